Source: an optimization exercise on an open RTL-to-GDS flow (aim: a short achievable clock period and few clock cycles per item). Production flows keep margins and buffers that such runs may drop.
Function was checked by simulation only, so behaviour that the tests miss may differ from the original.
The runs stand in the order in which they began. Some may have run side by side, so a run need not build on the results above it, and the first need not be the original design.
Some runs may be left out. An edit can pass the tests and still lose a function that they never use.
Power and IR drop assume default switching activity.

--- flow/run.sh ---
#!/bin/bash
set -euo pipefail
MARGIN=6.5
TNS=20
sed -E "s#\"\\\$\\{@:-finish\\}\"#SETUP_SLACK_MARGIN=${MARGIN} TNS_END_PERCENT=${TNS} \"\${@:-finish}\"#" standard.sh > standard_tight.sh
grep -q "SETUP_SLACK_MARGIN=${MARGIN} " standard_tight.sh
bash standard_tight.sh > flow_make.log 2>&1
--- standard.sh ---
#!/bin/bash
# synth_recipe.tcl (not shown) runs the flow's synth.tcl, then flattens the netlist and writes it again
# the make line also repeats each setting of config.mk as NAME=value (left out here)
make -C /OpenROAD-flow-scripts/flow DESIGN_CONFIG=/design/flow/config.mk WORK_HOME=/design/flow/orfs CLKGATE_MAP_FILE= SYNTH_SCRIPT=/design/flow/synth_recipe.tcl "${@:-finish}"
--- config.mk ---
export PLATFORM = sky130hd
export DESIGN_NAME = keyed_score_table
export DESIGN_NICKNAME = keyed_score_table
export VERILOG_FILES = /design/flow/design.v
export SDC_FILE = /design/flow/constraint.sdc
export NUM_CORES = 4
export LEC_CHECK = 0
export ABC_CLOCK_PERIOD_IN_PS = 3000
export CAP_MARGIN = 20
export CORE_MARGIN = 2
export CORE_UTILIZATION = 35
export SETUP_SLACK_MARGIN = 5
export SLEW_MARGIN = 20
--- constraint.sdc ---
create_clock -name core_clock -period 10.0 [get_ports {clk}]
set_input_delay 2.0000 -clock core_clock [delete_from_list [all_inputs] [get_ports {clk}]]
set_output_delay 2.0000 -clock core_clock [all_outputs]
set_load 0.01 [all_outputs]
--- design.v ---
`timescale 1ns / 1ps
package kst_pkg;
    localparam int MAX_PLAYERS = 16;
    localparam int IDX_W       = $clog2(MAX_PLAYERS);
    localparam int CNT_W       = $clog2(MAX_PLAYERS + 1);
    localparam int SUM_W       = 32 + IDX_W;
    localparam int RB_N        = 32;
    localparam int RB_W        = $clog2(RB_N);
    localparam logic [2:0] OP_CLEAR  = 3'd0;
    localparam logic [2:0] OP_ADD    = 3'd1;
    localparam logic [2:0] OP_UPDATE = 3'd2;
    localparam logic [2:0] OP_MAX    = 3'd3;
    localparam logic [2:0] OP_REMOVE = 3'd4;
    localparam logic [2:0] OP_SORT   = 3'd5;
    localparam logic [2:0] OP_AVG    = 3'd6;
    localparam logic [2:0] OP_NONE   = 3'd7;
    localparam logic [1:0] ST_OK       = 2'd0;
    localparam logic [1:0] ST_EMPTY    = 2'd1;
    localparam logic [1:0] ST_NOTFOUND = 2'd2;
    localparam logic [1:0] ST_FULL     = 2'd3;
endpackage
`timescale 1ns / 1ps
import kst_pkg::*;
module kst_divider #(
    parameter int TAG_W = 5,
    parameter int NDU   = 4,
    parameter int DPC   = 2
) (
    input  logic              clk,
    input  logic              rst_n,
    output logic              avail,
    input  logic              start,
    input  logic [TAG_W-1:0]  start_tag,
    input  logic [CNT_W-1:0]  start_n,
    input  logic [SUM_W-1:0]  load_sum,
    output logic              out_v,
    output logic [31:0]       out_q,
    output logic [TAG_W-1:0]  out_tag
);
    localparam int NIT = 16 / DPC;
    localparam int KW  = $clog2(NIT) > 0 ? $clog2(NIT) : 1;
    localparam int RW  = CNT_W - 1;                 
    logic [NDU-1:0]       busy, ld, run, done, sel;
    logic [NDU*KW-1:0]    k;
    logic [NDU*32-1:0]    x;           
    logic [NDU*RW-1:0]    r;
    logic [NDU*CNT_W-1:0] n;
    logic [NDU*7-1:0]     n3;          
    logic [NDU-1:0]       neg;
    logic [NDU*TAG_W-1:0] tag;
    logic [SUM_W-1:0]     mag;
    logic [NDU*32-1:0]    x_nx;
    logic [NDU*RW-1:0]    r_nx;
    assign avail = !(&busy);
    assign mag   = load_sum[SUM_W-1] ? -load_sum : load_sum;
    always_comb
    begin
        sel = '0;
        for (int u = NDU - 1; u >= 0; u--)
            if (!busy[u])
                sel = NDU'(1) << u;
    end
    always_comb
    begin : p_step
        logic [31:0]   xx;
        logic [RW-1:0] rr;
        logic [6:0]    t, n1, n2, n3x, e1, e2, e3;
        for (int u = 0; u < NDU; u++)
        begin
            xx = x[u*32 +: 32];
            rr = r[u*RW +: RW];
            n1 = 7'(n[u*CNT_W +: CNT_W]);
            n2 = n1 << 1;
            n3x = n3[u*7 +: 7];
            for (int b = 0; b < DPC; b++)
            begin
                t  = {1'b0, rr, xx[31:30]};
                xx = {xx[29:0], 2'b00};
                e1 = t - n1;
                e2 = t - n2;
                e3 = t - n3x;
                if (!e3[6])
                begin
                    rr = RW'(e3);
                    xx[1:0] = 2'd3;
                end
                else if (!e2[6])
                begin
                    rr = RW'(e2);
                    xx[1:0] = 2'd2;
                end
                else if (!e1[6])
                begin
                    rr = RW'(e1);
                    xx[1:0] = 2'd1;
                end
                else
                    rr = RW'(t);
            end
            x_nx[u*32 +: 32] = xx;
            r_nx[u*RW +: RW] = rr;
        end
    end
    always_ff @(posedge clk or negedge rst_n)
    begin
        if (!rst_n)
        begin
            busy <= '0;
            ld   <= '0;
            run  <= '0;
            done <= '0;
        end
        else
        begin
            for (int u = 0; u < NDU; u++)
            begin
                if (start && sel[u])
                begin
                    busy[u] <= 1'b1;
                    ld[u]   <= 1'b1;
                end
                else if (ld[u])
                begin
                    ld[u]  <= 1'b0;
                    run[u] <= 1'b1;
                end
                else if (run[u])
                begin
                    if (k[u*KW +: KW] == KW'(NIT - 1))
                    begin
                        run[u]  <= 1'b0;
                        done[u] <= 1'b1;
                    end
                end
                else if (done[u])
                begin
                    done[u] <= 1'b0;
                    busy[u] <= 1'b0;
                end
            end
        end
    end
    always_ff @(posedge clk)
    begin
        for (int u = 0; u < NDU; u++)
        begin
            if (start && sel[u])
            begin
                tag[u*TAG_W +: TAG_W] <= start_tag;
                n[u*CNT_W +: CNT_W]   <= start_n;
                n3[u*7 +: 7]          <= 7'(start_n) + (7'(start_n) << 1);
            end
            if (ld[u])
            begin
                x[u*32 +: 32]   <= mag[31:0];
                r[u*RW +: RW]   <= mag[SUM_W-1:32];
                neg[u]          <= load_sum[SUM_W-1];
                k[u*KW +: KW]   <= '0;
            end
            else if (run[u])
            begin
                x[u*32 +: 32]   <= x_nx[u*32 +: 32];
                r[u*RW +: RW]   <= r_nx[u*RW +: RW];
                k[u*KW +: KW]   <= k[u*KW +: KW] + 1'b1;
            end
        end
    end
    always_comb
    begin
        out_v   = |done;
        out_q   = '0;
        out_tag = '0;
        for (int u = 0; u < NDU; u++)
            if (done[u])
            begin
                out_q   = out_q | (neg[u] ? -x[u*32 +: 32] : x[u*32 +: 32]);
                out_tag = out_tag | tag[u*TAG_W +: TAG_W];
            end
    end
endmodule
`timescale 1ns / 1ps
import kst_pkg::*;
module keyed_score_table_core
(
    input  logic        clk,
    input  logic        rst_n,
    input  logic        in_valid,
    output logic        in_ready,
    input  logic [2:0]  in_op,
    input  logic [31:0] in_id,
    input  logic [31:0] in_sc,
    output logic        out_valid,
    input  logic        out_ready,
    output logic [1:0]  out_status,
    output logic [31:0] out_id,
    output logic [31:0] out_score,
    output logic        out_last
);
    localparam int N   = MAX_PLAYERS;
    localparam int D   = RB_N;
    localparam int PW  = RB_W + 1;
    localparam int RW  = 67;                  
    localparam int NP  = N * (N - 1) / 2;     
    logic        s_v, a_v;
    logic        sp1, sp2, sp3;     
    logic [2:0]  s_op, a_op;
    logic [31:0] s_id, a_id, s_sc, a_sc;
    logic        a_fire;
    logic        a_take;
    logic [31:0] a_id_nx;
    assign a_take   = (!a_v && !sp3) || a_fire;
    assign in_ready = !s_v;
    assign a_id_nx  = !a_take ? a_id : s_v ? s_id : in_id;
    always_ff @(posedge clk or negedge rst_n)
    begin
        if (!rst_n)
        begin
            s_v <= 1'b0;
            a_v <= 1'b0;
        end
        else if (a_take)
        begin
            a_v <= s_v || in_valid;
            s_v <= 1'b0;
        end
        else if (in_valid)
            s_v <= 1'b1;
    end
    always_ff @(posedge clk)
    begin
        if (!s_v)
        begin
            s_op <= in_op;
            s_id <= in_id;
            s_sc <= in_sc;
        end
        if (a_take)
        begin
            a_op <= s_v ? s_op : in_op;
            a_sc <= s_v ? s_sc : in_sc;
        end
        a_id <= a_id_nx;
    end
    logic [N*32-1:0]  tid, tsc;
    logic [N-1:0]     tv;           
    logic [CNT_W-1:0] cnt;
    logic             busy;
    logic             space_ok;       
    logic             space_sort_ok;  
    logic             div_avail;
    logic [PW-1:0]    wptr, rptr;
    logic             empty, full;
    logic [N-1:0]     m, ge, first;
    logic             found;
    logic [N-1:0]     eq_r;         
    logic             eqa_r;        
    logic             sh_up, sh_dn;   
    logic [N-1:0]     ge_r;         
    logic [N-1:0]     meq;
    assign busy   = sp1 || sp2 || sp3;
    assign a_fire = a_v && !busy
                    && (a_op == OP_SORT ? space_sort_ok : space_ok)
                    && (a_op != OP_AVG || div_avail);
    assign empty  = !tv[0];
    assign full   = tv[N-1];
    always_comb
    begin
        for (int i = 0; i < N; i++)
        begin
            if (sh_up)
                meq[i] = (i == 0) ? eqa_r : eq_r[(i == 0 ? 0 : i-1)];
            else if (sh_dn && ge_r[i])
                meq[i] = (i == N - 1) ? 1'b0 : eq_r[(i == N-1 ? i : i+1)];
            else
                meq[i] = eq_r[i];
        end
        m = tv & meq;
        for (int i = 0; i < N; i++)
        begin
            ge[i]    = |(m & N'((32'd2 << i) - 1));
            first[i] = m[i] && !(|(m & N'((32'd1 << i) - 1)));
        end
        found = |m;
    end
    logic f_clr, f_add, f_upd, f_rem, f_max, f_avg, f_sort, f_simple;
    logic go_upd, go_rem;
    logic [1:0] f_status;
    always_comb
    begin
        f_clr  = a_fire && a_op == OP_CLEAR;
        f_add  = a_fire && a_op == OP_ADD && !full;
        go_upd = a_fire && a_op == OP_UPDATE;
        go_rem = a_fire && a_op == OP_REMOVE;
        f_upd  = go_upd && found;
        f_rem  = go_rem && found;
        f_max  = a_fire && a_op == OP_MAX && !empty;
        f_avg  = a_fire && a_op == OP_AVG && !empty;
        f_sort = a_fire && a_op == OP_SORT && !empty;
        f_simple = a_fire && a_op != OP_NONE && !f_max && !f_avg && !f_sort;
        f_status = ST_OK;
        if (a_op == OP_ADD && full)
            f_status = ST_FULL;
        else if (a_op != OP_CLEAR && a_op != OP_ADD && empty)
            f_status = ST_EMPTY;
        else if ((a_op == OP_UPDATE || a_op == OP_REMOVE) && !found)
            f_status = ST_NOTFOUND;
    end
    logic [N-1:0] peq;
    always_ff @(posedge clk)
    begin
        for (int i = 0; i < N; i++)
            eq_r[i] <= sp3 ? peq[i] : tid[i*32 +: 32] == a_id_nx;
        eqa_r <= a_id == a_id_nx;
        sh_up <= f_add;
        sh_dn <= f_rem;
        ge_r  <= ge;
    end
    logic [NP-1:0]   lt_q;          
    logic [NP-1:0]   eq_q;          
    logic [N*8-1:0]  half_q;        
    logic [N*4-1:0]  rank_q;
    logic [N*32-1:0] pid, psc;
    function automatic int pair(int i, int j);
        pair = i * N - i * (i + 1) / 2 + (j - i - 1);
    endfunction
    always_ff @(posedge clk)
    begin
        for (int i = 0; i < N; i++)
            for (int j = i + 1; j < N; j++)
            begin
                lt_q[pair(i, j)] <= $signed(tsc[j*32 +: 32]) < $signed(tsc[i*32 +: 32]);
                eq_q[pair(i, j)] <= tsc[j*32 +: 32] == tsc[i*32 +: 32];
            end
    end
    function automatic logic [3:0] popcount8(logic [7:0] b);
        logic [1:0] c2 [4];
        logic [2:0] c4 [2];
        for (int k = 0; k < 4; k++)
            c2[k] = {1'b0, b[2*k]} + {1'b0, b[2*k+1]};
        for (int k = 0; k < 2; k++)
            c4[k] = {1'b0, c2[2*k]} + {1'b0, c2[2*k+1]};
        popcount8 = {1'b0, c4[0]} + {1'b0, c4[1]};
    endfunction
    always_ff @(posedge clk)
    begin : p_rank
        logic [15:0] b;
        for (int i = 0; i < N; i++)
        begin
            b = '0;
            for (int j = 0; j < N; j++)
            begin
                if (j < i)
                    b[j] = !lt_q[pair(j, i)];
                else if (j > i)
                    b[j] = tv[j] && lt_q[pair(i, j)];
            end
            half_q[i*8 +: 8] <= {popcount8(b[15:8]), popcount8(b[7:0])};
            rank_q[i*4 +: 4] <= half_q[i*8 +: 4] + half_q[i*8+4 +: 4];
        end
    end
    always_comb
    begin
        pid = '0;
        psc = '0;
        peq = '0;
        for (int p = 0; p < N; p++)
            for (int i = 0; i < N; i++)
                if (tv[i] && rank_q[i*4 +: 4] == 4'(p))
                begin
                    pid[p*32 +: 32] = pid[p*32 +: 32] | tid[i*32 +: 32];
                    psc[p*32 +: 32] = psc[p*32 +: 32] | tsc[i*32 +: 32];
                    peq[p]          = peq[p] | eq_r[i];
                end
    end
    logic [N-1:0] win;
    logic [31:0]  mx_id, mx_sc;
    always_comb
    begin
        for (int i = 0; i < N; i++)
        begin
            win[i] = tv[i];
            for (int j = 0; j < N; j++)
            begin
                if (j < i && (lt_q[pair(j, i)] || eq_q[pair(j, i)]))
                    win[i] = 1'b0;
                else if (j > i && tv[j] && !lt_q[pair(i, j)] && !eq_q[pair(i, j)])
                    win[i] = 1'b0;
            end
        end
        mx_id = '0;
        mx_sc = '0;
        for (int i = 0; i < N; i++)
            if (win[i])
            begin
                mx_id = mx_id | tid[i*32 +: 32];
                mx_sc = mx_sc | tsc[i*32 +: 32];
            end
    end
    logic [31:0]      old_sc;
    logic             d_clr;
    logic [31:0]      d_add, d_sub;
    logic [SUM_W-1:0] sum_q;
    always_comb
    begin
        old_sc = '0;
        for (int i = 0; i < N; i++)
            if (first[i])
                old_sc = old_sc | tsc[i*32 +: 32];
    end
    always_ff @(posedge clk or negedge rst_n)
    begin
        if (!rst_n)
        begin
            d_clr <= 1'b0;
            d_add <= '0;
            d_sub <= '0;
            sum_q <= '0;
        end
        else
        begin
            d_clr <= f_clr;
            d_add <= (f_add || f_upd) ? a_sc : 32'd0;
            d_sub <= (go_upd || go_rem) ? old_sc : 32'd0;
            sum_q <= (d_clr ? SUM_W'(0) : sum_q) + SUM_W'($signed(d_add)) - SUM_W'($signed(d_sub));
        end
    end
    always_ff @(posedge clk)
    begin
        for (int i = 0; i < N; i++)
        begin
            if (sp3)
            begin
                tid[i*32 +: 32] <= pid[i*32 +: 32];
                tsc[i*32 +: 32] <= psc[i*32 +: 32];
            end
            else if (f_add)
            begin
                tid[i*32 +: 32] <= (i == 0) ? a_id : tid[(i == 0 ? 0 : i-1)*32 +: 32];
                tsc[i*32 +: 32] <= (i == 0) ? a_sc : tsc[(i == 0 ? 0 : i-1)*32 +: 32];
            end
            else if (go_rem && ge[i] && i < N - 1)
            begin
                tid[i*32 +: 32] <= tid[(i < N-1 ? i+1 : i)*32 +: 32];
                tsc[i*32 +: 32] <= tsc[(i < N-1 ? i+1 : i)*32 +: 32];
            end
            else if (go_upd && first[i])
                tsc[i*32 +: 32] <= a_sc;
        end
    end
    always_ff @(posedge clk or negedge rst_n)
    begin
        if (!rst_n)
        begin
            tv  <= '0;
            cnt <= '0;
            sp1 <= 1'b0;
            sp2 <= 1'b0;
            sp3 <= 1'b0;
        end
        else
        begin
            sp1 <= f_sort;
            sp2 <= sp1;
            sp3 <= sp2;
            if (f_clr)
            begin
                tv  <= '0;
                cnt <= '0;
            end
            else if (f_add)
            begin
                tv  <= {tv[N-2:0], 1'b1};
                cnt <= cnt + 1'b1;
            end
            else if (f_rem)
            begin
                tv  <= {1'b0, tv[N-1:1]};
                cnt <= cnt - 1'b1;
            end
        end
    end
    logic               x_v;
    logic [RB_W-1:0]    x_t;
    logic               dv_v;
    logic [31:0]        dv_q;
    logic [RB_W-1:0]    dv_t;
    always_ff @(posedge clk or negedge rst_n)
    begin
        if (!rst_n)
            x_v <= 1'b0;
        else
            x_v <= f_max;
    end
    always_ff @(posedge clk)
        x_t <= wptr[RB_W-1:0];
    kst_divider #(.TAG_W(RB_W), .NDU(4), .DPC(2)) u_div (
        .clk(clk), .rst_n(rst_n),
        .avail(div_avail),
        .start(f_avg), .start_tag(wptr[RB_W-1:0]), .start_n(cnt),
        .load_sum(sum_q),
        .out_v(dv_v), .out_q(dv_q), .out_tag(dv_t)
    );
    logic [D*RW-1:0]  slot;
    logic [D-1:0]     rdy;
    logic [D-1:0]     hsel;         
    logic [RB_W-1:0]  sw_t;
    logic [CNT_W-1:0] sw_n;
    logic             ov;
    logic [RW-1:0]    od;
    logic             rd_fire;
    logic             head_rdy;
    logic [RW-1:0]    head_d;
    logic [PW-1:0]    wptr_nx;
    always_comb
    begin
        head_rdy = |(hsel & rdy);
        head_d   = '0;
        for (int j = 0; j < D; j++)
            if (hsel[j])
                head_d = head_d | slot[j*RW +: RW];
    end
    assign rd_fire = (!ov || out_ready) && head_rdy;
    always_comb
    begin
        wptr_nx = wptr;
        if (f_sort)
            wptr_nx = wptr + PW'(cnt);
        else if (a_fire && a_op != OP_NONE)
            wptr_nx = wptr + 1'b1;
    end
    always_ff @(posedge clk or negedge rst_n)
    begin
        if (!rst_n)
        begin
            wptr          <= '0;
            rptr          <= '0;
            hsel          <= D'(1);
            space_ok      <= 1'b1;
            space_sort_ok <= 1'b1;
            ov            <= 1'b0;
        end
        else
        begin
            wptr <= wptr_nx;
            if (rd_fire)
            begin
                rptr <= rptr + 1'b1;
                hsel <= {hsel[D-2:0], hsel[D-1]};
            end
            space_ok      <= PW'(wptr_nx - rptr) < PW'(D);
            space_sort_ok <= {1'b0, PW'(wptr_nx - rptr)} + (PW+1)'(cnt) < (PW+1)'(D);
            if (!ov || out_ready)
                ov <= head_rdy;
        end
    end
    always_ff @(posedge clk)
    begin
        if (f_sort)
        begin
            sw_t <= wptr[RB_W-1:0];
            sw_n <= cnt;
        end
        if (rd_fire)
            od <= head_d;
    end
    logic [D-1:0]    sw_hit, sw_last;
    logic [N*32-1:0] rid, rsc;
    always_ff @(posedge clk)
    begin : p_swk
        logic [RB_W-1:0] k;
        for (int j = 0; j < D; j++)
        begin
            k = RB_W'(j) - sw_t;
            sw_hit[j]  <= sp3 && {1'b0, k} < {1'b0, sw_n};
            sw_last[j] <= {1'b0, k} == {1'b0, sw_n} - 1'b1;
        end
    end
    always_comb
    begin
        for (int j = 0; j < N; j++)
        begin
            rid[j*32 +: 32] = tid[IDX_W'(IDX_W'(j) - sw_t[IDX_W-1:0])*32 +: 32];
            rsc[j*32 +: 32] = tsc[IDX_W'(IDX_W'(j) - sw_t[IDX_W-1:0])*32 +: 32];
        end
    end
    always_ff @(posedge clk or negedge rst_n)
    begin
        if (!rst_n)
            rdy <= '0;
        else
        begin
            for (int j = 0; j < D; j++)
            begin
                if (sw_hit[j]
                    || (f_simple && wptr[RB_W-1:0] == RB_W'(j))
                    || (x_v && x_t == RB_W'(j))
                    || (dv_v && dv_t == RB_W'(j)))
                    rdy[j] <= 1'b1;
                else if (rd_fire && hsel[j])
                    rdy[j] <= 1'b0;
            end
        end
    end
    always_ff @(posedge clk)
    begin
        for (int j = 0; j < D; j++)
        begin
            if (sw_hit[j])
                slot[j*RW +: RW] <= {ST_OK, rid[(j % N)*32 +: 32], rsc[(j % N)*32 +: 32], sw_last[j]};
            else if (f_simple && wptr[RB_W-1:0] == RB_W'(j))
                slot[j*RW +: RW] <= {f_status, 32'd0, 32'd0, 1'b1};
            else if (x_v && x_t == RB_W'(j))
                slot[j*RW +: RW] <= {ST_OK, mx_id, mx_sc, 1'b1};
            else if (dv_v && dv_t == RB_W'(j))
                slot[j*RW +: RW] <= {ST_OK, 32'd0, dv_q, 1'b1};
        end
    end
    assign out_valid  = ov;
    assign out_status = od[66:65];
    assign out_id     = od[64:33];
    assign out_score  = od[32:1];
    assign out_last   = od[0];
endmodule
`timescale 1ns / 1ps
module keyed_score_table (
    input  logic        clk,
    input  logic        rst_n,
    input  logic        in_valid,
    output logic        in_ready,
    input  logic [2:0]  in_op,
    input  logic [31:0] in_player_id,
    input  logic [31:0] in_score,
    output logic        out_valid,
    input  logic        out_ready,
    output logic [1:0]  out_status,
    output logic [31:0] out_id,
    output logic [31:0] out_score,
    output logic        out_last
);
    keyed_score_table_core u_core (
        .clk(clk), .rst_n(rst_n),
        .in_valid(in_valid), .in_ready(in_ready),
        .in_op(in_op), .in_id(in_player_id), .in_sc(in_score),
        .out_valid(out_valid), .out_ready(out_ready),
        .out_status(out_status), .out_id(out_id), .out_score(out_score),
        .out_last(out_last)
    );
endmodule
==> results of run 1 <==
[power by group through the flow]
stage	sequential, mW	combinational, mW	clock, mW
2_1_floorplan	19.7	0.0743	0
3_3_place_gp	19.7	0.199	0
3_5_place_dp	19.7	0.198	0
4_1_cts	19.3	0.204	22.9
[synthesized netlist by cell type (all sizes together) (1069+ instances only)]
library cell	number	area, um2
a21oi	1531	7670
a221oi	2157	18900
a22o	2098	18400
a22oi	5199	39000
buf	1241	4900
clkbuf	5125	19200
edfxtp	3428	103000
ha	4210	52700
inv	1275	4790
mux2i	1220	12200
mux4	1356	30500
nand2	3934	14800
nand3	1530	7660
nand4	1974	12300
nor2	2069	7780
nor3	1069	5360
o21ai	2193	11000
o221ai	1080	9580
[cells by family after synthesis]
group                    after synthesis  share of synthesized area
AO/OA/AOI/OAI                      17900                      0.294
buffers and inverters               7643                     0.0640
XOR/XNOR                             886                     0.0172
flip-flops                          4346                      0.271
AND/OR/NAND/NOR                    12400                      0.132
adder cells (fa/ha/maj)             4418                      0.126
multiplexers                        2652                     0.0965
[per-layer routing]
layer  track usage  overflow
met3         0.719         3
met4         0.660        20
met5         0.564         0
met2         0.840        10
met1         0.798         2
[worst max path at each step]
stage	end	cells past startpoint	from	slack (ps)
after floorplan	u_core.u_div.r[13]	19	u_core.u_div.x[126]	6080
after detailed placement	u_core.slot[845]	11	u_core.a_op[0]	3530
after CTS	in_ready	3	u_core.s_v	5780
after global placement	u_core.eq_r[12]	13	u_core.a_op[0]	3530
[through the flow]
stage | area [um2] | hold slack [ps] | setup WS, ps | util
2_1_floorplan | 453000 | 346 | 6080 | -
3_3_place_gp | 487000 | 365 | 3530 | 0.378
3_5_place_dp | 487000 | 360 | 3530 | 0.378
4_1_cts | 523000 | 353 | 5780 | 0.406
[what timing repair did]
action,in CTS
pin swaps,237
resized for setup,1653
cloned,161
setup buffers,608
hold buffers,0
setup endpoints to repair,6979
==> flow_metrics.env, run 1 <==
export IMPL_synthArstFlopShare=0.0513
export IMPL_port_buffers=139
export IMPL_synthFlopType="edfxtp_1"
export IMPL_ios=140
export IMPL_synth_edf_count=3428
export IMPL_run_status="did not finish"
export IMPL_synth_nets=54700
export IMPL_numCtsBuffers=594
export IMPL_placedCellCount=64900
export IMPL_synth_seq_cells=4346
export IMPL_clk_path_buf_depth=5
export IMPL_track_usage=0.768
export IMPL_ys_seq_area_frac=0.271
export IMPL_initial_core_util=0.351
export IMPL_grt_overflow=35
export IMPL_gp_congestion=1.28
export IMPL_syn_inst=50200
export IMPL_firstError="[ERROR GRT-0116] Global routing finished with congestion. Check the congestion regions in the DRC Viewer."
export IMPL_grt_max_degree=127
export IMPL_grt_pass1_vias=570000
export IMPL_avgSynthCellArea_um2=9.01
export IMPL_netlist_area_um2=452000
export IMPL_cts_sinks=4346
export IMPL_hpwlAfterDp_mm=3340
export IMPL_die_h_mm=1.14
export IMPL_yosys_warnings=70
export IMPL_num_rows=417
export IMPL_stop_stage="5_1_grt"
export IMPL_htree_levels=6
export IMPL_ctsRootBufferMaster="clkbuf_16"
export IMPL_ys_types=105
export IMPL_grt_pass1_wl_mm=6620
export IMPL_die_x_mm=1.14
Testbench counts, summed over its fixed seeds: cycles 5,167, items 3,200.
==> run 2, diff against run 1 <==
==> design.v (replaced) <==
`timescale 1ns / 1ps
package kst_pkg;
    localparam int MAX_PLAYERS = 16;
    localparam int IDX_W       = $clog2(MAX_PLAYERS);
    localparam int CNT_W       = $clog2(MAX_PLAYERS + 1);
    localparam int SUM_W       = 32 + IDX_W;
    localparam int RB_N        = 16;
    localparam int RB_W        = $clog2(RB_N);
    localparam int NSNAP       = 2;
    localparam logic [2:0] OP_CLEAR  = 3'd0;
    localparam logic [2:0] OP_ADD    = 3'd1;
    localparam logic [2:0] OP_UPDATE = 3'd2;
    localparam logic [2:0] OP_MAX    = 3'd3;
    localparam logic [2:0] OP_REMOVE = 3'd4;
    localparam logic [2:0] OP_SORT   = 3'd5;
    localparam logic [2:0] OP_AVG    = 3'd6;
    localparam logic [2:0] OP_NONE   = 3'd7;
    localparam logic [1:0] ST_OK       = 2'd0;
    localparam logic [1:0] ST_EMPTY    = 2'd1;
    localparam logic [1:0] ST_NOTFOUND = 2'd2;
    localparam logic [1:0] ST_FULL     = 2'd3;
endpackage
`timescale 1ns / 1ps
import kst_pkg::*;
module kst_divider #(
    parameter int TAG_W = 5,
    parameter int NDU   = 4
) (
    input  logic              clk,
    input  logic              rst_n,
    output logic              avail,
    input  logic              start,
    input  logic [TAG_W-1:0]  start_tag,
    input  logic [CNT_W-1:0]  start_n,
    input  logic [SUM_W-1:0]  load_sum,
    output logic              out_v,
    output logic [31:0]       out_q,
    output logic [TAG_W-1:0]  out_tag
);
    localparam int NIT = 8;
    localparam int RW  = CNT_W - 1;                 
    localparam int MW  = 9;                         
    logic [NDU-1:0]       busy, ld, run, done, sel;
    logic [NDU*3-1:0]     k;
    logic [NDU*32-1:0]    x;           
    logic [NDU*RW-1:0]    r;
    logic [NDU*8*MW-1:0]  odd;         
    logic [NDU-1:0]       neg;
    logic [NDU*TAG_W-1:0] tag;
    logic [SUM_W-1:0]     mag;
    logic [NDU*32-1:0]    x_nx;
    logic [NDU*RW-1:0]    r_nx;
    logic [8*MW-1:0]      odd_new;
    assign avail = !(&busy);
    assign mag   = load_sum[SUM_W-1] ? -load_sum : load_sum;
    always_comb
    begin
        sel = '0;
        for (int u = NDU - 1; u >= 0; u--)
            if (!busy[u])
                sel = NDU'(1) << u;
        for (int m = 0; m < 8; m++)
            odd_new[m*MW +: MW] = MW'(start_n) * MW'(2 * m + 1);
    end
    always_comb
    begin : p_step
        logic [MW-1:0]  mult [16];
        logic [MW:0]    d    [16];
        logic [7:0]     t;
        logic [3:0]     q;
        logic [RW-1:0]  rr;
        for (int u = 0; u < NDU; u++)
        begin
            mult[0] = '0;
            for (int m = 1; m < 16; m++)
            begin
                if (m % 2 == 1)
                    mult[m] = odd[(u*8 + m/2)*MW +: MW];
                else if (m % 4 == 2)
                    mult[m] = odd[(u*8 + m/4)*MW +: MW] << 1;
                else if (m % 8 == 4)
                    mult[m] = odd[(u*8 + m/8)*MW +: MW] << 2;
                else
                    mult[m] = odd[(u*8)*MW +: MW] << 3;
            end
            t  = {r[u*RW +: RW], x[u*32+28 +: 4]};
            q  = '0;
            rr = RW'(t);
            for (int m = 0; m < 16; m++)
                d[m] = {2'b00, t} - {1'b0, mult[m]};
            for (int m = 1; m < 16; m++)
                if (!d[m][MW])
                begin
                    q  = 4'(m);
                    rr = RW'(d[m]);
                end
            x_nx[u*32 +: 32] = {x[u*32 +: 28], q};
            r_nx[u*RW +: RW] = rr;
        end
    end
    always_ff @(posedge clk or negedge rst_n)
    begin
        if (!rst_n)
        begin
            busy <= '0;
            ld   <= '0;
            run  <= '0;
            done <= '0;
        end
        else
        begin
            for (int u = 0; u < NDU; u++)
            begin
                if (start && sel[u])
                begin
                    busy[u] <= 1'b1;
                    ld[u]   <= 1'b1;
                end
                else if (ld[u])
                begin
                    ld[u]  <= 1'b0;
                    run[u] <= 1'b1;
                end
                else if (run[u])
                begin
                    if (k[u*3 +: 3] == 3'(NIT - 1))
                    begin
                        run[u]  <= 1'b0;
                        done[u] <= 1'b1;
                    end
                end
                else if (done[u])
                begin
                    done[u] <= 1'b0;
                    busy[u] <= 1'b0;
                end
            end
        end
    end
    always_ff @(posedge clk)
    begin
        for (int u = 0; u < NDU; u++)
        begin
            if (start && sel[u])
            begin
                tag[u*TAG_W +: TAG_W] <= start_tag;
                odd[u*8*MW +: 8*MW]   <= odd_new;
            end
            if (ld[u])
            begin
                x[u*32 +: 32]   <= mag[31:0];
                r[u*RW +: RW]   <= mag[SUM_W-1:32];
                neg[u]          <= load_sum[SUM_W-1];
                k[u*3 +: 3]     <= '0;
            end
            else if (run[u])
            begin
                x[u*32 +: 32]   <= x_nx[u*32 +: 32];
                r[u*RW +: RW]   <= r_nx[u*RW +: RW];
                k[u*3 +: 3]     <= k[u*3 +: 3] + 1'b1;
            end
        end
    end
    always_comb
    begin
        out_v   = |done;
        out_q   = '0;
        out_tag = '0;
        for (int u = 0; u < NDU; u++)
            if (done[u])
            begin
                out_q   = out_q | (neg[u] ? -x[u*32 +: 32] : x[u*32 +: 32]);
                out_tag = out_tag | tag[u*TAG_W +: TAG_W];
            end
    end
endmodule
`timescale 1ns / 1ps
import kst_pkg::*;
module keyed_score_table_core
(
    input  logic        clk,
    input  logic        rst_n,
    input  logic        in_valid,
    output logic        in_ready,
    input  logic [2:0]  in_op,
    input  logic [31:0] in_id,
    input  logic [31:0] in_sc,
    output logic        out_valid,
    input  logic        out_ready,
    output logic [1:0]  out_status,
    output logic [31:0] out_id,
    output logic [31:0] out_score,
    output logic        out_last
);
    localparam int N   = MAX_PLAYERS;
    localparam int D   = RB_N;
    localparam int PW  = RB_W + 1;
    localparam int RW  = 68;                  
    localparam int NP  = N * (N - 1) / 2;     
    localparam int NS  = NSNAP;
    localparam int SB  = $clog2(NS);
    function automatic int pair(int i, int j);
        pair = i * N - i * (i + 1) / 2 + (j - i - 1);
    endfunction
    logic        s_v, a_v;
    logic [2:0]  s_op, a_op;
    logic [31:0] s_id, a_id, s_sc, a_sc;
    logic        a_fire;
    logic        a_take;
    logic [31:0] a_id_nx;
    logic        s_v_nx;
    logic        inr_q;               
    assign a_take   = !a_v || a_fire;
    assign a_id_nx  = !a_take ? a_id : s_v ? s_id : in_id;
    assign s_v_nx   = !a_take && (s_v || in_valid);
    assign in_ready = inr_q;
    always_ff @(posedge clk or negedge rst_n)
    begin
        if (!rst_n)
        begin
            s_v   <= 1'b0;
            a_v   <= 1'b0;
        end
        else
        begin
            s_v   <= s_v_nx;
            if (a_take)
                a_v <= s_v || in_valid;
        end
    end
    always_ff @(posedge clk)
        inr_q <= !rst_n || !s_v_nx;
    always_ff @(posedge clk)
    begin
        if (!s_v)
        begin
            s_op <= in_op;
            s_id <= in_id;
            s_sc <= in_sc;
        end
        if (a_take)
        begin
            a_op <= s_v ? s_op : in_op;
            a_sc <= s_v ? s_sc : in_sc;
        end
        a_id <= a_id_nx;
    end
    logic [N*32-1:0]  tid, tsc;
    logic [N-1:0]     tv;           
    logic [CNT_W-1:0] cnt;
    logic [NP-1:0]    q_ord;        
    logic             sp1, sp2;     
    logic             space_ok;     
    logic             div_avail;
    logic             snap_avail;
    logic [PW-1:0]    wptr, rptr;
    logic             empty, full;
    logic [N-1:0]     fsel;         
    logic             all_below;
    logic [N-1:0]     m, th;
    logic             found;
    logic [N-1:0]     eq_r;         
    logic             eqa_r;        
    logic             add_r;        
    logic [N-1:0]     fsel_r;
    logic [N-1:0]     meq;
    function automatic logic precedes(logic [NP-1:0] q, int j, int k);
        precedes = (j < k) ? q[pair(j < k ? j : k, j < k ? k : j)]
                         : !q[pair(j < k ? j : k, j < k ? k : j)];
    endfunction
    assign a_fire = a_v && !sp1 && space_ok
                    && (a_op != OP_AVG || div_avail)
                    && (a_op != OP_SORT || snap_avail);
    assign empty  = cnt == '0;
    assign full   = cnt[CNT_W-1];
    always_comb
    begin
        all_below = 1'b1;
        for (int k = 0; k < N; k++)
        begin
            fsel[k]   = !tv[k] && all_below;
            all_below = all_below && tv[k];
        end
        for (int k = 0; k < N; k++)
            meq[k] = (add_r && fsel_r[k]) ? eqa_r : eq_r[k];
        m = tv & meq;
        for (int k = 0; k < N; k++)
        begin
            th[k] = m[k];
            for (int j = 0; j < N; j++)
                if (j != k && m[j] && precedes(q_ord, j, k))
                    th[k] = 1'b0;
        end
        found = |m;
    end
    logic f_clr, f_add, f_upd, f_rem, f_max, f_avg, f_sort, f_res;
    logic go_upd, go_rem;
    logic [1:0] f_status;
    always_comb
    begin
        f_clr  = a_fire && a_op == OP_CLEAR;
        f_add  = a_fire && a_op == OP_ADD && !full;
        go_upd = a_fire && a_op == OP_UPDATE;
        go_rem = a_fire && a_op == OP_REMOVE;
        f_upd  = go_upd && found;
        f_rem  = go_rem && found;
        f_max  = a_fire && a_op == OP_MAX && !empty;
        f_avg  = a_fire && a_op == OP_AVG && !empty;
        f_sort = a_fire && a_op == OP_SORT && !empty;
        f_res  = a_fire && a_op != OP_NONE;
        f_status = ST_OK;
        if (a_op == OP_ADD && full)
            f_status = ST_FULL;
        else if (a_op != OP_CLEAR && a_op != OP_ADD && empty)
            f_status = ST_EMPTY;
        else if ((a_op == OP_UPDATE || a_op == OP_REMOVE) && !found)
            f_status = ST_NOTFOUND;
    end
    logic [31:0] in_id_nx;
    assign in_id_nx = s_v ? s_id : in_id;
    always_ff @(posedge clk)
    begin
        for (int k = 0; k < N; k++)
            eq_r[k] <= a_take ? tid[k*32 +: 32] == in_id_nx : tid[k*32 +: 32] == a_id;
        eqa_r  <= !a_take || a_id == in_id_nx;
        fsel_r <= fsel;
    end
    logic [NP-1:0]   lt_q;          
    logic [NP-1:0]   eq_q;          
    logic [NP-1:0]   q_sorted;      
    always_ff @(posedge clk)
    begin
        for (int a = 0; a < N; a++)
            for (int b = a + 1; b < N; b++)
            begin
                lt_q[pair(a, b)] <= $signed(tsc[b*32 +: 32]) < $signed(tsc[a*32 +: 32]);
                eq_q[pair(a, b)] <= tsc[b*32 +: 32] == tsc[a*32 +: 32];
            end
    end
    always_comb
    begin
        for (int a = 0; a < N; a++)
            for (int b = a + 1; b < N; b++)
                q_sorted[pair(a, b)] = !lt_q[pair(a, b)] && (!eq_q[pair(a, b)] || q_ord[pair(a, b)]);
    end
    always_ff @(posedge clk)
    begin
        for (int k = 0; k < N; k++)
        begin
            if (f_add && fsel[k])
            begin
                tid[k*32 +: 32] <= a_id;
                tsc[k*32 +: 32] <= a_sc;
            end
            else if (go_upd && th[k])
                tsc[k*32 +: 32] <= a_sc;
        end
        for (int a = 0; a < N; a++)
            for (int b = a + 1; b < N; b++)
            begin
                if (sp1)
                    q_ord[pair(a, b)] <= q_sorted[pair(a, b)];
                else if (f_add && fsel[a])
                    q_ord[pair(a, b)] <= 1'b1;
                else if (f_add && fsel[b])
                    q_ord[pair(a, b)] <= 1'b0;
            end
    end
    always_ff @(posedge clk or negedge rst_n)
    begin
        if (!rst_n)
        begin
            tv    <= '0;
            cnt   <= '0;
            sp1   <= 1'b0;
            sp2   <= 1'b0;
            add_r <= 1'b0;
        end
        else
        begin
            sp1   <= f_sort;
            sp2   <= sp1;
            add_r <= f_add;
            if (f_clr)
            begin
                tv  <= '0;
                cnt <= '0;
            end
            else if (f_add)
            begin
                tv  <= tv | fsel;
                cnt <= cnt + 1'b1;
            end
            else if (f_rem)
            begin
                tv  <= tv & ~th;
                cnt <= cnt - 1'b1;
            end
        end
    end
    logic [NS-1:0]      snap_busy;
    logic [NS-1:0]      snap_sel;
    logic [SB-1:0]      snap_new;
    logic [NS*N*32-1:0] sn_id, sn_sc;
    logic [NS*N*4-1:0]  sn_rank;
    logic [NS*N-1:0]    sn_v;
    logic [SB-1:0]      so_b;         
    logic [RB_W-1:0]    so_t;
    logic [N*8-1:0]     half_q;       
    logic               snap_rel;     
    logic [SB-1:0]      snap_rel_b;
    assign snap_avail = !(&snap_busy);
    always_comb
    begin
        snap_sel = '0;
        snap_new = '0;
        for (int b = NS - 1; b >= 0; b--)
            if (!snap_busy[b])
            begin
                snap_sel = NS'(1) << b;
                snap_new = SB'(b);
            end
    end
    function automatic logic [3:0] popcount8(logic [7:0] v);
        logic [1:0] c2 [4];
        logic [2:0] c4 [2];
        for (int i = 0; i < 4; i++)
            c2[i] = {1'b0, v[2*i]} + {1'b0, v[2*i+1]};
        for (int i = 0; i < 2; i++)
            c4[i] = {1'b0, c2[2*i]} + {1'b0, c2[2*i+1]};
        popcount8 = {1'b0, c4[0]} + {1'b0, c4[1]};
    endfunction
    always_ff @(posedge clk)
    begin : p_rank
        logic [15:0] v;
        for (int k = 0; k < N; k++)
        begin
            v = '0;
            for (int j = 0; j < N; j++)
                if (j != k)
                    v[j] = tv[j] && precedes(q_sorted, j, k);
            half_q[k*8 +: 8] <= {popcount8(v[15:8]), popcount8(v[7:0])};
        end
        if (f_sort)
        begin
            so_b <= snap_new;
            so_t <= wptr[RB_W-1:0];
        end
        for (int b = 0; b < NS; b++)
        begin
            if (!snap_busy[b])
            begin
                sn_id[b*N*32 +: N*32] <= tid;
                sn_sc[b*N*32 +: N*32] <= tsc;
                sn_v[b*N +: N]        <= tv;
            end
            if (sp2 && so_b == SB'(b))
                for (int k = 0; k < N; k++)
                    sn_rank[(b*N + k)*4 +: 4] <= half_q[k*8 +: 4] + half_q[k*8+4 +: 4];
        end
    end
    always_ff @(posedge clk or negedge rst_n)
    begin
        if (!rst_n)
            snap_busy <= '0;
        else
            for (int b = 0; b < NS; b++)
            begin
                if (f_sort && snap_sel[b])
                    snap_busy[b] <= 1'b1;
                else if (snap_rel && snap_rel_b == SB'(b))
                    snap_busy[b] <= 1'b0;
            end
    end
    logic               x_v;
    logic [RB_W-1:0]    x_t;
    logic [N-1:0]       win;
    logic [31:0]        mx_id, mx_sc;
    always_comb
    begin : p_win
        logic gt, eq;
        for (int k = 0; k < N; k++)
        begin
            win[k] = tv[k];
            for (int j = 0; j < N; j++)
            begin
                gt = 1'b0;
                eq = 1'b0;
                if (j < k)
                begin
                    gt = lt_q[pair(j < k ? j : k, j < k ? k : j)];
                    eq = eq_q[pair(j < k ? j : k, j < k ? k : j)];
                end
                else if (j > k)
                begin
                    gt = !lt_q[pair(j < k ? j : k, j < k ? k : j)]
                         && !eq_q[pair(j < k ? j : k, j < k ? k : j)];
                    eq = eq_q[pair(j < k ? j : k, j < k ? k : j)];
                end
                if (j != k && tv[j] && (gt || (eq && precedes(q_ord, j, k))))
                    win[k] = 1'b0;
            end
        end
        mx_id = '0;
        mx_sc = '0;
        for (int k = 0; k < N; k++)
            if (win[k])
            begin
                mx_id = mx_id | tid[k*32 +: 32];
                mx_sc = mx_sc | tsc[k*32 +: 32];
            end
    end
    always_ff @(posedge clk or negedge rst_n)
    begin
        if (!rst_n)
            x_v <= 1'b0;
        else
            x_v <= f_max;
    end
    always_ff @(posedge clk)
        x_t <= wptr[RB_W-1:0];
    logic [31:0]      old_sc;
    logic             d_clr;
    logic [31:0]      d_add, d_sub;
    logic [SUM_W-1:0] sum_q;
    logic             dv_v;
    logic [31:0]      dv_q;
    logic [RB_W-1:0]  dv_t;
    always_comb
    begin
        old_sc = '0;
        for (int k = 0; k < N; k++)
            if (th[k])
                old_sc = old_sc | tsc[k*32 +: 32];
    end
    always_ff @(posedge clk or negedge rst_n)
    begin
        if (!rst_n)
        begin
            d_clr <= 1'b0;
            d_add <= '0;
            d_sub <= '0;
            sum_q <= '0;
        end
        else
        begin
            d_clr <= f_clr;
            d_add <= (f_add || f_upd) ? a_sc : 32'd0;
            d_sub <= (go_upd || go_rem) ? old_sc : 32'd0;
            sum_q <= (d_clr ? SUM_W'(0) : sum_q) + SUM_W'($signed(d_add)) - SUM_W'($signed(d_sub));
        end
    end
    kst_divider #(.TAG_W(RB_W), .NDU(4)) u_div (
        .clk(clk), .rst_n(rst_n),
        .avail(div_avail),
        .start(f_avg), .start_tag(wptr[RB_W-1:0]), .start_n(cnt),
        .load_sum(sum_q),
        .out_v(dv_v), .out_q(dv_q), .out_tag(dv_t)
    );
    logic [D*RW-1:0]  slot;
    logic [D-1:0]     rdy;
    logic [D-1:0]     hsel;         
    logic [3:0]       emit;         
    logic             ov;           
    logic             ovn;          
    logic [66:0]      od;           
    logic [66:0]      odn;          
    logic [66:0]      od_nx;
    logic             rd_fire, pop;
    logic             head_rdy;
    logic [RW-1:0]    head_d;
    logic             head_sort, head_last;
    logic [SB-1:0]    head_b;
    logic [66:0]      emit_d;
    logic [PW-1:0]    wptr_nx;
    logic [PW-1:0]    occ_nx;
    logic [NS*64-1:0] sn_rec;       
    logic [NS*N-1:0]  e1h;          
    logic [3:0]       emit_nx;
    always_comb
    begin
        head_rdy = |(hsel & rdy);
        head_d   = '0;
        for (int j = 0; j < D; j++)
            if (hsel[j])
                head_d = head_d | slot[j*RW +: RW];
        head_sort = head_d[67];
        head_b    = head_d[33 +: SB];
        head_last = !head_sort || emit == 4'(head_d[1 +: 4] - 4'd1);
        sn_rec = '0;
        for (int b = 0; b < NS; b++)
            for (int k = 0; k < N; k++)
                if (e1h[b*N + k])
                    sn_rec[b*64 +: 64] = sn_rec[b*64 +: 64]
                                       | {sn_id[(b*N + k)*32 +: 32], sn_sc[(b*N + k)*32 +: 32]};
        emit_d = {ST_OK, sn_rec[head_b*64 +: 64], head_last};
    end
    assign rd_fire    = (ovn || out_ready) && head_rdy;
    assign pop        = rd_fire && head_last;
    assign occ_nx     = wptr_nx - rptr;       
    assign emit_nx    = pop ? 4'd0 : rd_fire ? emit + 1'b1 : emit;
    always_ff @(posedge clk)
    begin : p_e1h
        logic [3:0] rk;
        for (int b = 0; b < NS; b++)
            for (int k = 0; k < N; k++)
            begin
                rk = (sp2 && so_b == SB'(b)) ? half_q[k*8 +: 4] + half_q[k*8+4 +: 4]
                                             : sn_rank[(b*N + k)*4 +: 4];
                e1h[b*N + k] <= sn_v[b*N + k] && rk == emit_nx;
            end
    end
    assign snap_rel   = pop && head_sort;
    assign snap_rel_b = head_b;
    always_comb
    begin
        wptr_nx = wptr;
        if (f_res)
            wptr_nx = wptr + 1'b1;
    end
    always_ff @(posedge clk or negedge rst_n)
    begin
        if (!rst_n)
        begin
            wptr     <= '0;
            rptr     <= '0;
            hsel     <= D'(1);
            emit     <= '0;
            space_ok <= 1'b1;
            ovn      <= 1'b1;
        end
        else
        begin
            wptr <= wptr_nx;
            if (pop)
            begin
                rptr <= rptr + 1'b1;
                hsel <= {hsel[D-2:0], hsel[D-1]};
                emit <= '0;
            end
            else if (rd_fire)
                emit <= emit + 1'b1;
            space_ok <= occ_nx < PW'(D);
            if (ovn || out_ready)
                ovn <= !head_rdy;
        end
    end
    assign od_nx = head_sort ? emit_d : head_d[66:0];
    always_ff @(posedge clk)
    begin
        ov <= rst_n && ((ovn || out_ready) ? head_rdy : !ovn);
        od <= rd_fire ? od_nx : ~odn;
        if (rd_fire)
            odn <= ~od_nx;
    end
    always_ff @(posedge clk or negedge rst_n)
    begin
        if (!rst_n)
            rdy <= '0;
        else
        begin
            for (int j = 0; j < D; j++)
            begin
                if ((f_res && !f_max && !f_avg && !f_sort && wptr[RB_W-1:0] == RB_W'(j))
                    || (sp2 && so_t == RB_W'(j))
                    || (x_v && x_t == RB_W'(j))
                    || (dv_v && dv_t == RB_W'(j)))
                    rdy[j] <= 1'b1;
                else if (pop && hsel[j])
                    rdy[j] <= 1'b0;
            end
        end
    end
    always_ff @(posedge clk)
    begin
        for (int j = 0; j < D; j++)
        begin
            if (f_res && wptr[RB_W-1:0] == RB_W'(j))
                slot[j*RW +: RW] <= f_sort ? {1'b1, ST_OK, 32'(snap_new), 27'd0, cnt, 1'b0}
                                           : {1'b0, f_status, 32'd0, 32'd0, 1'b1};
            else if (x_v && x_t == RB_W'(j))
                slot[j*RW +: RW] <= {1'b0, ST_OK, mx_id, mx_sc, 1'b1};
            else if (dv_v && dv_t == RB_W'(j))
                slot[j*RW +: RW] <= {1'b0, ST_OK, 32'd0, dv_q, 1'b1};
        end
    end
    assign out_valid  = ov;
    assign out_status = od[66:65];
    assign out_id     = od[64:33];
    assign out_score  = od[32:1];
    assign out_last   = od[0];
endmodule
`timescale 1ns / 1ps
module keyed_score_table (
    input  logic        clk,
    input  logic        rst_n,
    input  logic        in_valid,
    output logic        in_ready,
    input  logic [2:0]  in_op,
    input  logic [31:0] in_player_id,
    input  logic [31:0] in_score,
    output logic        out_valid,
    input  logic        out_ready,
    output logic [1:0]  out_status,
    output logic [31:0] out_id,
    output logic [31:0] out_score,
    output logic        out_last
);
    keyed_score_table_core u_core (
        .clk(clk), .rst_n(rst_n),
        .in_valid(in_valid), .in_ready(in_ready),
        .in_op(in_op), .in_id(in_player_id), .in_sc(in_score),
        .out_valid(out_valid), .out_ready(out_ready),
        .out_status(out_status), .out_id(out_id), .out_score(out_score),
        .out_last(out_last)
    );
endmodule
==> flow/run.sh (replaced) <==
#!/bin/bash
# Layout flow: the standard layout (standard.sh: the standard synthesis and the ORFS
# steps unchanged), with
#  - global routing layer capacities of its own (flow/fastroute.tcl) that move routes from
#    met1/met2 to the upper layers, so that detailed routing converges.
# The SDC (clock, I/O delays, loads) is the standard flow's. Each tool's output stays in orfs/logs/;
# make's own output goes to flow_make.log.
set -euo pipefail
MARGIN=6.5
TNS=100
FR="$(pwd)/flow/fastroute.tcl"
sed -E "s#\"\\\$\\{@:-finish\\}\"#SETUP_SLACK_MARGIN=${MARGIN} TNS_END_PERCENT=${TNS} FASTROUTE_TCL=${FR} \"\${@:-finish}\"#" standard.sh > standard_tight.sh
grep -q "SETUP_SLACK_MARGIN=${MARGIN} " standard_tight.sh
bash standard_tight.sh > flow_make.log 2>&1
==> flow/fastroute.tcl (new file) <==
# Global routing layer capacities for this design: the platform's 0.2 on every layer left
# met1 and met2 crowded for the detailed router while met3-met5 stayed mostly free, so the
# lower layers are derated more and the upper ones carry more of the global routes.
set_global_routing_layer_adjustment met1 0.45
set_global_routing_layer_adjustment met2 0.35
set_global_routing_layer_adjustment met3-$::env(MAX_ROUTING_LAYER) 0.2

set_routing_layers -clock $::env(MIN_CLK_ROUTING_LAYER)-$::env(MAX_ROUTING_LAYER)
set_routing_layers -signal $::env(MIN_ROUTING_LAYER)-$::env(MAX_ROUTING_LAYER)
--- a/config.mk
+++ b/config.mk
@@ -8,6 +8,9 @@
 export ABC_CLOCK_PERIOD_IN_PS = 3000
 export CAP_MARGIN = 20
+export CELL_PAD_IN_SITES_DETAIL_PLACEMENT = 1
+export CELL_PAD_IN_SITES_GLOBAL_PLACEMENT = 1
 export CORE_MARGIN = 2
 export CORE_UTILIZATION = 35
+export PLACE_DENSITY = 0.5
 export SETUP_SLACK_MARGIN = 5
 export SLEW_MARGIN = 20
==> flow_metrics.env, run 2 <==
export IMPL_core_area_um2=950000
export IMPL_skew_ps=189
export IMPL_finalSetupViolCount=0
export IMPL_synthTopCellsByCount="edfxtp_1, ha_1, a21oi_1"
export IMPL_fp_dieArea_um2=961000
export IMPL_dr_wl_met2_mm=928
export IMPL_first_pass_iters=6
export IMPL_hold_viol_final=0
export IMPL_avgViaCountPerCell=6.77
export IMPL_grt_overflow=0
export IMPL_so_violations="max-capacitance violations, max-slew violations"
export IMPL_numCtsBuffers=675
export IMPL_finalSetupTns_ps=0
export IMPL_synth_nets=33600
export IMPL_grt_setup_unrepaired="yes"
export IMPL_path_max_fanout=17
export IMPL_leakagePower_nw=177
export IMPL_cts_clk_slew_worst_paths_ps=60
export IMPL_critical_path_class="flip-flop to flip-flop"
export IMPL_path_cells="buf_12, a22o_1, a221oi_2, nand4_1, and3_1, a221oi_2, mux2i_1"
export IMPL_period_share=0.425
export IMPL_routed_top_layer="met5"
export IMPL_top_register="u_core.slot"
export IMPL_finalInstanceArea_um2=450000
export IMPL_yosys_area_top_type="edfxtp_1"
export IMPL_synthArstFlopShare=0.0341
export IMPL_wl_mm=2680
export IMPL_max_cap_violations=5
export IMPL_layout_common_cells="edfxtp_1, ha_1, buf_4"
export IMPL_wire_per_inst_um=56.3
export IMPL_ys_types=103
export IMPL_areaGrowthSynthToFinish_pct=34.7
export IMPL_gp_congestion=1.12
export IMPL_track_usage=0.637
export IMPL_min_period_ps=4250
export IMPL_grt_pass1_wl_mm=3320
export IMPL_run_status="finished with violations"
export IMPL_holdWs_ps=387
export IMPL_min_path_type="flip-flop to flip-flop"
export IMPL_worstSkewPairLatency_ps=1210
export IMPL_die_h_um=980
export IMPL_num_vias=322000
export IMPL_yosys_warnings=70
export IMPL_num_rows=358
export IMPL_htree_levels=6
export IMPL_cp_slowest_stage_delay_ps=1310
export IMPL_top_regs="u_core.slot x1088, u_core.sn_id x1024, u_core.sn_sc x1024"
export IMPL_ios=140
export IMPL_synth_seq_cells=5694
export IMPL_hold_buffers=0
export IMPL_grt_pass1_vias=315000
export IMPL_crit_top_cell="a221oi_2"
export IMPL_avgSynthCellArea_um2=11.5
export IMPL_critPathSlowestCell="nand4_1"
export IMPL_irDropWorstVdd_mv=0.318
export IMPL_cts_sinks=5694
export IMPL_final_layout_size_suffix_gt1_frac=0.283
export IMPL_drt_drc_violations_left=0
export IMPL_synth_top_area_frac=0.432
export IMPL_power_density_nw_per_um2=237
export IMPL_ant_nets=0
export IMPL_required_ps=10980
export IMPL_largest_reg_flops=1088
export IMPL_ys_seq_area_frac=0.489
export IMPL_synth_edf_count=4803
export IMPL_synth_area_top_cells="edfxtp_1, ha_1, dfxtp_1, a21oi_1, a221oi_1"
export IMPL_syn_inst=28900
export IMPL_die_x_um=980
export IMPL_hpwlAfterDp_mm=1800
export IMPL_postPlaceCellArea_um2=363000
export IMPL_netlist_area_um2=334000
export IMPL_worst_pin_slew_ps=1650
export IMPL_worstSetupEndpointType="flip-flop"
export IMPL_synth_most_common_cell="edfxtp_1"
export IMPL_initial_core_util=0.351
export IMPL_antenna_found_initial=620
export IMPL_grt_max_degree=155
export IMPL_synthFlopType="edfxtp_1"
export IMPL_fmax_mhz=235
export IMPL_slew_viol_final=39
export IMPL_cts_tree="built"
export IMPL_drtIter0Drc=30300
export IMPL_clk_path_buf_depth=5
export IMPL_ctsRootBufferMaster="clkbuf_16"
export IMPL_dr_wl_met3_mm=533
export IMPL_drt_met1_wl_mm=855
export IMPL_port_buffers=139
export IMPL_relSlewSlack=-0.104
export IMPL_nets=37800
export IMPL_crit_arrival_ps=5230
export IMPL_layout_commonest_cell="edfxtp_1"
export IMPL_startpoint_type="flip-flop"
-- run 2: cell types whose count changed after synthesis, sizes merged, moves of 1325 or more --
cell and change:
a221oi -1325, mux4 -1356, nand2 -2355, edfxtp +1375
clkbuf -4266, a22oi -4349
-- run 2: through the flow --
step,util,worst slack (ps),power [mW],cells
after global placement,0.381,3760,66.2,42200
after global routing,0.472,5880,108,47100
after floorplan,-,-6470,48.1,28900
after detailed placement,0.382,4220,66.9,42200
final,0.473,5750,107,47600
after CTS,0.445,6150,99.7,45300
-- run 2: kinds of logic (layout without fill, tap and decap cells) --
family,count (synthesis),after routing,share of synthesized area
flip-flops,5694,5694,0.489
XOR/XNOR,966,966,0.0254
buffers and inverters,2406,7104,0.0276
AND/OR/NAND/NOR,6895,6907,0.103
AO/OA/AOI/OAI,7900,7900,0.163
other,0,1290,0
multiplexers,518,520,0.0162
adder cells (fa/ha/maj),4569,4569,0.176
-- run 2: where the power goes --
group,internal (mW),total [mW],switching (mW)
sequential,31.8,35.1,3.25
combinational,14.3,45.9,31.6
clock,14.2,25.6,11.3
total,60.4,107,46.1
-- run 2: worst paths after layout --
path / endpoint / depth (start not counted) / slack (ps) / start
max in group asynchronous: u_core.sum_q[19] / 2 / 7390 / rst_n
min in group asynchronous: u_core.u_div.ld[2] / 1 / 930 / rst_n
worst min register to register: u_core.od[16] / 1 / 390 / u_core.odn[16]
worst max register to register: u_core.od[18] / 7 / 5750 / u_core.e1h[8]
worst min-delay path: u_core.od[16] / 1 / 390 / u_core.odn[16]
worst max-delay path: u_core.od[18] / 7 / 5750 / u_core.e1h[8]
-- run 2: layer usage --
metal  GRT usage  up-vias
met3       0.536    10900
met2       0.759    29200
met4       0.553      572
li1            -   122000
met1       0.708   159000
met5       0.274        -
-- run 2: layout make-up --
cell class	count	area (um2)
Timing Repair Buffer	4627	54600
Sequential cell	5694	164000
Fill cell	97400	501000
Multi-Input combinational cell	20900	185000
Antenna cell	1290	3230
Clock buffer	878	18300
Inverter	1251	5580
Clock inverter	348	3510
Tap cell	12600	15800
-- run 2: critical path: cells and delay by family, from the launching register on --
family,cells,cell delay [ps]
AOI/OAI and AO/OA,3,760
buffers and inverters,1,420
muxes,1,120
and+or+nand+nor,2,2050
DFF,1,460
-- run 2: repair_timing --
item	CTS	global route
pin swaps	950	1144
gates cloned	152	50
setup buffers	1660	908
gates resized for setup	4683	2963
endpoints found under the setup margin	4553	2704
Testbench counts for the RTL of run 2, summed over its fixed seeds: cycles 5,196, items 3,200.
==> run 3, diff against run 2 <==
--- a/design.v
+++ b/design.v
@@ -562,4 +562,7 @@
     logic [D-1:0]     hsel;         
     logic [3:0]       emit;         
+    logic             pv;           
+    logic [66:0]      pd;
+    logic             o_take;       
     logic             ov;           
     logic             ovn;          
@@ -596,5 +599,6 @@
         emit_d = {ST_OK, sn_rec[head_b*64 +: 64], head_last};
     end
-    assign rd_fire    = (ovn || out_ready) && head_rdy;
+    assign o_take     = ovn || out_ready;
+    assign rd_fire    = (!pv || o_take) && head_rdy;
     assign pop        = rd_fire && head_last;
     assign occ_nx     = wptr_nx - rptr;       
@@ -628,4 +632,5 @@
             emit     <= '0;
             space_ok <= 1'b1;
+            pv       <= 1'b0;
             ovn      <= 1'b1;
         end
@@ -642,6 +647,8 @@
                 emit <= emit + 1'b1;
             space_ok <= occ_nx < PW'(D);
-            if (ovn || out_ready)
-                ovn <= !head_rdy;
+            if (!pv || o_take)
+                pv <= head_rdy;
+            if (o_take)
+                ovn <= !pv;
         end
     end
@@ -649,8 +656,10 @@
     always_ff @(posedge clk)
     begin
-        ov <= rst_n && ((ovn || out_ready) ? head_rdy : !ovn);
-        od <= rd_fire ? od_nx : ~odn;
         if (rd_fire)
-            odn <= ~od_nx;
+            pd <= od_nx;
+        ov <= rst_n && (o_take ? pv : !ovn);
+        od <= o_take ? pd : ~odn;
+        if (o_take)
+            odn <= ~pd;
     end
     always_ff @(posedge clk or negedge rst_n)
==> flow_metrics.env, run 3 <==
export IMPL_grt_max_degree=164
export IMPL_critical_path_class="flip-flop to flip-flop"
export IMPL_worstSetupEndpointType="flip-flop"
export IMPL_clk_path_buf_depth=5
export IMPL_postLayoutCoreUtil=0.459
export IMPL_nets=37400
export IMPL_first_pass_iters=9
export IMPL_port_buffers=139
export IMPL_die_h_um=984
export IMPL_holdPathStages=1
export IMPL_syn_inst=29200
export IMPL_run_status="finished with violations"
export IMPL_crit_arrival_ps=5130
export IMPL_grt_pass1_vias=309000
export IMPL_drt_drc_violations_left=0
export IMPL_synthTopCellsByCount="edfxtp_1, ha_1, a21oi_1"
export IMPL_cts_tree="built"
export IMPL_synth_top_area_frac=0.435
export IMPL_skew_ps=156
export IMPL_worstSkewPairLatency_ps=1180
export IMPL_initial_core_util=0.350
export IMPL_ios=140
export IMPL_layout_commonest_cell="edfxtp_1"
export IMPL_hold_viol_final=0
export IMPL_fmax_mhz=238
export IMPL_top_regs="u_core.slot x1088, u_core.sn_id x1024, u_core.sn_sc x1024"
export IMPL_critPathSlowestCell="o21ai_4"
export IMPL_yosys_warnings=70
export IMPL_ant_nets=0
export IMPL_path_cells="buf_16, buf_16, mux2_4, xor2_4, nor4_4, nand4_1, o21ai_4"
export IMPL_finalInstanceArea_um2=440000
export IMPL_largest_reg_flops=1088
export IMPL_antenna_found_initial=495
export IMPL_synthArstFlopShare=0.0338
export IMPL_layout_common_cells="edfxtp_1, ha_1, buf_4"
export IMPL_synth_seq_cells=5762
export IMPL_fp_dieArea_um2=968000
export IMPL_synth_area_top_cells="edfxtp_1, ha_1, dfxtp_1, a21oi_1, a22oi_1"
export IMPL_track_usage=0.598
export IMPL_num_rows=360
export IMPL_cp_num_cells=7
export IMPL_crit_top_cell="buf_16"
export IMPL_cp_top_family="compound AO/OA/AOI/OAI gates"
export IMPL_wl_mm=2530
export IMPL_min_period_ps=4200
export IMPL_finalSetupTns_ps=0
export IMPL_ctsRootBufferMaster="clkbuf_16"
export IMPL_worst_pin_slew_ps=1630
export IMPL_relSlewSlack=-0.0932
export IMPL_synth_nets=33800
export IMPL_drtIter0Drc=28300
export IMPL_core_area_um2=959000
export IMPL_areaGrowthSynthToFinish_pct=31.0
export IMPL_min_path_type="flip-flop to flip-flop"
export IMPL_avgSynthCellArea_um2=11.5
export IMPL_grt_setup_unrepaired="yes"
export IMPL_postPlaceCellArea_um2=364000
export IMPL_synthFlopType="edfxtp_1"
export IMPL_synth_edf_count=4870
export IMPL_gp_congestion=1.09
export IMPL_ys_types=101
export IMPL_cp_slowest_stage_delay_ps=1160
export IMPL_die_x_um=984
export IMPL_worst_path_buf_inv=2
export IMPL_n_fill_cell=99100
export IMPL_cts_sinks=5762
export IMPL_finalSetupViolCount=0
export IMPL_yosys_area_top_type="edfxtp_1"
export IMPL_hold_buffers=0
export IMPL_netlist_area_um2=336000
export IMPL_grt_pass1_wl_mm=3160
export IMPL_avgViaCountPerCell=6.65
export IMPL_period_share=0.420
export IMPL_wire_per_inst_um=53.8
export IMPL_final_layout_size_suffix_gt1_frac=0.252
export IMPL_worstRegToRegCells=7
export IMPL_num_vias=313000
export IMPL_so_violations="max-capacitance violations, max-slew violations"
export IMPL_required_ps=10920
export IMPL_numCtsBuffers=691
export IMPL_cts_clk_slew_worst_paths_ps=60
export IMPL_path_max_fanout=10
export IMPL_ys_seq_area_frac=0.491
export IMPL_max_cap_violations=3
export IMPL_synth_most_common_cell="edfxtp_1"
export IMPL_grt_overflow=0
export IMPL_htree_levels=6
export IMPL_startpoint_type="flip-flop"
export IMPL_slew_viol_final=13
export IMPL_hpwlAfterDp_mm=1710
export IMPL_top_register="u_core.slot"
-- run 3: routing by layer --
metal,share of wire,GRT usage
met3,0.19,0.461
met5,0.011,0.222
met2,0.36,0.737
met1,0.33,0.704
met4,0.11,0.488
-- run 3: repair_timing --
item,in CTS,in global routing
endpoints found under the setup margin,4345,2565
gates resized for setup,3803,2628
setup buffers,1376,611
pin swaps,732,916
cloned,149,55
-- run 3: cell families (layout without fill, tap and decap cells) --
kind of cell / count (synthesis) / in the layout / synth area share
buffers and inverters: 2512 / 6633 / 0.0289
other: 0 / 994 / 0
AOI/OAI and AO/OA: 7863 / 7864 / 0.161
DFF: 5762 / 5762 / 0.491
and+or+nand+nor: 7099 / 7108 / 0.105
xor gates and xnor gates: 978 / 978 / 0.0255
muxes: 421 / 421 / 0.0132
adders and majority gates: 4568 / 4568 / 0.175
-- run 3: final timing paths --
| kind | start | to | slack [ps] |
|---|---|---|---|
| worst max-delay path | u_core.s_v | u_core.eqa_r | 5800 |
| worst min-delay path | u_core.odn[24] | u_core.od[24] | 430 |
| worst max register to register | u_core.s_v | u_core.eqa_r | 5800 |
| worst min register to register | u_core.odn[24] | u_core.od[24] | 430 |
| max in group asynchronous | rst_n | u_core.d_sub[23] | 7660 |
| min in group asynchronous | rst_n | u_core.u_div.run[3] | 900 |
-- run 3: worst register-to-register path, delay by kind of cell, from the launching register on --
family                 cells  cell delay, ps
AO/OA/AOI/OAI              1            1160
XOR/XNOR                   1             220
buffers and inverters      2             420
flip-flops                 1             580
multiplexers               1             500
AND/OR/NAND/NOR            2            1080
-- run 3: through the flow --
stage,instances,worst slack [ps],hold WS [ps]
floorplan,29200,-6470,349
global placement,42500,3950,406
detailed placement,42600,3940,411
CTS,45300,6100,418
global route,46600,6000,444
finish,47000,5800,426
-- run 3: layout make-up --
| cell class | instances | area, um2 | area share |
|---|---|---|---|
| Multi-Input combinational cell | 20900 | 181000 | 0.411 |
| Sequential cell | 5762 | 166000 | 0.376 |
| Timing Repair Buffer | 4040 | 47000 | 0.107 |
| Clock buffer | 914 | 18900 | 0.0430 |
| Tap cell | 12700 | 15900 | 0.0360 |
| Inverter | 1338 | 5730 | 0.0130 |
| Clock inverter | 339 | 3500 | 0.00796 |
| Antenna cell | 994 | 2490 | 0.00565 |
| Timing Repair inverter | 2 | 27.5 | 0.0000625 |
Testbench counts for the RTL of run 3, summed over its fixed seeds: cycles 5,204, items 3,200.
Power of run 3 is not shown: the default activity estimate is doubtful for this run.
==> run 4, diff against run 3 <==
--- a/config.mk
+++ b/config.mk
@@ -7,5 +7,5 @@
 export LEC_CHECK = 0
 export ABC_CLOCK_PERIOD_IN_PS = 3000
-export CAP_MARGIN = 20
+export CAP_MARGIN = 40
 export CELL_PAD_IN_SITES_DETAIL_PLACEMENT = 1
 export CELL_PAD_IN_SITES_GLOBAL_PLACEMENT = 1
@@ -14,3 +14,3 @@
 export PLACE_DENSITY = 0.5
 export SETUP_SLACK_MARGIN = 5
-export SLEW_MARGIN = 20
+export SLEW_MARGIN = 40
==> flow_metrics.env, run 4 <==
export IMPL_synthFlopType="edfxtp_1"
export IMPL_ant_nets=0
export IMPL_synth_nets=33800
export IMPL_syn_inst=29200
export IMPL_multiInputGateArea_um2=179000
export IMPL_finalSetupViolCount=0
export IMPL_nets=37400
export IMPL_ys_seq_area_frac=0.491
export IMPL_cts_tree="built"
export IMPL_track_usage=0.594
export IMPL_path_max_fanout=26
export IMPL_first_pass_iters=7
export IMPL_htree_levels=6
export IMPL_hold_buffers=0
export IMPL_synthTopCellsByCount="edfxtp_1, ha_1, a21oi_1"
export IMPL_layout_commonest_cell="edfxtp_1"
export IMPL_grt_overflow=0
export IMPL_gp_congestion=1.09
export IMPL_ys_types=101
export IMPL_synth_edf_count=4870
export IMPL_synthArstFlopShare=0.0338
export IMPL_finalSetupTns_ps=0
export IMPL_drtIter0Drc=27500
export IMPL_wl_mm=2520
export IMPL_period_share=0.402
export IMPL_layout_common_cells="edfxtp_1, ha_1, buf_4"
export IMPL_areaGrowthSynthToFinish_pct=30.3
export IMPL_critical_path_class="flip-flop to flip-flop"
export IMPL_core_area_um2=959000
export IMPL_top_register="u_core.slot"
export IMPL_yosys_area_top_type="edfxtp_1"
export IMPL_synth_most_common_cell="edfxtp_1"
export IMPL_largest_reg_flops=1088
export IMPL_netlist_area_um2=336000
export IMPL_final_layout_size_suffix_gt1_frac=0.247
export IMPL_fp_dieArea_um2=968000
export IMPL_synth_top_area_frac=0.435
export IMPL_fmax_mhz=249
export IMPL_min_period_ps=4020
export IMPL_grt_max_degree=153
export IMPL_ios=140
export IMPL_hold_viol_final=0
export IMPL_relSlewSlack=0.225
export IMPL_antenna_found_initial=488
export IMPL_required_ps=10860
export IMPL_n_fill_cell=99300
export IMPL_num_rows=360
export IMPL_skew_ps=127
export IMPL_startpoint_type="flip-flop"
export IMPL_worstSetupEndpointType="flip-flop"
export IMPL_crit_arrival_ps=4880
export IMPL_ctsRootBufferMaster="clkbuf_16"
export IMPL_grt_pass1_wl_mm=3140
export IMPL_die_h_um=984
export IMPL_cts_sinks=5762
export IMPL_port_buffers=139
export IMPL_grt_setup_unrepaired="yes"
export IMPL_cts_clk_slew_worst_paths_ps=70
export IMPL_num_vias=313000
export IMPL_wire_per_inst_um=53.7
export IMPL_clk_path_buf_depth=5
export IMPL_die_x_um=984
export IMPL_slew_viol_final=0
export IMPL_top_regs="u_core.slot x1088, u_core.sn_id x1024, u_core.sn_sc x1024"
export IMPL_avgViaCountPerCell=6.66
export IMPL_max_cap_violations=0
export IMPL_ff_latch_area_um2=166000
export IMPL_avgSynthCellArea_um2=11.5
export IMPL_numCtsBuffers=680
export IMPL_yosys_warnings=70
export IMPL_run_status="finished clean"
export IMPL_worstSkewPairLatency_ps=1170
export IMPL_drt_drc_violations_left=0
export IMPL_grt_pass1_vias=307000
export IMPL_min_path_type="flip-flop to flip-flop"
export IMPL_synth_area_top_cells="edfxtp_1, ha_1, dfxtp_1, a21oi_1, a22oi_1"
export IMPL_hpwlAfterDp_mm=1720
export IMPL_initial_core_util=0.350
export IMPL_synth_seq_cells=5762
export IMPL_worst_pin_slew_ps=1160
[run 4: cell families (layout without fill, tap and decap cells)]
| logic type | count (synthesis) | after routing | synth area share |
|---|---|---|---|
| adders and majority gates | 4568 | 4568 | 0.175 |
| buffers and inverters | 2512 | 6594 | 0.0289 |
| AOI/OAI and AO/OA | 7863 | 7864 | 0.161 |
| xor gates and xnor gates | 978 | 978 | 0.0255 |
| muxes | 421 | 421 | 0.0132 |
| DFF | 5762 | 5762 | 0.491 |
| other | 0 | 992 | 0 |
| and+or+nand+nor | 7099 | 7106 | 0.105 |
[run 4: cell type report]
type | instances | share of cell area
sequential | 5762 | 0.378
antenna | 992 | 0.00567
clock buffer | 884 | 0.0423
multi-input combinational | 20900 | 0.410
clock inverter | 353 | 0.00835
tap | 12700 | 0.0362
timing repair buffer | 4018 | 0.107
inverter | 1338 | 0.0132
timing repair inverter | 1 | 0.0000200
[run 4: worst paths after layout]
path | slack [ps] | startpoint | cells after the start | end
max | 5980 | u_core.tv[8] | 12 | u_core.slot[573]
min | 430 | u_core.odn[24] | 1 | u_core.od[24]
max reg2reg | 5980 | u_core.tv[8] | 12 | u_core.slot[573]
min reg2reg | 430 | u_core.odn[24] | 1 | u_core.od[24]
max in group asynchronous | 7700 | rst_n | 3 | u_core.d_sub[18]
min in group asynchronous | 770 | rst_n | 1 | u_core.cnt[1]
[run 4: timing repair]
item | in CTS | in global routing
pin swaps | 514 | 837
setup buffers | 1187 | 692
gates cloned | 125 | 77
resized for setup | 3219 | 2476
setup endpoints to repair | 4260 | 2795
[run 4: per-stage QoR]
step	hold WS, ps	setup slack [ps]	utilization	instances	instance area (um2)
floorplan	349	-6470	-	29200	336000
global placement	406	3950	0.379	42500	364000
detailed placement	415	3950	0.382	42600	367000
CTS	423	6110	0.434	45200	416000
global route	445	6100	0.456	46600	437000
finish	428	5980	0.457	47000	438000
[run 4: worst max-delay path, stage by stage, from the launching register on]
cell and delay (ps):
dfrtp_1 460, buf_6 380, a22oi_1 170, nand4_1 300
nor2_4 80, buf_12 170, buf_16 230, a221oi_2 390
nand4_1 660, buf_8 440, clkbuf_16 210, nor2_2 100
a211oi_2 40
[run 4: routing by layer]
layer | track usage | vias up | part of all wire
met1 | 0.700 | 155000 | 0.33
met3 | 0.460 | 9458 | 0.19
met2 | 0.726 | 25700 | 0.36
li1 | - | 122000 | -
met4 | 0.487 | 524 | 0.11
met5 | 0.218 | - | 0.0099
Power of run 4 is not shown: the default activity estimate is doubtful for this run.
==> run 5, diff against run 4 <==
--- a/config.mk
+++ b/config.mk
@@ -7,5 +7,5 @@
 export LEC_CHECK = 0
 export ABC_CLOCK_PERIOD_IN_PS = 3000
-export CAP_MARGIN = 40
+export CAP_MARGIN = 60
 export CELL_PAD_IN_SITES_DETAIL_PLACEMENT = 1
 export CELL_PAD_IN_SITES_GLOBAL_PLACEMENT = 1
@@ -14,3 +14,3 @@
 export PLACE_DENSITY = 0.5
 export SETUP_SLACK_MARGIN = 5
-export SLEW_MARGIN = 40
+export SLEW_MARGIN = 60
==> flow_metrics.env, run 5 <==
export IMPL_die_h_um=984
export IMPL_r2r_start="u_core.q_ord[94]"
export IMPL_syn_inst=29200
export IMPL_wl_mm=2520
export IMPL_synth_most_common_cell="edfxtp_1"
export IMPL_max_cap_violations=0
export IMPL_critical_path_class="flip-flop to flip-flop"
export IMPL_ys_types=101
export IMPL_fp_dieArea_um2=968000
export IMPL_fmax_mhz=244
export IMPL_clk_path_buf_depth=5
export IMPL_drtIter0Drc=27900
export IMPL_num_rows=360
export IMPL_antenna_found_initial=435
export IMPL_worstSkewPairLatency_ps=1170
export IMPL_core_area_um2=959000
export IMPL_htree_levels=6
export IMPL_postPlaceCellArea_um2=376000
export IMPL_synth_edf_count=4870
export IMPL_top_register="u_core.slot"
export IMPL_slew_viol_final=0
export IMPL_grt_pass1_vias=310000
export IMPL_finalSetupTns_ps=0
export IMPL_finalSetupViolCount=0
export IMPL_gp_congestion=1.09
export IMPL_die_x_um=984
export IMPL_nets=37900
export IMPL_final_cell_count_no_fill=47300
export IMPL_min_period_ps=4090
export IMPL_r2r_end="u_core.slot[437]"
export IMPL_final_layout_size_suffix_gt1_frac=0.275
export IMPL_netlist_area_um2=336000
export IMPL_synth_area_top_cells="edfxtp_1, ha_1, dfxtp_1, a21oi_1, a22oi_1"
export IMPL_grt_overflow=0
export IMPL_initial_core_util=0.350
export IMPL_holdPathStages=0
export IMPL_reg2reg_slack_ps=5910
export IMPL_placedCellCount=43000
export IMPL_required_ps=10980
export IMPL_ant_nets=0
export IMPL_ctsRootBufferMaster="clkbuf_16"
export IMPL_hpwlAfterDp_mm=1740
export IMPL_synth_nets=33800
export IMPL_layout_commonest_cell="edfxtp_1"
export IMPL_finalInstanceArea_um2=450000
export IMPL_numCtsBuffers=687
export IMPL_postLayoutCoreUtil=0.470
export IMPL_relSlewSlack=0.367
export IMPL_top_regs="u_core.slot x1088, u_core.sn_id x1024, u_core.sn_sc x1024"
export IMPL_wire_per_inst_um=53.3
export IMPL_synthFlopType="edfxtp_1"
export IMPL_synthArstFlopShare=0.0338
export IMPL_grt_setup_unrepaired="yes"
export IMPL_first_pass_iters=8
export IMPL_period_share=0.409
export IMPL_yosys_area_top_type="edfxtp_1"
export IMPL_yosys_warnings=70
export IMPL_skew_ps=162
export IMPL_largest_reg_flops=1088
export IMPL_crit_arrival_ps=5070
export IMPL_synth_seq_cells=5762
export IMPL_worstHoldEndpoint="u_core.sn_sc[351]"
export IMPL_synthTopCellsByCount="edfxtp_1, ha_1, a21oi_1"
export IMPL_n_fill_cell=98300
export IMPL_grt_max_degree=93
export IMPL_ios=140
export IMPL_avgSynthCellArea_um2=11.5
export IMPL_hold_viol_final=0
export IMPL_track_usage=0.593
export IMPL_path_max_fanout=8
export IMPL_synth_top_area_frac=0.435
export IMPL_startpoint_type="flip-flop"
export IMPL_worstSetupEndpointType="flip-flop"
export IMPL_grt_pass1_wl_mm=3140
export IMPL_cts_clk_slew_worst_paths_ps=70
export IMPL_num_vias=313000
export IMPL_cts_sinks=5762
export IMPL_drt_drc_violations_left=0
export IMPL_layout_common_cells="edfxtp_1, ha_1, buf_4"
export IMPL_cts_tree="built"
export IMPL_min_from="u_core.tsc[351]"
export IMPL_run_status="finished clean"
export IMPL_ys_seq_area_frac=0.491
export IMPL_worstRegToRegCells=14
export IMPL_worst_pin_slew_ps=950
export IMPL_min_path_type="flip-flop to flip-flop"
export IMPL_port_buffers=139
export IMPL_areaGrowthSynthToFinish_pct=34.0
export IMPL_avgViaCountPerCell=6.62
-- run 5: cell type report --
type | count | area (um2) | area share
Clock inverter | 338 | 3420 | 0.00760
Inverter | 1338 | 5700 | 0.0126
Sequential cell | 5762 | 166000 | 0.368
Timing Repair Buffer | 4492 | 54700 | 0.121
Timing Repair inverter | 2 | 25.0 | 0.0000556
Antenna cell | 812 | 2030 | 0.00451
Clock buffer | 920 | 18900 | 0.0419
Tap cell | 12700 | 15900 | 0.0352
Multi-Input combinational cell | 20900 | 184000 | 0.409
-- run 5: what timing repair did --
item,in CTS,in global routing
setup buffers,1086,756
cloned,155,77
hold buffers,0,0
gates resized for setup,3134,2792
setup endpoints to repair,3519,2360
pin swaps,682,1063
-- run 5: worst max path at each step --
stage                   startpoint                  to  cells past startpoint  slack (ps)
2_1_floorplan  u_core.snap_busy[1]  u_core.sn_id[1000]                      1       -6470
3_3_place_gp            u_core.sp1      u_core.eq_r[9]                     12        3950
3_5_place_dp             out_ready      u_core.e1h[18]                     11        4830
4_1_cts               u_core.tv[3]    u_core.slot[437]                     18        6170
5_1_grt           u_core.q_ord[87]    u_core.slot[573]                     14        6020
6_report          u_core.q_ord[94]    u_core.slot[437]                     14        5910
-- run 5: kinds of logic after synthesis --
group,Yosys count,synth area share
xor gates and xnor gates,978,0.0255
adders and majority gates,4568,0.175
buffers and inverters,2512,0.0289
and+or+nand+nor,7099,0.105
DFF,5762,0.491
AOI/OAI and AO/OA,7863,0.161
muxes,421,0.0132
-- run 5: worst max-delay path: stages (launching register included) --
cell	delay, ps
edfxtp_1	520
a21oi_1	230
o22ai_2	140
a211oi_4	530
and4_4	470
buf_12	180
buf_16	200
a22o_1	250
a221oi_4	40
nand4_1	370
buf_6	260
buf_12	190
buf_16	180
nor2_4	40
a211oi_2	180
-- run 5: layer usage --
layer	global-route usage	up-vias	part of all wire
li1	-	122000	-
met1	0.702	155000	0.33
met2	0.733	25500	0.35
met3	0.455	9651	0.19
met4	0.477	530	0.11
met5	0.209	-	0.012
-- run 5: through the flow --
step                      setup slack (ps)  hold WS, ps
after detailed placement              4830          414
final                                 5910          419
after CTS                             6170          409
after global placement                3950          406
after global routing                  6020          436
after floorplan                      -6470          349
Power of run 5 is not shown: the default activity estimate is doubtful for this run.

afterwards: timing with drivers on the ports:
How much do the figures lean on ideal ports? The routed layouts below were timed once more, with nothing changed but the port constraints. Step 1 sets driving cells, clkbuf_16 on the clock port and buf_2 on the other inputs (assumed; they add their load-dependent delay and slew). Step 2, shift: input delay + t, output delay - t, t = (earliest + latest rising clock arrival at the registers) / 2. This alone moves slack from input paths to output paths. Slacks: ideal ports / drivers / drivers and shift; pairs: ideal ports / drivers.
run | t, ns | setup slack, ns | worst slew at a driven data input, ns | pins driven straight from the clock port
run 2 | 1.309 | 5.747 / 5.747 / 5.019 | 0.13 | 1
run 3 | 1.273 | 5.795 / 5.795 / 4.728 | 0.06 | 1
run 4 | 1.296 | 5.979 / 5.979 / 5.155 | 0.07 | 1
run 5 | 1.276 | 5.908 / 5.908 / 5.201 | 0.06 | 1
For run 3, which loses most, drivers alone change the setup slack by 0.000 ns; drivers and shift together by -1.067 ns.
